This design comes from an exercise in tuning for a short achievable clock period and few clock cycles on the open sky130 flow, not from production work.
RTL that was checked went through simulation tests only; none was proved equivalent to the original.
The runs stand in the order in which they began. Some may have run side by side, so a run need not build on the results above it, and the first need not be the original design.
Not every run is shown, and edits may drop behaviour that the tests do not exercise.
No functional check of the RTL was part of run 3.
Power figures rest on the tool's default switching activity, not on a simulated workload.

==> design/flow/design.v <==
package core_types_pkg;
	localparam integer IMEM_WORDS = 64;
	localparam integer DMEM_WORDS = 64;
	typedef logic [31:0] word_t;
	typedef logic [4:0]  reg_addr_t;
	typedef logic [31:0] pc_t;
	typedef logic [$clog2(IMEM_WORDS)-1:0] imem_idx_t;
	typedef logic [$clog2(DMEM_WORDS)-1:0] dmem_idx_t;
endpackage
package rv_isa_pkg;
	localparam logic [6:0] OP_RTYPE  = 7'b0110011;
	localparam logic [6:0] OP_ITYPE  = 7'b0010011;
	localparam logic [6:0] OP_LOAD   = 7'b0000011;
	localparam logic [6:0] OP_STORE  = 7'b0100011;
	localparam logic [6:0] OP_BRANCH = 7'b1100011;
	localparam logic [2:0] F3_ADD_SUB = 3'b000;
	localparam logic [2:0] F3_SLT     = 3'b010;
	localparam logic [2:0] F3_XOR     = 3'b100;
	localparam logic [2:0] F3_OR      = 3'b110;
	localparam logic [2:0] F3_AND     = 3'b111;
	localparam logic [2:0] F3_WORD = 3'b010;
	localparam logic [2:0] F3_BEQ  = 3'b000;
	typedef enum logic [2:0] {
		ALU_ADD,
		ALU_SUB,
		ALU_AND,
		ALU_OR,
		ALU_XOR,
		ALU_SLT
	} alu_op_e;
endpackage
`timescale 1ns/1ns
module instr_mem (
	input  logic                      clk,
	input  logic                      we_i,
	input  core_types_pkg::imem_idx_t waddr_i,
	input  core_types_pkg::word_t     wdata_i,
	input  core_types_pkg::imem_idx_t raddr_i,
	output core_types_pkg::word_t     rdata_o
);
	core_types_pkg::word_t mem [0:core_types_pkg::IMEM_WORDS-1];
	always_ff @(posedge clk) begin
		if (we_i) begin
			mem[waddr_i] <= wdata_i;
		end
	end
	assign rdata_o = mem[raddr_i];
endmodule
`timescale 1ns/1ns
module decoder (
	input  core_types_pkg::word_t instr_i,
	output logic                  reg_we_o,
	output logic                  mem_re_o,
	output logic                  mem_we_o,
	output logic                  mem_to_reg_o,
	output logic                  alu_src_o,
	output logic                  is_branch_o,
	output rv_isa_pkg::alu_op_e   alu_op_o,
	output core_types_pkg::word_t imm_o
);
	logic [6:0] opcode;
	logic [2:0] funct3;
	logic       f7_b5;
	assign opcode = instr_i[6:0];
	assign funct3 = instr_i[14:12];
	assign f7_b5  = instr_i[30];
	always_comb begin
		reg_we_o     = 1'b0;
		mem_re_o     = 1'b0;
		mem_we_o     = 1'b0;
		mem_to_reg_o = 1'b0;
		alu_src_o    = 1'b0;
		is_branch_o  = 1'b0;
		alu_op_o     = rv_isa_pkg::ALU_ADD;
		imm_o        = '0;
		case (opcode)
			rv_isa_pkg::OP_RTYPE: begin
				reg_we_o = 1'b1;
				case (funct3)
					rv_isa_pkg::F3_ADD_SUB: alu_op_o = f7_b5 ? rv_isa_pkg::ALU_SUB : rv_isa_pkg::ALU_ADD;
					rv_isa_pkg::F3_SLT:     alu_op_o = rv_isa_pkg::ALU_SLT;
					rv_isa_pkg::F3_XOR:     alu_op_o = rv_isa_pkg::ALU_XOR;
					rv_isa_pkg::F3_OR:      alu_op_o = rv_isa_pkg::ALU_OR;
					rv_isa_pkg::F3_AND:     alu_op_o = rv_isa_pkg::ALU_AND;
					default:    reg_we_o = 1'b0;
				endcase
			end
			rv_isa_pkg::OP_ITYPE: begin
				reg_we_o  = (funct3 == rv_isa_pkg::F3_ADD_SUB);
				alu_src_o = 1'b1;
				imm_o     = {{20{instr_i[31]}}, instr_i[31:20]};
			end
			rv_isa_pkg::OP_LOAD: begin
				reg_we_o     = (funct3 == rv_isa_pkg::F3_WORD);
				mem_re_o     = (funct3 == rv_isa_pkg::F3_WORD);
				mem_to_reg_o = 1'b1;
				alu_src_o    = 1'b1;
				imm_o        = {{20{instr_i[31]}}, instr_i[31:20]};
			end
			rv_isa_pkg::OP_STORE: begin
				mem_we_o  = (funct3 == rv_isa_pkg::F3_WORD);
				alu_src_o = 1'b1;
				imm_o     = {{20{instr_i[31]}}, instr_i[31:25], instr_i[11:7]};
			end
			rv_isa_pkg::OP_BRANCH: begin
				is_branch_o = (funct3 == rv_isa_pkg::F3_BEQ);
				alu_op_o    = rv_isa_pkg::ALU_SUB;
				imm_o       = {{19{instr_i[31]}}, instr_i[31], instr_i[7],
					instr_i[30:25], instr_i[11:8], 1'b0};
			end
			default: begin
				alu_op_o = rv_isa_pkg::ALU_ADD;
			end
		endcase
	end
endmodule
`timescale 1ns/1ns
module regfile (
	input  logic                      clk,
	input  logic                      rst_n,
	input  core_types_pkg::reg_addr_t rs1_i,
	input  core_types_pkg::reg_addr_t rs2_i,
	input  core_types_pkg::reg_addr_t rd_i,
	input  logic                      we_i,
	input  core_types_pkg::word_t     wdata_i,
	output core_types_pkg::word_t     rdata1_o,
	output core_types_pkg::word_t     rdata2_o
);
	core_types_pkg::word_t regs [0:31];
	logic  wr_en;
	assign wr_en = we_i && (rd_i != '0);
	always_ff @(posedge clk or negedge rst_n) begin
		if (!rst_n) begin
			for (int i = 0; i < 32; i++) begin
				regs[i] <= '0;
			end
		end else if (wr_en) begin
			regs[rd_i] <= wdata_i;
		end
	end
	assign rdata1_o = (wr_en && rd_i == rs1_i) ? wdata_i : regs[rs1_i];
	assign rdata2_o = (wr_en && rd_i == rs2_i) ? wdata_i : regs[rs2_i];
endmodule
`timescale 1ns/1ns
module alu (
	input  core_types_pkg::word_t a_i,
	input  core_types_pkg::word_t b_i,
	input  rv_isa_pkg::alu_op_e   op_i,
	output core_types_pkg::word_t y_o,
	output logic                  zero_o
);
	always_comb begin
		case (op_i)
			rv_isa_pkg::ALU_ADD: y_o = a_i + b_i;
			rv_isa_pkg::ALU_SUB: y_o = a_i - b_i;
			rv_isa_pkg::ALU_AND: y_o = a_i & b_i;
			rv_isa_pkg::ALU_OR:  y_o = a_i | b_i;
			rv_isa_pkg::ALU_XOR: y_o = a_i ^ b_i;
			rv_isa_pkg::ALU_SLT: y_o = {31'b0, $signed(a_i) < $signed(b_i)};
			default: y_o = '0;
		endcase
	end
	assign zero_o = (y_o == '0);
endmodule
`timescale 1ns/1ns
module data_mem (
	input  logic                      clk,
	input  logic                      we_i,
	input  core_types_pkg::dmem_idx_t idx_i,
	input  core_types_pkg::word_t     wdata_i,
	output core_types_pkg::word_t     rdata_o
);
	core_types_pkg::word_t mem [0:core_types_pkg::DMEM_WORDS-1];
	always_ff @(posedge clk) begin
		if (we_i) begin
			mem[idx_i] <= wdata_i;
		end
	end
	assign rdata_o = mem[idx_i];
endmodule
`timescale 1ns/1ns
module hazard_unit (
	input  core_types_pkg::reg_addr_t ifid_rs1_i,
	input  core_types_pkg::reg_addr_t ifid_rs2_i,
	input  core_types_pkg::reg_addr_t idex_rs1_i,
	input  core_types_pkg::reg_addr_t idex_rs2_i,
	input  core_types_pkg::reg_addr_t idex_rd_i,
	input  core_types_pkg::reg_addr_t exmem_rd_i,
	input  core_types_pkg::reg_addr_t memwb_rd_i,
	input  logic                      idex_mem_re_i,
	input  logic                      exmem_reg_we_i,
	input  logic                      memwb_reg_we_i,
	input  logic                      branch_taken_i,
	output logic [1:0]                fwd_a_o,
	output logic [1:0]                fwd_b_o,
	output logic                      stall_o,
	output logic                      flush_o
);
	logic load_use;
	function automatic logic [1:0] fwd_sel(input core_types_pkg::reg_addr_t rs, input core_types_pkg::reg_addr_t exmem_rd,
			input logic exmem_we, input core_types_pkg::reg_addr_t memwb_rd, input logic memwb_we);
		if (exmem_we && exmem_rd != '0 && exmem_rd == rs) begin
			fwd_sel = 2'b10;
		end else if (memwb_we && memwb_rd != '0 && memwb_rd == rs) begin
			fwd_sel = 2'b01;
		end else begin
			fwd_sel = 2'b00;
		end
	endfunction
	always_comb begin
		fwd_a_o = fwd_sel(idex_rs1_i, exmem_rd_i, exmem_reg_we_i, memwb_rd_i, memwb_reg_we_i);
		fwd_b_o = fwd_sel(idex_rs2_i, exmem_rd_i, exmem_reg_we_i, memwb_rd_i, memwb_reg_we_i);
	end
	assign load_use = idex_mem_re_i && (idex_rd_i != '0)
		&& (idex_rd_i == ifid_rs1_i || idex_rd_i == ifid_rs2_i);
	assign flush_o = branch_taken_i;
	assign stall_o = load_use && !branch_taken_i;
endmodule
`timescale 1ns/1ns
module core (
	input  logic                      clk,
	input  logic                      rst_n,
	input  logic                      run_i,
	input  logic                      imem_we_i,
	input  core_types_pkg::imem_idx_t imem_addr_i,
	input  core_types_pkg::word_t     imem_wdata_i,
	output logic                      wb_valid_o,
	output core_types_pkg::reg_addr_t wb_rd_o,
	output core_types_pkg::word_t     wb_data_o,
	output logic                      st_valid_o,
	output core_types_pkg::pc_t       st_addr_o,
	output core_types_pkg::word_t     st_data_o
);
	core_types_pkg::pc_t       pc_q;
	core_types_pkg::word_t     fetch_instr;
	logic      ifid_valid;
	core_types_pkg::pc_t       ifid_pc;
	core_types_pkg::word_t     ifid_instr;
	logic      dec_reg_we, dec_mem_re, dec_mem_we, dec_mem_to_reg, dec_alu_src, dec_is_branch;
	rv_isa_pkg::alu_op_e   dec_alu_op;
	core_types_pkg::word_t     dec_imm, rf_rdata1, rf_rdata2;
	logic      id_keep;
	logic      idex_valid, idex_reg_we, idex_mem_re, idex_mem_we;
	logic      idex_mem_to_reg, idex_alu_src, idex_is_branch;
	rv_isa_pkg::alu_op_e   idex_alu_op;
	core_types_pkg::pc_t       idex_pc;
	core_types_pkg::reg_addr_t idex_rs1, idex_rs2, idex_rd;
	core_types_pkg::word_t     idex_rdata1, idex_rdata2, idex_imm;
	logic [1:0] fwd_a, fwd_b;
	logic      stall, flush, alu_zero, branch_taken;
	core_types_pkg::word_t     ex_a, ex_b_fwd, ex_y;
	core_types_pkg::pc_t       branch_target;
	logic      exmem_valid, exmem_reg_we, exmem_mem_we, exmem_mem_to_reg;
	core_types_pkg::reg_addr_t exmem_rd;
	core_types_pkg::word_t     exmem_alu_y, exmem_store_data, mem_rdata;
	logic      memwb_valid, memwb_reg_we, memwb_mem_to_reg;
	core_types_pkg::reg_addr_t memwb_rd;
	core_types_pkg::word_t     memwb_alu_y, memwb_mem_data, wb_data;
	instr_mem i_instr_mem (
		.clk     (clk),
		.we_i    (imem_we_i),
		.waddr_i (imem_addr_i),
		.wdata_i (imem_wdata_i),
		.raddr_i (pc_q[$clog2(core_types_pkg::IMEM_WORDS)+1:2]),
		.rdata_o (fetch_instr)
	);
	always_ff @(posedge clk or negedge rst_n) begin
		if (!rst_n) begin
			pc_q       <= '0;
			ifid_valid <= 1'b0;
			ifid_pc    <= '0;
			ifid_instr <= '0;
		end else if (run_i) begin
			if (flush) begin
				pc_q       <= branch_target;
				ifid_valid <= 1'b0;
				ifid_instr <= '0;
			end else if (!stall) begin
				pc_q       <= pc_q + 32'd4;
				ifid_valid <= 1'b1;
				ifid_pc    <= pc_q;
				ifid_instr <= fetch_instr;
			end
		end
	end
	decoder i_decoder (
		.instr_i      (ifid_instr),
		.reg_we_o     (dec_reg_we),
		.mem_re_o     (dec_mem_re),
		.mem_we_o     (dec_mem_we),
		.mem_to_reg_o (dec_mem_to_reg),
		.alu_src_o    (dec_alu_src),
		.is_branch_o  (dec_is_branch),
		.alu_op_o     (dec_alu_op),
		.imm_o        (dec_imm)
	);
	regfile i_regfile (
		.clk      (clk),
		.rst_n    (rst_n),
		.rs1_i    (ifid_instr[19:15]),
		.rs2_i    (ifid_instr[24:20]),
		.rd_i     (memwb_rd),
		.we_i     (memwb_reg_we && run_i),
		.wdata_i  (wb_data),
		.rdata1_o (rf_rdata1),
		.rdata2_o (rf_rdata2)
	);
	hazard_unit i_hazard_unit (
		.ifid_rs1_i     (ifid_instr[19:15]),
		.ifid_rs2_i     (ifid_instr[24:20]),
		.idex_rs1_i     (idex_rs1),
		.idex_rs2_i     (idex_rs2),
		.idex_rd_i      (idex_rd),
		.exmem_rd_i     (exmem_rd),
		.memwb_rd_i     (memwb_rd),
		.idex_mem_re_i  (idex_mem_re),
		.exmem_reg_we_i (exmem_reg_we),
		.memwb_reg_we_i (memwb_reg_we),
		.branch_taken_i (branch_taken),
		.fwd_a_o        (fwd_a),
		.fwd_b_o        (fwd_b),
		.stall_o        (stall),
		.flush_o        (flush)
	);
	assign id_keep = ifid_valid && !flush && !stall;
	always_ff @(posedge clk or negedge rst_n) begin
		if (!rst_n) begin
			idex_valid       <= 1'b0;
			idex_reg_we      <= 1'b0;
			idex_mem_re      <= 1'b0;
			idex_mem_we      <= 1'b0;
			idex_mem_to_reg  <= 1'b0;
			idex_alu_src     <= 1'b0;
			idex_is_branch   <= 1'b0;
			exmem_valid      <= 1'b0;
			exmem_reg_we     <= 1'b0;
			exmem_mem_we     <= 1'b0;
			exmem_mem_to_reg <= 1'b0;
			memwb_valid      <= 1'b0;
			memwb_reg_we     <= 1'b0;
			memwb_mem_to_reg <= 1'b0;
		end else if (run_i) begin
			idex_valid       <= id_keep;
			idex_reg_we      <= id_keep && dec_reg_we;
			idex_mem_re      <= id_keep && dec_mem_re;
			idex_mem_we      <= id_keep && dec_mem_we;
			idex_mem_to_reg  <= id_keep && dec_mem_to_reg;
			idex_alu_src     <= id_keep && dec_alu_src;
			idex_is_branch   <= id_keep && dec_is_branch;
			exmem_valid      <= idex_valid;
			exmem_reg_we     <= idex_reg_we;
			exmem_mem_we     <= idex_mem_we;
			exmem_mem_to_reg <= idex_mem_to_reg;
			memwb_valid      <= exmem_valid;
			memwb_reg_we     <= exmem_reg_we;
			memwb_mem_to_reg <= exmem_mem_to_reg;
		end
	end
	always_ff @(posedge clk) begin
		if (run_i) begin
			idex_alu_op      <= dec_alu_op;
			idex_pc          <= ifid_pc;
			idex_rs1         <= ifid_instr[19:15];
			idex_rs2         <= ifid_instr[24:20];
			idex_rd          <= ifid_instr[11:7];
			idex_rdata1      <= rf_rdata1;
			idex_rdata2      <= rf_rdata2;
			idex_imm         <= dec_imm;
			exmem_rd         <= idex_rd;
			exmem_alu_y      <= ex_y;
			exmem_store_data <= ex_b_fwd;
			memwb_rd         <= exmem_rd;
			memwb_alu_y      <= exmem_alu_y;
			memwb_mem_data   <= mem_rdata;
		end
	end
	always_comb begin
		case (fwd_a)
			2'b10:   ex_a = exmem_alu_y;
			2'b01:   ex_a = wb_data;
			default: ex_a = idex_rdata1;
		endcase
		case (fwd_b)
			2'b10:   ex_b_fwd = exmem_alu_y;
			2'b01:   ex_b_fwd = wb_data;
			default: ex_b_fwd = idex_rdata2;
		endcase
	end
	alu i_alu (
		.a_i    (ex_a),
		.b_i    (idex_alu_src ? idex_imm : ex_b_fwd),
		.op_i   (idex_alu_op),
		.y_o    (ex_y),
		.zero_o (alu_zero)
	);
	assign branch_taken  = idex_is_branch && alu_zero;
	assign branch_target = idex_pc + idex_imm;
	data_mem i_data_mem (
		.clk     (clk),
		.we_i    (exmem_mem_we && run_i),
		.idx_i   (exmem_alu_y[$clog2(core_types_pkg::DMEM_WORDS)+1:2]),
		.wdata_i (exmem_store_data),
		.rdata_o (mem_rdata)
	);
	assign st_valid_o = run_i && exmem_valid && exmem_mem_we;
	assign st_addr_o  = exmem_alu_y;
	assign st_data_o  = exmem_store_data;
	assign wb_data    = memwb_mem_to_reg ? memwb_mem_data : memwb_alu_y;
	assign wb_valid_o = run_i && memwb_valid && memwb_reg_we && (memwb_rd != '0);
	assign wb_rd_o    = memwb_rd;
	assign wb_data_o  = wb_data;
endmodule
==> design/flow/run.sh <==
#!/bin/bash
# synth_recipe.tcl (not shown) runs the flow's synth.tcl, then flattens the netlist and writes it again
# the make line also repeats each setting of config.mk as NAME=value (left out here)
make -C /OpenROAD-flow-scripts/flow DESIGN_CONFIG=/design/flow/config.mk WORK_HOME=/design/flow/orfs CLKGATE_MAP_FILE= SYNTH_SCRIPT=/design/flow/synth_recipe.tcl finish
==> design/flow/config.mk <==
export PLATFORM = sky130hd
export DESIGN_NAME = core
export DESIGN_NICKNAME = core
export VERILOG_FILES = /design/flow/design.v
export SDC_FILE = /design/flow/constraint.sdc
export NUM_CORES = 4
export LEC_CHECK = 0
export CAP_MARGIN = 20
export CORE_MARGIN = 2
export CORE_UTILIZATION = 35
export PLACE_DENSITY = 0.4
export SLEW_MARGIN = 20
==> design/flow/constraint.sdc <==
create_clock -name core_clock -period 10.0 [get_ports {clk}]
set_input_delay 2.0000 -clock core_clock [delete_from_list [all_inputs] [get_ports {clk}]]
set_output_delay 2.0000 -clock core_clock [all_outputs]
set_load 0.01 [all_outputs]
==> impl_table.tex, run 1 <==
\begin{tabular}{lr}
\hline
Metric & Value \\
\hline
\multicolumn{2}{l}{\textbf{Status}} \\
\quad Run status & complete, no violations \\
\multicolumn{2}{l}{\textbf{Setup path}} \\
\quad Delay of the slowest cell on the worst path & 0.89 ns \\
\quad Ordered list of cells on the worst path & or2\_2, o41ai\_1, nor4\_2, buf\_4, buf\_4, o21ai\_0, o21ai\_0, o21a\_1, ha\_1, nand4\_1, or2\_2, a2111oi\_2, o31ai\_1, or4\_1, a2bb2oi\_1, a311oi\_1, nor4\_1, nand4b\_1, nor4\_4, nor2\_4, a221oi\_1 \\
\quad Buf+Inv Stages, Crit Path & 2 \\
\quad Critical Path Source Type & flop \\
\quad CP arrival & 9.89 ns \\
\quad Worst reg2reg startpoint & memwb\_rd[2]\$\_DFFE\_PP\_ \\
\quad Maximum fanout along the worst path & 34 \\
\quad Required @ worst endpoint & 10.93 ns \\
\quad Flop-to-flop setup slack & 1.04 ns \\
\quad Category of the worst setup path capture point & flop \\
\quad Worst R2R End & pc\_q[2]\$\_DFFE\_PN0P\_ \\
\quad Family with the most delay on the worst path & simple AND/OR/NAND/NOR gates \\
\quad Slowest cell on the critical path & sky130\_fd\_sc\_hd\_\_nor4\_4 \\
\quad Register-to-Register Path Depth & 21 \\
\quad Kind of critical path & reg2reg \\
\multicolumn{2}{l}{\textbf{Logic synthesis}} \\
\quad Cell type with the highest aggregate area in the netlist & sky130\_fd\_sc\_hd\_\_edfxtp\_1 \\
\quad Most frequent cells after synthesis & 4337 x sky130\_fd\_sc\_hd\_\_edfxtp\_1, 1220 x sky130\_fd\_sc\_hd\_\_nor2\_1, 1087 x sky130\_fd\_sc\_hd\_\_dfrtp\_1, 1085 x sky130\_fd\_sc\_hd\_\_a21oi\_1, 941 x sky130\_fd\_sc\_hd\_\_a22oi\_1 \\
\quad Synthesized area divided by synthesized cell count & 15.8 um2 \\
\quad Post-synthesis async set-or-reset flop share & 20.0\% \\
\quad Area of the mapped netlist & 217000 um2 \\
\quad Main synth FF type & sky130\_fd\_sc\_hd\_\_edfxtp\_1 \\
\quad Seq/Total Area, Yosys & 72.5\% \\
\quad Number of synthesized flops with an enable pin & 4337 \\
\quad Post-synthesis net count & 13927 \\
\quad Share of the synthesized area in the top cell type & 59.9\% \\
\quad Number of synthesis warnings & 8 \\
\quad Most numerous cell in the Yosys netlist & sky130\_fd\_sc\_hd\_\_edfxtp\_1 \\
\quad Leading post-synthesis cells by cell area & sky130\_fd\_sc\_hd\_\_edfxtp\_1 60\%, sky130\_fd\_sc\_hd\_\_dfrtp\_1 13\%, sky130\_fd\_sc\_hd\_\_mux4\_2 7.0\% \\
\quad Number of synthesized register bits & 5424 \\
\quad Cell variety after synth & 80 \\
\quad Number of instances in the synthesized netlist & 13775 \\
\multicolumn{2}{l}{\textbf{Power and ir drop}} \\
\quad Net switching fraction of the power & 31.2\% \\
\quad Power per cell area & 243 nW/um2 \\
\quad Maximum VDD drop & 0.000210 V \\
\quad Cell internal pwr & 42.0 mW \\
\quad Switching Power & 19.0 mW \\
\quad Total chip power & 60.9 mW \\
\quad Standby leakage power & 84.5 nW \\
\quad Clock network fraction of total power & 36.4\% \\
\quad Combinational share of power & 20.7\% \\
\quad Part of the power in registers & 43.0\% \\
\multicolumn{2}{l}{\textbf{Timing}} \\
\quad Unrepaired setup endpoints after global routing & no \\
\quad Count of endpoints failing setup in the final report & 0 \\
\quad Final hold slack & 0.405 ns \\
\quad Slack of the critical path & 1.04 ns \\
\quad Total negative slack & 0 ns \\
\quad Minimum clock period after layout & 8.96 ns \\
\quad Final count of hold timing violations & 0 \\
\quad Share of the cycle needed by the critical path after routing & 89.6\% \\
\quad Max-slew violation count & 0 \\
\quad Relative max-transition margin & 11.8\% \\
\quad Worst-Margin Slew & 1.32 ns \\
\quad Peak clock frequency supported by timing & 112 MHz \\
\quad Post-Route Skew & 0.0595 ns \\
\multicolumn{2}{l}{\textbf{Floorplanning}} \\
\quad Number of top-level pins & 145 \\
\quad Starting Density & 35.1\% \\
\quad Placement row count & 289 \\
\quad Die extent in x & 792 um \\
\quad Core region area & 619000 um2 \\
\quad Total die area & 627000 um2 \\
\quad Vert. Die Dim & 792 um \\
\multicolumn{2}{l}{\textbf{Drt}} \\
\quad DRC violation count after routing & 0 \\
\quad Total Routed Length & 877000 um \\
\quad Post-detailed-route wirelength per cell & 38.5 um \\
\quad Via count of the routed design & 138546 \\
\quad Remaining antenna violation count after routing & 0 \\
\quad Total iterations of the first detailed-routing run & 7 \\
\quad Number of vias per cell after detailed routing & 6.08 \\
\quad Detailed router's first-iteration violation count & 16185 \\
\multicolumn{2}{l}{\textbf{Clock network}} \\
\quad Post-CTS repair timing setup buffer count & 0 \\
\quad Clock latency on the worst-skew pair & 1.10 ns \\
\quad Hold buffer count at cts & 0 \\
\quad Clock slew at the register clock pins of the worst setup and hold paths & 0.06 ns \\
\quad Post-cts gate resize count & 0 \\
\quad CTS H-tree lvls & 6 \\
\quad Clock tree buffer depth & 4 \\
\quad Clock sink count & 5424 \\
\quad Clock buffers created by TritonCTS & 620 \\
\quad Clock tree from TritonCTS & built \\
\quad Clock root buffer & sky130\_fd\_sc\_hd\_\_clkbuf\_16 \\
\multicolumn{2}{l}{\textbf{Global routing}} \\
\quad Global-route wire length before repair & 1190000 um \\
\quad Total routing usage reported by global routing & 27.3\% \\
\quad Overall overflow remaining after global route & 0 \\
\quad Largest net degree at the start of global routing & 167 \\
\quad Antenna violations before repair & 49 \\
\quad Via count of the first global-routing pass & 138608 \\
\multicolumn{2}{l}{\textbf{Place}} \\
\quad Count of port buffers added during placement & 144 \\
\quad Routability congestion estimate & 0.884 \\
\quad Worst slack, placed & 1.20 ns \\
\quad Instance area at placement & 231000 um2 \\
\quad DP HPWL & 502000 um \\
\multicolumn{2}{l}{\textbf{Worst hold path}} \\
\quad Worst hold-check path type & reg2reg \\
\quad Worst min-delay path endpoint & i\_regfile.regs[0][8]\$\_DFFE\_PN0P\_ \\
\quad Source of the worst hold timing path & i\_regfile.regs[0][8]\$\_DFFE\_PN0P\_ \\
\quad Worst Hold Path Cells & 0 \\
\multicolumn{2}{l}{\textbf{Cells and area}} \\
\quad Largest regs & i\_data\_mem.mem: 2048 flops, i\_instr\_mem.mem: 2048 flops, i\_regfile.regs: 1024 flops \\
\quad Layout Area Growth over Synthesis & 15.6\% \\
\quad Layout Nets & 14118 \\
\quad Layout Cell Area excl Fill & 251000 um2 \\
\quad Share of layout cells above drive strength 1 & 16.8\% \\
\multicolumn{2}{l}{\textbf{Flow run}} \\
\quad Number of max-cap violations & 0 \\
\hline
\end{tabular}
[cell families after synthesis]
family	count (synthesis)	share of synthesized area [%]
simple gates	2245	4.53
fa+ha+maj	110	0.644
xor+xnor	56	0.226
buf+inv	1228	2.14
flops	5424	72.5
mux	748	7.34
compound gates	3964	12.7
[worst max-delay path by stage]
stage	depth (start not counted)	slack, ns	end	from
3_5_place_dp	21	1.20	pc_q[2]$_DFFE_PN0P_	memwb_rd[2]$_DFFE_PP_
4_1_cts	21	1.13	pc_q[2]$_DFFE_PN0P_	memwb_rd[2]$_DFFE_PP_
6_report	21	1.04	pc_q[2]$_DFFE_PN0P_	memwb_rd[2]$_DFFE_PP_
2_1_floorplan	25	3.16	ifid_pc[0]$_DFFE_PN0P_	memwb_rd[2]$_DFFE_PP_
3_3_place_gp	21	1.27	pc_q[1]$_DFFE_PN0P_	memwb_rd[2]$_DFFE_PP_
5_1_grt	21	0.69	pc_q[2]$_DFFE_PN0P_	memwb_rd[2]$_DFFE_PP_
[metrics by stage]
step                util [%]  std cells
floorplan                  -      13775
global placement        37.4      21633
detailed placement      37.4      21634
CTS                     40.5      22749
global route            40.6      22753
finish                  40.6      22787
[per-layer routing]
| metal | share of wire [%] | track usage (%) |
|---|---|---|
| met1 | 42 | 37.3 |
| met2 | 47 | 44.0 |
| met3 | 7.5 | 5.33 |
| met4 | 3.9 | 9.00 |
| met5 | 0.0039 | 0.121 |
[layout make-up]
| type | count | area [um2] |
|---|---|---|
| diodes | 35 | 87.6 |
| fillers | 56404 | 368000 |
| repair buffers | 656 | 5660 |
| multi-input cells | 7123 | 57400 |
| inverters | 141 | 529 |
| well taps | 8293 | 10400 |
| clock inverters | 298 | 2600 |
| flip-flops and latches | 5424 | 157000 |
| clock buffers | 817 | 17000 |
[cells in the final DEF, fill, tap and decap left out, drive strengths merged, types with 31 or more instances in the layout]
master         instances
xnor2                 35
o21ai                358
o211ai                31
bufinv                31
nor3                  37
buf                  546
diode                 35
clkinv               232
edfxtp              4337
a22o                 564
ha                   107
nand2                421
o32a                  58
mux4                 673
a31oi                231
nor4                  64
nor2                1221
a22oi                941
nand4                182
a21oi               1086
clkdlybuf4s50        110
a221oi               529
inv                  162
dfrtp               1087
mux2i                 49
nand3                144
clkbuf               817
[power by group through the flow]
stage	logic, mW	registers [mW]	clock network [mW]
6_report	12.6	26.2	22.2
5_1_grt	13.1	26.2	23.5
4_1_cts	12.6	26.2	22.6
3_5_place_dp	12.6	26.7	0
3_3_place_gp	12.5	26.7	0
2_1_floorplan	6.31	26.2	0
Testbench counts, summed over its fixed seeds: cycles 22,143.
==> run 2: changes to the inputs <==
--- a/design/flow/design.v
+++ b/design/flow/design.v
@@ -231,182 +231,220 @@
 	output core_types_pkg::pc_t       st_addr_o,
 	output core_types_pkg::word_t     st_data_o
 );
-	core_types_pkg::pc_t       pc_q;
-	core_types_pkg::word_t     fetch_instr;
-	logic      ifid_valid;
-	core_types_pkg::pc_t       ifid_pc;
-	core_types_pkg::word_t     ifid_instr;
-	logic      dec_reg_we, dec_mem_re, dec_mem_we, dec_mem_to_reg, dec_alu_src, dec_is_branch;
-	rv_isa_pkg::alu_op_e   dec_alu_op;
-	core_types_pkg::word_t     dec_imm, rf_rdata1, rf_rdata2;
-	logic      id_keep;
-	logic      idex_valid, idex_reg_we, idex_mem_re, idex_mem_we;
-	logic      idex_mem_to_reg, idex_alu_src, idex_is_branch;
-	rv_isa_pkg::alu_op_e   idex_alu_op;
-	core_types_pkg::pc_t       idex_pc;
-	core_types_pkg::reg_addr_t idex_rs1, idex_rs2, idex_rd;
-	core_types_pkg::word_t     idex_rdata1, idex_rdata2, idex_imm;
-	logic [1:0] fwd_a, fwd_b;
-	logic      stall, flush, alu_zero, branch_taken;
-	core_types_pkg::word_t     ex_a, ex_b_fwd, ex_y;
-	core_types_pkg::pc_t       branch_target;
-	logic      exmem_valid, exmem_reg_we, exmem_mem_we, exmem_mem_to_reg;
-	core_types_pkg::reg_addr_t exmem_rd;
-	core_types_pkg::word_t     exmem_alu_y, exmem_store_data, mem_rdata;
-	logic      memwb_valid, memwb_reg_we, memwb_mem_to_reg;
-	core_types_pkg::reg_addr_t memwb_rd;
-	core_types_pkg::word_t     memwb_alu_y, memwb_mem_data, wb_data;
-	instr_mem i_instr_mem (
-		.clk     (clk),
-		.we_i    (imem_we_i),
-		.waddr_i (imem_addr_i),
-		.wdata_i (imem_wdata_i),
-		.raddr_i (pc_q[$clog2(core_types_pkg::IMEM_WORDS)+1:2]),
-		.rdata_o (fetch_instr)
-	);
-	always_ff @(posedge clk or negedge rst_n) begin
-		if (!rst_n) begin
-			pc_q       <= '0;
-			ifid_valid <= 1'b0;
-			ifid_pc    <= '0;
-			ifid_instr <= '0;
-		end else if (run_i) begin
-			if (flush) begin
-				pc_q       <= branch_target;
-				ifid_valid <= 1'b0;
-				ifid_instr <= '0;
-			end else if (!stall) begin
-				pc_q       <= pc_q + 32'd4;
-				ifid_valid <= 1'b1;
-				ifid_pc    <= pc_q;
-				ifid_instr <= fetch_instr;
+	localparam integer PW = 46;
+	logic [6:0] l_op;
+	logic [2:0] l_f3;
+	logic [4:0] l_rd, l_rs1, l_rs2;
+	logic       l_r, l_rok, l_i, l_ld, l_st, l_b, l_wr, l_unc, l_br, l_nop;
+	logic       l_sub, l_slt, l_xor, l_or, l_and, l_imm, l_use2;
+	logic [11:0] l_imm12;
+	logic [5:0] l_tgt;
+	logic [PW-1:0] l_word;
+	always_comb begin
+		l_op  = imem_wdata_i[6:0];
+		l_f3  = imem_wdata_i[14:12];
+		l_rd  = imem_wdata_i[11:7];
+		l_rs1 = imem_wdata_i[19:15];
+		l_rs2 = imem_wdata_i[24:20];
+		l_r   = (l_op == rv_isa_pkg::OP_RTYPE);
+		l_rok = (l_f3 == 3'b000) || (l_f3 == 3'b010) || (l_f3 == 3'b100)
+			|| (l_f3 == 3'b110) || (l_f3 == 3'b111);
+		l_i   = (l_op == rv_isa_pkg::OP_ITYPE) && (l_f3 == 3'b000);
+		l_ld  = (l_op == rv_isa_pkg::OP_LOAD) && (l_f3 == 3'b010) && (l_rd != 5'd0);
+		l_st  = (l_op == rv_isa_pkg::OP_STORE) && (l_f3 == 3'b010);
+		l_b   = (l_op == rv_isa_pkg::OP_BRANCH) && (l_f3 == 3'b000);
+		l_wr  = ((l_r && l_rok) || l_i || l_ld) && (l_rd != 5'd0);
+		l_unc = l_b && (l_rs1 == l_rs2);
+		l_br  = l_b && (l_rs1 != l_rs2);
+		l_nop = !(l_wr || l_st || l_b);
+		l_sub = l_r && (((l_f3 == 3'b000) && imem_wdata_i[30]) || (l_f3 == 3'b010));
+		l_slt = l_r && (l_f3 == 3'b010);
+		l_xor = l_r && (l_f3 == 3'b100);
+		l_or  = l_r && (l_f3 == 3'b110);
+		l_and = l_r && (l_f3 == 3'b111);
+		l_imm = !l_r;
+		l_use2 = l_r || l_st || l_b;
+		l_imm12 = l_st ? {imem_wdata_i[31:25], imem_wdata_i[11:7]} : imem_wdata_i[31:20];
+		l_tgt = imem_addr_i + {imem_wdata_i[27:25], imem_wdata_i[11:9]};
+		l_word = {l_tgt, l_unc, l_nop, l_br, l_st, l_ld, l_wr,
+			l_sub, l_slt, l_xor, l_or, l_and, l_imm, l_use2,
+			l_imm12, l_rs2, l_rs1, l_rd};
+	end
+	logic [63:0][PW-1:0] imem;
+	for (genvar g = 0; g < 64; g++) begin : g_imem
+		always_ff @(posedge clk) begin
+			if (imem_we_i && imem_addr_i == g) begin
+				imem[g] <= l_word;
 			end
 		end
 	end
-	decoder i_decoder (
-		.instr_i      (ifid_instr),
-		.reg_we_o     (dec_reg_we),
-		.mem_re_o     (dec_mem_re),
-		.mem_we_o     (dec_mem_we),
-		.mem_to_reg_o (dec_mem_to_reg),
-		.alu_src_o    (dec_alu_src),
-		.is_branch_o  (dec_is_branch),
-		.alu_op_o     (dec_alu_op),
-		.imm_o        (dec_imm)
-	);
-	regfile i_regfile (
-		.clk      (clk),
-		.rst_n    (rst_n),
-		.rs1_i    (ifid_instr[19:15]),
-		.rs2_i    (ifid_instr[24:20]),
-		.rd_i     (memwb_rd),
-		.we_i     (memwb_reg_we && run_i),
-		.wdata_i  (wb_data),
-		.rdata1_o (rf_rdata1),
-		.rdata2_o (rf_rdata2)
-	);
-	hazard_unit i_hazard_unit (
-		.ifid_rs1_i     (ifid_instr[19:15]),
-		.ifid_rs2_i     (ifid_instr[24:20]),
-		.idex_rs1_i     (idex_rs1),
-		.idex_rs2_i     (idex_rs2),
-		.idex_rd_i      (idex_rd),
-		.exmem_rd_i     (exmem_rd),
-		.memwb_rd_i     (memwb_rd),
-		.idex_mem_re_i  (idex_mem_re),
-		.exmem_reg_we_i (exmem_reg_we),
-		.memwb_reg_we_i (memwb_reg_we),
-		.branch_taken_i (branch_taken),
-		.fwd_a_o        (fwd_a),
-		.fwd_b_o        (fwd_b),
-		.stall_o        (stall),
-		.flush_o        (flush)
-	);
-	assign id_keep = ifid_valid && !flush && !stall;
+	logic [63:0][7:0] imem_nx;
+	for (genvar g = 0; g < 64; g++) begin : g_nx
+		assign imem_nx[g] = imem[(g + 1) % 64][PW-1:PW-8];
+	end
+	logic [5:0]  pc_q;
+	logic        fx_wr, fx_ld, fx_st, fx_br, fx_lu;
+	logic        fx_sub, fx_slt, fx_xor, fx_or, fx_and, fx_imm;
+	logic        fx_fa_m, fx_fa_w, fx_fb_m, fx_fb_w;
+	logic [4:0]  fx_rd;
+	logic [5:0]  fx_tgt;
+	logic [31:0] fx_a, fx_b, fx_immv;
+	logic        xm_wr, xm_ld, xm_st;
+	logic [4:0]  xm_rd;
+	logic [31:0] xm_y, xm_sd;
+	logic [5:0]  xm_idx;
+	logic        mw_wr;
+	logic [4:0]  mw_rd;
+	logic [31:0] mw_data;
+	logic [31:1][31:0] rf_q;
+	logic [31:0][31:0] rf_v;
+	assign rf_v = {rf_q, 32'b0};
+	logic [63:0][31:0] dm_q;
+	logic [PW-1:0] f_w;
+	logic [7:0]    f_nx;
+	logic [4:0]    f_rd, f_rs1, f_rs2;
+	logic [11:0]   f_imm12;
+	logic          f_use2, f_wr, f_ld, f_st, f_br, f_nop, f_unc, f_nx_nop, f_nx_unc;
+	logic [5:0]    f_tgt, f_nx_tgt, f_npc;
+	logic [31:0]   f_ra, f_rb;
+	assign f_w  = imem[pc_q];
+	assign f_nx = imem_nx[pc_q];
+	assign f_rd     = f_w[4:0];
+	assign f_rs1    = f_w[9:5];
+	assign f_rs2    = f_w[14:10];
+	assign f_imm12  = f_w[26:15];
+	assign f_use2   = f_w[27];
+	assign f_wr     = f_w[34];
+	assign f_ld     = f_w[35];
+	assign f_st     = f_w[36];
+	assign f_br     = f_w[37];
+	assign f_nop    = f_w[38];
+	assign f_unc    = f_w[39];
+	assign f_tgt    = f_w[45:40];
+	assign f_nx_nop = f_nx[0];
+	assign f_nx_unc = f_nx[1];
+	assign f_nx_tgt = f_nx[7:2];
+	always_comb begin
+		if (f_unc) f_npc = f_tgt;
+		else if (f_nx_nop) f_npc = pc_q + 6'd2;
+		else if (f_nx_unc) f_npc = f_nx_tgt;
+		else f_npc = pc_q + 6'd1;
+	end
+	assign f_ra = rf_v[f_rs1];
+	assign f_rb = rf_v[f_rs2];
+	logic        x_stall, x_redir;
+	logic [31:0] x_a, x_b, x_op_b, x_bx, x_sum, x_y;
+	logic        x_lt;
+	assign x_stall = fx_lu;
+	always_comb begin
+		x_a = fx_fa_m ? xm_y : (fx_fa_w ? mw_data : fx_a);
+		x_b = fx_fb_m ? xm_y : (fx_fb_w ? mw_data : fx_b);
+	end
+	assign x_op_b = fx_imm ? fx_immv : x_b;
+	assign x_bx   = x_op_b ^ {32{fx_sub}};
+	assign x_sum  = x_a + x_bx + {31'b0, fx_sub};
+	assign x_lt   = (x_a[31] != x_b[31]) ? x_a[31] : x_sum[31];
+	always_comb begin
+		if (fx_slt) x_y = {31'b0, x_lt};
+		else if (fx_xor) x_y = x_a ^ x_b;
+		else if (fx_or) x_y = x_a | x_b;
+		else if (fx_and) x_y = x_a & x_b;
+		else x_y = x_sum;
+	end
+	assign x_redir = fx_br && !x_stall && (x_a == x_b);
+	logic [31:0] m_rdata, m_data;
+	assign m_rdata = dm_q[xm_idx];
+	assign m_data  = xm_ld ? m_rdata : xm_y;
+	logic f_go;     
+	assign f_go = !x_stall && !x_redir;
 	always_ff @(posedge clk or negedge rst_n) begin
 		if (!rst_n) begin
-			idex_valid       <= 1'b0;
-			idex_reg_we      <= 1'b0;
-			idex_mem_re      <= 1'b0;
-			idex_mem_we      <= 1'b0;
-			idex_mem_to_reg  <= 1'b0;
-			idex_alu_src     <= 1'b0;
-			idex_is_branch   <= 1'b0;
-			exmem_valid      <= 1'b0;
-			exmem_reg_we     <= 1'b0;
-			exmem_mem_we     <= 1'b0;
-			exmem_mem_to_reg <= 1'b0;
-			memwb_valid      <= 1'b0;
-			memwb_reg_we     <= 1'b0;
-			memwb_mem_to_reg <= 1'b0;
+			pc_q    <= '0;
+			fx_wr   <= 1'b0;
+			fx_ld   <= 1'b0;
+			fx_st   <= 1'b0;
+			fx_br   <= 1'b0;
+			fx_lu   <= 1'b0;
+			fx_fa_m <= 1'b0;
+			fx_fa_w <= 1'b0;
+			fx_fb_m <= 1'b0;
+			fx_fb_w <= 1'b0;
+			xm_wr   <= 1'b0;
+			xm_ld   <= 1'b0;
+			xm_st   <= 1'b0;
+			mw_wr   <= 1'b0;
 		end else if (run_i) begin
-			idex_valid       <= id_keep;
-			idex_reg_we      <= id_keep && dec_reg_we;
-			idex_mem_re      <= id_keep && dec_mem_re;
-			idex_mem_we      <= id_keep && dec_mem_we;
-			idex_mem_to_reg  <= id_keep && dec_mem_to_reg;
-			idex_alu_src     <= id_keep && dec_alu_src;
-			idex_is_branch   <= id_keep && dec_is_branch;
-			exmem_valid      <= idex_valid;
-			exmem_reg_we     <= idex_reg_we;
-			exmem_mem_we     <= idex_mem_we;
-			exmem_mem_to_reg <= idex_mem_to_reg;
-			memwb_valid      <= exmem_valid;
-			memwb_reg_we     <= exmem_reg_we;
-			memwb_mem_to_reg <= exmem_mem_to_reg;
+			if (x_redir) pc_q <= fx_tgt;
+			else if (!x_stall) pc_q <= f_npc;
+			if (x_stall) begin
+				fx_lu   <= 1'b0;
+				fx_fa_m <= 1'b0;
+				fx_fb_m <= 1'b0;
+				fx_fa_w <= fx_fa_m;
+				fx_fb_w <= fx_fb_m;
+			end else begin
+				fx_wr   <= f_go && f_wr && !f_unc;
+				fx_ld   <= f_go && f_ld && !f_unc;
+				fx_st   <= f_go && f_st && !f_unc;
+				fx_br   <= f_go && f_br;
+				fx_lu   <= f_go && !f_nop && !f_unc && fx_ld && (fx_rd == f_rs1 || (f_use2 && fx_rd == f_rs2));
+				fx_fa_m <= fx_wr && fx_rd == f_rs1;
+				fx_fb_m <= fx_wr && fx_rd == f_rs2;
+				fx_fa_w <= xm_wr && xm_rd == f_rs1;
+				fx_fb_w <= xm_wr && xm_rd == f_rs2;
+			end
+			xm_wr <= fx_wr && !x_stall;
+			xm_ld <= fx_ld && !x_stall;
+			xm_st <= fx_st && !x_stall;
+			mw_wr <= xm_wr;
 		end
 	end
 	always_ff @(posedge clk) begin
 		if (run_i) begin
-			idex_alu_op      <= dec_alu_op;
-			idex_pc          <= ifid_pc;
-			idex_rs1         <= ifid_instr[19:15];
-			idex_rs2         <= ifid_instr[24:20];
-			idex_rd          <= ifid_instr[11:7];
-			idex_rdata1      <= rf_rdata1;
-			idex_rdata2      <= rf_rdata2;
-			idex_imm         <= dec_imm;
-			exmem_rd         <= idex_rd;
-			exmem_alu_y      <= ex_y;
-			exmem_store_data <= ex_b_fwd;
-			memwb_rd         <= exmem_rd;
-			memwb_alu_y      <= exmem_alu_y;
-			memwb_mem_data   <= mem_rdata;
+			if (x_stall) begin
+				fx_a <= x_a;
+				fx_b <= x_b;
+			end else begin
+				fx_rd   <= f_rd;
+				fx_tgt  <= f_tgt;
+				fx_sub  <= f_w[33];
+				fx_slt  <= f_w[32];
+				fx_xor  <= f_w[31];
+				fx_or   <= f_w[30];
+				fx_and  <= f_w[29];
+				fx_imm  <= f_w[28];
+				fx_immv <= {{20{f_imm12[11]}}, f_imm12};
+				fx_a    <= f_ra;
+				fx_b    <= f_rb;
+			end
+			xm_rd  <= fx_rd;
+			xm_y   <= x_y;
+			xm_idx <= x_y[7:2];
+			xm_sd  <= x_b;
+			mw_rd   <= xm_rd;
+			mw_data <= m_data;
 		end
 	end
-	always_comb begin
-		case (fwd_a)
-			2'b10:   ex_a = exmem_alu_y;
-			2'b01:   ex_a = wb_data;
-			default: ex_a = idex_rdata1;
-		endcase
-		case (fwd_b)
-			2'b10:   ex_b_fwd = exmem_alu_y;
-			2'b01:   ex_b_fwd = wb_data;
-			default: ex_b_fwd = idex_rdata2;
-		endcase
-	end
-	alu i_alu (
-		.a_i    (ex_a),
-		.b_i    (idex_alu_src ? idex_imm : ex_b_fwd),
-		.op_i   (idex_alu_op),
-		.y_o    (ex_y),
-		.zero_o (alu_zero)
-	);
-	assign branch_taken  = idex_is_branch && alu_zero;
-	assign branch_target = idex_pc + idex_imm;
-	data_mem i_data_mem (
-		.clk     (clk),
-		.we_i    (exmem_mem_we && run_i),
-		.idx_i   (exmem_alu_y[$clog2(core_types_pkg::DMEM_WORDS)+1:2]),
-		.wdata_i (exmem_store_data),
-		.rdata_o (mem_rdata)
-	);
-	assign st_valid_o = run_i && exmem_valid && exmem_mem_we;
-	assign st_addr_o  = exmem_alu_y;
-	assign st_data_o  = exmem_store_data;
-	assign wb_data    = memwb_mem_to_reg ? memwb_mem_data : memwb_alu_y;
-	assign wb_valid_o = run_i && memwb_valid && memwb_reg_we && (memwb_rd != '0);
-	assign wb_rd_o    = memwb_rd;
-	assign wb_data_o  = wb_data;
+	for (genvar g = 1; g < 32; g++) begin : g_rf
+		always_ff @(posedge clk or negedge rst_n) begin
+			if (!rst_n) begin
+				rf_q[g] <= '0;
+			end else if (run_i && xm_wr && xm_rd == g) begin
+				rf_q[g] <= m_data;
+			end
+		end
+	end
+	for (genvar g = 0; g < 64; g++) begin : g_dm
+		always_ff @(posedge clk) begin
+			if (run_i && xm_st && xm_idx == g) begin
+				dm_q[g] <= xm_sd;
+			end
+		end
+	end
+	assign wb_valid_o = run_i && mw_wr;
+	assign wb_rd_o    = mw_rd;
+	assign wb_data_o  = mw_data;
+	assign st_valid_o = run_i && xm_st;
+	assign st_addr_o  = xm_y;
+	assign st_data_o  = xm_sd;
 endmodule
==> impl_table.tex, run 2 <==
\begin{tabular}{lr}
\hline
Metric & Value \\
\hline
\multicolumn{2}{l}{\textbf{Status}} \\
\quad Run status & complete, no violations \\
\multicolumn{2}{l}{\textbf{Timing}} \\
\quad Worst-Margin Slew & 1.27 ns \\
\quad Unrepaired setup endpoints after global routing & no \\
\quad Slack of the critical path & 3.17 ns \\
\quad Post-Route Skew & 0.0635 ns \\
\quad Share of the cycle needed by the critical path after routing & 68.3\% \\
\quad Minimum clock period after layout & 6.83 ns \\
\quad Final hold slack & 0.528 ns \\
\quad Relative max-transition margin & 15.4\% \\
\quad Max-slew violation count & 0 \\
\quad Peak clock frequency supported by timing & 146 MHz \\
\quad Final count of hold timing violations & 0 \\
\quad Count of endpoints failing setup in the final report & 0 \\
\quad Total negative slack & 0 ns \\
\multicolumn{2}{l}{\textbf{Cells and area}} \\
\quad Commonest cells after routing, fill and taps aside & 5191 x sky130\_fd\_sc\_hd\_\_edfxtp\_1, 1355 x sky130\_fd\_sc\_hd\_\_mux4\_2, 1178 x sky130\_fd\_sc\_hd\_\_mux2\_2, 1116 x sky130\_fd\_sc\_hd\_\_nand2\_1, 999 x sky130\_fd\_sc\_hd\_\_dfrtp\_1 \\
\quad Share of layout cells above drive strength 1 & 27.9\% \\
\quad Layout Nets & 15321 \\
\quad Most frequent standard cell in the layout excluding fill and tap cells & sky130\_fd\_sc\_hd\_\_edfxtp\_1 \\
\quad Largest register by flop count & imem \\
\quad Flip-flop count of the largest register, all copies and words added & 2944 \\
\quad Layout Area Growth over Synthesis & 14.2\% \\
\quad Largest regs & imem: 2944 flops, dm\_q: 2048 flops, rf\_q: 992 flops \\
\multicolumn{2}{l}{\textbf{Logic synthesis}} \\
\quad Most numerous cell in the Yosys netlist & sky130\_fd\_sc\_hd\_\_edfxtp\_1 \\
\quad Main synth FF type & sky130\_fd\_sc\_hd\_\_edfxtp\_1 \\
\quad Cell type with the highest aggregate area in the netlist & sky130\_fd\_sc\_hd\_\_edfxtp\_1 \\
\quad Seq/Total Area, Yosys & 68.7\% \\
\quad Share of the synthesized area in the top cell type & 59.1\% \\
\quad Post-synthesis async set-or-reset flop share & 16.3\% \\
\quad Leading post-synthesis cells by cell area & sky130\_fd\_sc\_hd\_\_edfxtp\_1 59\%, sky130\_fd\_sc\_hd\_\_mux4\_2 12\%, sky130\_fd\_sc\_hd\_\_dfrtp\_1 9.6\% \\
\quad Synthesized area divided by synthesized cell count & 17.8 um2 \\
\quad Number of synthesis warnings & 1 \\
\quad Cell variety after synth & 95 \\
\quad Number of synthesized flops with an enable pin & 5191 \\
\quad Most frequent cells after synthesis & 5191 x sky130\_fd\_sc\_hd\_\_edfxtp\_1, 1355 x sky130\_fd\_sc\_hd\_\_mux4\_2, 1178 x sky130\_fd\_sc\_hd\_\_mux2\_2, 1128 x sky130\_fd\_sc\_hd\_\_nand2\_1, 1011 x sky130\_fd\_sc\_hd\_\_dfrtp\_1 \\
\quad Post-synthesis net count & 14969 \\
\quad Number of synthesized register bits & 6202 \\
\quad Area of the mapped netlist & 264000 um2 \\
\quad Number of instances in the synthesized netlist & 14821 \\
\multicolumn{2}{l}{\textbf{Global routing}} \\
\quad Overall overflow remaining after global route & 0 \\
\quad Largest net degree at the start of global routing & 168 \\
\quad Antenna violations before repair & 88 \\
\quad Global-route wire length before repair & 1340000 um \\
\quad Total routing usage reported by global routing & 25.4\% \\
\quad Via count of the first global-routing pass & 152926 \\
\multicolumn{2}{l}{\textbf{Floorplanning}} \\
\quad Number of top-level pins & 145 \\
\quad Placement row count & 318 \\
\quad Die extent in x & 872 um \\
\quad Starting Density & 35.1\% \\
\quad Total die area & 760000 um2 \\
\quad Vert. Die Dim & 872 um \\
\quad Core region area & 750000 um2 \\
\multicolumn{2}{l}{\textbf{Worst hold path}} \\
\quad Source of the worst hold timing path & rf\_q[97]\$\_DFFE\_PN0P\_ \\
\quad Worst min-delay path endpoint & rf\_q[97]\$\_DFFE\_PN0P\_ \\
\quad Worst hold-check path type & reg2reg \\
\quad Worst Hold Path Cells & 1 \\
\multicolumn{2}{l}{\textbf{Drt}} \\
\quad DRC violation count after routing & 0 \\
\quad Total Routed Length & 990000 um \\
\quad Detailed router's first-iteration violation count & 16034 \\
\quad Via count of the routed design & 149605 \\
\quad Post-detailed-route wirelength per cell & 38.4 um \\
\quad Remaining antenna violation count after routing & 0 \\
\quad Total iterations of the first detailed-routing run & 9 \\
\quad Number of vias per cell after detailed routing & 5.80 \\
\multicolumn{2}{l}{\textbf{Setup path}} \\
\quad Register-to-Register Path Depth & 13 \\
\quad Kind of critical path & reg2reg \\
\quad Maximum fanout along the worst path & 95 \\
\quad Critical Path Source Type & flop \\
\quad Required @ worst endpoint & 10.86 ns \\
\quad Ordered list of cells on the worst path & buf\_12, buf\_4, mux4\_2, a22o\_1, a211oi\_1, a211o\_1, nand2\_2, nor2\_4, buf\_4, buf\_4, a31oi\_1, a22o\_1, or3\_1 \\
\quad Slowest cell on the critical path & sky130\_fd\_sc\_hd\_\_dfrtp\_4 \\
\quad Worst reg2reg startpoint & pc\_q[1]\$\_DFFE\_PN0P\_ \\
\quad Category of the worst setup path capture point & flop \\
\quad Most used cell along the critical path & sky130\_fd\_sc\_hd\_\_buf\_4 \\
\quad Flop-to-flop setup slack & 3.17 ns \\
\quad CP arrival & 7.69 ns \\
\quad Worst R2R End & fx\_a[9]\$\_DFFE\_PP\_ \\
\quad Delay of the slowest cell on the worst path & 0.83 ns \\
\multicolumn{2}{l}{\textbf{Clock network}} \\
\quad Hold buffer count at cts & 0 \\
\quad CTS H-tree lvls & 6 \\
\quad Clock root buffer & sky130\_fd\_sc\_hd\_\_clkbuf\_16 \\
\quad Clock latency on the worst-skew pair & 1.14 ns \\
\quad Clock buffers created by TritonCTS & 710 \\
\quad Post-cts gate resize count & 0 \\
\quad Post-CTS repair timing setup buffer count & 0 \\
\quad Clock tree from TritonCTS & built \\
\quad Clock sink count & 6202 \\
\quad Clock tree buffer depth & 4 \\
\quad Clock slew at the register clock pins of the worst setup and hold paths & 0.06 ns \\
\multicolumn{2}{l}{\textbf{Place}} \\
\quad Routability congestion estimate & 0.820 \\
\quad Count of port buffers added during placement & 144 \\
\quad Worst slack, placed & 3.16 ns \\
\quad DP HPWL & 561000 um \\
\multicolumn{2}{l}{\textbf{Flow run}} \\
\quad Number of max-cap violations & 0 \\
\multicolumn{2}{l}{\textbf{Power and ir drop}} \\
\quad Standby leakage power & 101 nW \\
\quad Maximum VDD drop & 0.000706 V \\
\quad Total chip power & 99.9 mW \\
\quad Power per cell area & 332 nW/um2 \\
\hline
\end{tabular}
[run 2: where the power goes]
part	internal, mW	total, mW	switching [mW]	leakage (nW)
sequential	31.2	33.3	2.06	59.7
clock	14.5	25.4	10.8	10.9
combinational	14.0	41.2	27.3	30.5
total	59.7	99.9	40.2	101
[run 2: cells by family after synthesis]
| family | share of synthesized area, % |
|---|---|
| adders and majority gates | 0.509 |
| and+or+nand+nor | 3.47 |
| buffers and inverters | 2.30 |
| DFF | 68.7 |
| AOI/OAI and AO/OA | 4.07 |
| muxes | 20.6 |
| xor gates and xnor gates | 0.292 |
[run 2: final cells by class]
type / count / area, um2
multi-input combinational: 7437 / 77900
timing repair buffer: 719 / 6450
tap: 9920 / 12400
inverter: 103 / 397
clock buffer: 927 / 19300
clock inverter: 366 / 3040
antenna: 126 / 315
fill: 67180 / 449000
sequential: 6202 / 181000
[run 2: routing by layer]
metal  global-route usage, %  part of all wire (%)
met3                    2.98                   5.2
met1                    35.3                    43
met2                    42.0                    48
met4                    7.85                   3.3
met5                       0                0.0086
[run 2: how the worst max path moves through the flow]
stage	start	end	slack [ns]	depth (start not counted)
5_1_grt	pc_q[1]$_DFFE_PN0P_	fx_a[9]$_DFFE_PP_	2.99	13
3_5_place_dp	pc_q[1]$_DFFE_PN0P_	fx_a[11]$_DFFE_PP_	3.16	13
2_1_floorplan	imem_wdata_i[3]	imem[1004]$_DFFE_PP_	0.31	8
6_report	pc_q[1]$_DFFE_PN0P_	fx_a[9]$_DFFE_PP_	3.17	13
4_1_cts	pc_q[1]$_DFFE_PN0P_	fx_a[27]$_DFFE_PP_	3.12	13
3_3_place_gp	pc_q[1]$_DFFE_PN0P_	fx_a[28]$_DFFE_PP_	3.19	14
[run 2: worst max-delay path: cells and delay by family (launching register included)]
family | cells | cell delay [ns]
muxes | 1 | 0.38
and+or+nand+nor | 3 | 1.37
AOI/OAI and AO/OA | 5 | 1.60
DFF | 1 | 0.83
buffers and inverters | 4 | 2.10
[run 2: metrics by stage]
step | area, um2 | std cells | utilization [%]
final | 301000 | 25800 | 40.1
after floorplan | 264000 | 14821 | -
after detailed placement | 278000 | 24375 | 37.1
after CTS | 301000 | 25668 | 40.1
after global placement | 278000 | 24370 | 37.1
after global routing | 301000 | 25780 | 40.1
Testbench counts for the RTL of run 2, summed over its fixed seeds: cycles 15,834.
==> run 3: changes to the inputs <==
--- a/design/flow/design.v
+++ b/design/flow/design.v
@@ -278,173 +278,436 @@
 			end
 		end
 	end
-	logic [63:0][7:0] imem_nx;
-	for (genvar g = 0; g < 64; g++) begin : g_nx
-		assign imem_nx[g] = imem[(g + 1) % 64][PW-1:PW-8];
-	end
-	logic [5:0]  pc_q;
-	logic        fx_wr, fx_ld, fx_st, fx_br, fx_lu;
-	logic        fx_sub, fx_slt, fx_xor, fx_or, fx_and, fx_imm;
-	logic        fx_fa_m, fx_fa_w, fx_fb_m, fx_fb_w;
-	logic [4:0]  fx_rd;
-	logic [5:0]  fx_tgt;
-	logic [31:0] fx_a, fx_b, fx_immv;
-	logic        xm_wr, xm_ld, xm_st;
-	logic [4:0]  xm_rd;
-	logic [31:0] xm_y, xm_sd;
-	logic [5:0]  xm_idx;
-	logic        mw_wr;
-	logic [4:0]  mw_rd;
-	logic [31:0] mw_data;
+	logic [63:0][PW-1:0] imem_r1;
+	logic [63:0][7:0]    imem_r2;
+	for (genvar g = 0; g < 64; g++) begin : g_rot
+		assign imem_r1[g] = imem[(g + 1) % 64];
+		assign imem_r2[g] = imem[(g + 2) % 64][PW-1:PW-8];
+	end
+	logic [63:0] pc_q;     
+	localparam integer NOP = 8;
+	logic        fx_w0, fx_w1, fx_ld0, fx_ld1, fx_st, fx_st1, fx_lu;
+	logic [4:0]  fx_rd0, fx_rd1;
+	logic [NOP-1:0][31:0] fx_v;
+	logic [NOP-1:0] fx_m1, fx_m0, fx_w1s, fx_w0s, fx_rf;
+	logic [1:0]  fa_sub, fa_slt, fa_xor, fa_or, fa_and, fa_imm;
+	logic [1:0][31:0] fa_immv;
+	logic [31:0] fm_immv;
+	logic        fb_v, fb_first;
+	logic [63:0] fb_tgt;
+	logic [31:0] fb_y;
+	logic        xm_w0, xm_w1, xm_ld0, xm_ld1, xm_st, xm_st1;
+	logic [4:0]  xm_rd0, xm_rd1;
+	logic [31:0] xm_y0, xm_y1, xm_addr, xm_sd;
+	logic [63:0] xm_idx;   
+	logic        mw_w0, mw_w1, mw_st, mw_st1;
+	logic [4:0]  mw_rd0, mw_rd1;
+	logic [31:0] mw_d0, mw_d1, mw_addr, mw_sd;
 	logic [31:1][31:0] rf_q;
 	logic [31:0][31:0] rf_v;
 	assign rf_v = {rf_q, 32'b0};
 	logic [63:0][31:0] dm_q;
-	logic [PW-1:0] f_w;
-	logic [7:0]    f_nx;
-	logic [4:0]    f_rd, f_rs1, f_rs2;
-	logic [11:0]   f_imm12;
-	logic          f_use2, f_wr, f_ld, f_st, f_br, f_nop, f_unc, f_nx_nop, f_nx_unc;
-	logic [5:0]    f_tgt, f_nx_tgt, f_npc;
-	logic [31:0]   f_ra, f_rb;
-	assign f_w  = imem[pc_q];
-	assign f_nx = imem_nx[pc_q];
-	assign f_rd     = f_w[4:0];
-	assign f_rs1    = f_w[9:5];
-	assign f_rs2    = f_w[14:10];
-	assign f_imm12  = f_w[26:15];
-	assign f_use2   = f_w[27];
-	assign f_wr     = f_w[34];
-	assign f_ld     = f_w[35];
-	assign f_st     = f_w[36];
-	assign f_br     = f_w[37];
-	assign f_nop    = f_w[38];
-	assign f_unc    = f_w[39];
-	assign f_tgt    = f_w[45:40];
-	assign f_nx_nop = f_nx[0];
-	assign f_nx_unc = f_nx[1];
-	assign f_nx_tgt = f_nx[7:2];
-	always_comb begin
-		if (f_unc) f_npc = f_tgt;
-		else if (f_nx_nop) f_npc = pc_q + 6'd2;
-		else if (f_nx_unc) f_npc = f_nx_tgt;
-		else f_npc = pc_q + 6'd1;
-	end
-	assign f_ra = rf_v[f_rs1];
-	assign f_rb = rf_v[f_rs2];
-	logic        x_stall, x_redir;
-	logic [31:0] x_a, x_b, x_op_b, x_bx, x_sum, x_y;
-	logic        x_lt;
+	logic [PW-1:0] w0, w1;
+	logic [7:0]    w2;
+	logic [4:0]    rd0, rs10, rs20, rd1, rs11, rs21;
+	logic [11:0]   imm0, imm1;
+	logic          use20, use21, wr0, wr1, ld0, ld1, st0, st1, br0, br1;
+	logic          nop0, nop1, nop2, unc0, unc1, unc2, alu0, alu1, addi0;
+	logic [5:0]    tgt0, tgt1, tgt2;
+	logic          real0, real1, raw, fuse, pair;
+	logic [63:0]   f_npc;
+	logic [31:0]   r0a, r0b, r1a, r1b;
+	always_comb begin
+		w0 = '0;
+		w1 = '0;
+		w2 = '0;
+		for (int k = 0; k < 64; k++) begin
+			w0 = w0 | ({PW{pc_q[k]}} & imem[k]);
+			w1 = w1 | ({PW{pc_q[k]}} & imem_r1[k]);
+			w2 = w2 | ({8{pc_q[k]}} & imem_r2[k]);
+		end
+	end
+	function automatic logic [63:0] onehot(input logic [5:0] i);
+		onehot = 64'd1 << i;
+	endfunction
+	assign rd0   = w0[4:0];
+	assign rs10  = w0[9:5];
+	assign rs20  = w0[14:10];
+	assign imm0  = w0[26:15];
+	assign use20 = w0[27];
+	assign wr0   = w0[34];
+	assign ld0   = w0[35];
+	assign st0   = w0[36];
+	assign br0   = w0[37];
+	assign nop0  = w0[38];
+	assign unc0  = w0[39];
+	assign tgt0  = w0[45:40];
+	assign rd1   = w1[4:0];
+	assign rs11  = w1[9:5];
+	assign rs21  = w1[14:10];
+	assign imm1  = w1[26:15];
+	assign use21 = w1[27];
+	assign wr1   = w1[34];
+	assign ld1   = w1[35];
+	assign st1   = w1[36];
+	assign br1   = w1[37];
+	assign nop1  = w1[38];
+	assign unc1  = w1[39];
+	assign tgt1  = w1[45:40];
+	assign nop2  = w2[0];
+	assign unc2  = w2[1];
+	assign tgt2  = w2[7:2];
+	assign alu0  = wr0 && !ld0;
+	assign alu1  = wr1 && !ld1;
+	assign addi0 = alu0 && w0[28];
+	assign real0 = !nop0 && !unc0;
+	assign real1 = !nop1 && !unc1;
+	assign raw  = wr0 && (rd0 == rs11 || (use21 && rd0 == rs21));
+	assign fuse = addi0 && br1 && raw;
+	assign pair = (nop0 && real1) || (real0 && real1
+		&& !((ld0 || st0) && (ld1 || st1)) && !(br0 && br1) && (!raw || fuse));
+	always_comb begin
+		if (unc0) f_npc = onehot(tgt0);
+		else if (pair) begin
+			if (nop2) f_npc = {pc_q[60:0], pc_q[63:61]};
+			else if (unc2) f_npc = onehot(tgt2);
+			else f_npc = {pc_q[61:0], pc_q[63:62]};
+		end else begin
+			if (nop1) f_npc = {pc_q[61:0], pc_q[63:62]};
+			else if (unc1) f_npc = onehot(tgt1);
+			else f_npc = {pc_q[62:0], pc_q[63]};
+		end
+	end
+	assign r0a = rf_v[rs10];
+	assign r0b = rf_v[rs20];
+	assign r1a = rf_v[rs11];
+	assign r1b = rf_v[rs21];
+	logic        g_w0, g_w1, g_ld0, g_ld1, g_st, g_st1, g_a0, g_a1, g_m, g_b;
+	logic        m_s1, b_s1, fz1;
+	logic [NOP-1:0][4:0]  n_op;
+	logic [NOP-1:0][31:0] v_op;
+	logic [NOP-1:0]       u_op;
+	logic [31:0]          v_by;
+	logic [11:0]          m_imm12;
+	always_comb begin
+		g_w0  = wr0;
+		g_w1  = pair && wr1;
+		g_ld0 = ld0;
+		g_ld1 = pair && ld1;
+		g_st  = st0 || (pair && st1);
+		g_st1 = !st0;
+		g_a0  = alu0;
+		g_a1  = pair && alu1;
+		g_m   = ld0 || st0 || (pair && (ld1 || st1));
+		g_b   = br0 || (pair && br1);
+		m_s1  = !(ld0 || st0);
+		b_s1  = !br0;
+		fz1   = (rs11 == rd0);
+		n_op[0] = rs10;
+		v_op[0] = r0a;
+		u_op[0] = g_a0;
+		n_op[1] = rs20;
+		v_op[1] = r0b;
+		u_op[1] = g_a0 && use20;
+		n_op[2] = rs11;
+		v_op[2] = r1a;
+		u_op[2] = g_a1;
+		n_op[3] = rs21;
+		v_op[3] = r1b;
+		u_op[3] = g_a1 && use21;
+		n_op[4] = m_s1 ? rs11 : rs10;
+		v_op[4] = m_s1 ? r1a : r0a;
+		u_op[4] = g_m;
+		n_op[5] = m_s1 ? rs21 : rs20;
+		v_op[5] = m_s1 ? r1b : r0b;
+		u_op[5] = g_st;
+		m_imm12 = m_s1 ? imm1 : imm0;
+		if (real0 && fuse) begin
+			n_op[6] = rs10;
+			v_op[6] = r0a;
+			v_by    = {{20{imm0[11]}}, imm0};
+			n_op[7] = fz1 ? rs21 : rs11;
+			v_op[7] = fz1 ? r1b : r1a;
+		end else begin
+			n_op[6] = b_s1 ? rs11 : rs10;
+			v_op[6] = b_s1 ? r1a : r0a;
+			v_by    = '0;
+			n_op[7] = b_s1 ? rs21 : rs20;
+			v_op[7] = b_s1 ? r1b : r0b;
+		end
+		u_op[6] = g_b;
+		u_op[7] = g_b;
+	end
+	logic [NOP-1:0] s_m1, s_m0, s_w1, s_w0, s_rf;
+	logic           g_lu;
+	always_comb begin
+		g_lu = 1'b0;
+		for (int i = 0; i < NOP; i++) begin
+			s_m1[i] = fx_w1 && (fx_rd1 == n_op[i]);
+			s_m0[i] = !s_m1[i] && fx_w0 && (fx_rd0 == n_op[i]);
+			s_w1[i] = !s_m1[i] && !s_m0[i] && xm_w1 && (xm_rd1 == n_op[i]);
+			s_w0[i] = !s_m1[i] && !s_m0[i] && !s_w1[i] && xm_w0 && (xm_rd0 == n_op[i]);
+			s_rf[i] = !s_m1[i] && !s_m0[i] && !s_w1[i] && !s_w0[i];
+			g_lu = g_lu || (u_op[i] && ((s_m1[i] && fx_ld1) || (s_m0[i] && fx_ld0)));
+		end
+	end
+	logic        x_stall, x_redir, x_kill1;
+	logic [NOP-1:0][31:0] x_v;
+	logic [1:0][31:0] x_y;
+	logic [31:0] x_addr;
+	logic        x_eq;
+	logic [31:0] e_c, e_k;
 	assign x_stall = fx_lu;
 	always_comb begin
-		x_a = fx_fa_m ? xm_y : (fx_fa_w ? mw_data : fx_a);
-		x_b = fx_fb_m ? xm_y : (fx_fb_w ? mw_data : fx_b);
+		for (int i = 0; i < NOP; i++) begin
+			x_v[i] = ({32{fx_m1[i]}} & xm_y1) | ({32{fx_m0[i]}} & xm_y0)
+				| ({32{fx_w1s[i]}} & mw_d1) | ({32{fx_w0s[i]}} & mw_d0)
+				| ({32{fx_rf[i]}} & fx_v[i]);
+		end
+	end
+	for (genvar l = 0; l < 2; l++) begin : g_alu
+		logic [31:0] a, b, opb, bx, sum;
+		logic        lt;
+		assign a   = x_v[2*l];
+		assign b   = x_v[2*l+1];
+		assign opb = fa_imm[l] ? fa_immv[l] : b;
+		assign bx  = opb ^ {32{fa_sub[l]}};
+		assign sum = a + bx + {31'b0, fa_sub[l]};
+		assign lt  = (a[31] != b[31]) ? a[31] : sum[31];
+		always_comb begin
+			if (fa_slt[l]) x_y[l] = {31'b0, lt};
+			else if (fa_xor[l]) x_y[l] = a ^ b;
+			else if (fa_or[l]) x_y[l] = a | b;
+			else if (fa_and[l]) x_y[l] = a & b;
+			else x_y[l] = sum;
+		end
+	end
+	assign x_addr = x_v[4] + fm_immv;
+	assign e_c  = x_v[6] ^ fb_y ^ x_v[7];
+	assign e_k  = {((x_v[6][30:0] & fb_y[30:0]) | ((x_v[6][30:0] ^ fb_y[30:0]) & ~x_v[7][30:0])), 1'b0};
+	assign x_eq = (e_c == e_k);
+	assign x_redir = fb_v && !x_stall && x_eq;
+	assign x_kill1 = x_redir && fb_first;
+	logic [31:0] m_rdata, m_d0, m_d1;
+	always_comb begin
+		m_rdata = '0;
+		for (int k = 0; k < 64; k++) begin
+			m_rdata = m_rdata | ({32{xm_idx[k]}} & dm_q[k]);
+		end
+	end
+	assign m_d0 = xm_ld0 ? m_rdata : xm_y0;
+	assign m_d1 = xm_ld1 ? m_rdata : xm_y1;
+	logic        r_wv, r_sv, q0_v, q1_v, sb_v;
+	logic [4:0]  r_rd, q0_rd, q1_rd;
+	logic [31:0] r_wd, q0_d, q1_d, r_sa, r_sd, sb_a, sb_d;
+	logic [1:0]  sb_c;
+	logic        freeze, en;
+	logic        ga_v, gb_v, gs_v, gs_after;
+	logic [4:0]  g0_rd, g1_rd;
+	logic [31:0] g0_d, g1_d;
+	logic [1:0]  qn, gn, ahead;
+	logic [2:0]  pn;
+	logic        sb_go;
+	always_comb begin
+		ga_v     = mw_w0;
+		gb_v     = mw_w1;
+		gs_v     = mw_st;
+		gs_after = mw_st1 && mw_w0;
+		g0_rd = mw_w0 ? mw_rd0 : mw_rd1;
+		g0_d  = mw_w0 ? mw_d0 : mw_d1;
+		g1_rd = mw_rd1;
+		g1_d  = mw_d1;
+		qn    = {q1_v, q0_v && !q1_v};
+		sb_go = sb_v && (sb_c <= 2'd1);
+		freeze = (q1_v && ga_v && gb_v) || (gs_v && sb_v && !sb_go);
+		gn    = freeze ? 2'd0 : ({1'b0, ga_v} + {1'b0, gb_v});
+		pn    = {1'b0, qn} + {1'b0, gn};
+		ahead = qn + {1'b0, gs_after};
+	end
+	assign en = run_i && !freeze;
+	always_ff @(posedge clk or negedge rst_n) begin
+		if (!rst_n) begin
+			r_wv <= 1'b0;
+			q0_v <= 1'b0;
+			q1_v <= 1'b0;
+			r_sv <= 1'b0;
+			sb_v <= 1'b0;
+		end else if (run_i) begin
+			r_wv <= (pn >= 3'd1);
+			q0_v <= (pn >= 3'd2);
+			q1_v <= (pn >= 3'd3);
+			if (sb_v) begin
+				r_sv <= sb_go;
+				sb_v <= !sb_go || (gs_v && !freeze);
+			end else begin
+				r_sv <= gs_v && !freeze && (ahead <= 2'd1);
+				sb_v <= gs_v && !freeze && (ahead > 2'd1);
+			end
+		end
+	end
+	always_ff @(posedge clk) begin
+		if (run_i) begin
+			if (q0_v) begin
+				r_rd <= q0_rd;
+				r_wd <= q0_d;
+			end else begin
+				r_rd <= g0_rd;
+				r_wd <= g0_d;
+			end
+			if (q1_v) begin
+				q0_rd <= q1_rd;
+				q0_d  <= q1_d;
+			end else if (q0_v) begin
+				q0_rd <= g0_rd;
+				q0_d  <= g0_d;
+			end else begin
+				q0_rd <= g1_rd;
+				q0_d  <= g1_d;
+			end
+			if (q1_v) begin
+				q1_rd <= g0_rd;
+				q1_d  <= g0_d;
+			end else begin
+				q1_rd <= g1_rd;
+				q1_d  <= g1_d;
+			end
+			if (sb_v) begin
+				if (sb_go) begin
+					r_sa <= sb_a;
+					r_sd <= sb_d;
+					sb_a <= mw_addr;
+					sb_d <= mw_sd;
+					sb_c <= (ahead == 2'd0) ? 2'd0 : ahead - 2'd1;
+				end else begin
+					sb_c <= sb_c - 2'd1;
+				end
+			end else begin
+				r_sa <= mw_addr;
+				r_sd <= mw_sd;
+				sb_a <= mw_addr;
+				sb_d <= mw_sd;
+				sb_c <= ahead - 2'd1;
+			end
+		end
 	end
-	assign x_op_b = fx_imm ? fx_immv : x_b;
-	assign x_bx   = x_op_b ^ {32{fx_sub}};
-	assign x_sum  = x_a + x_bx + {31'b0, fx_sub};
-	assign x_lt   = (x_a[31] != x_b[31]) ? x_a[31] : x_sum[31];
-	always_comb begin
-		if (fx_slt) x_y = {31'b0, x_lt};
-		else if (fx_xor) x_y = x_a ^ x_b;
-		else if (fx_or) x_y = x_a | x_b;
-		else if (fx_and) x_y = x_a & x_b;
-		else x_y = x_sum;
-	end
-	assign x_redir = fx_br && !x_stall && (x_a == x_b);
-	logic [31:0] m_rdata, m_data;
-	assign m_rdata = dm_q[xm_idx];
-	assign m_data  = xm_ld ? m_rdata : xm_y;
 	logic f_go;     
 	assign f_go = !x_stall && !x_redir;
 	always_ff @(posedge clk or negedge rst_n) begin
 		if (!rst_n) begin
-			pc_q    <= '0;
-			fx_wr   <= 1'b0;
-			fx_ld   <= 1'b0;
-			fx_st   <= 1'b0;
-			fx_br   <= 1'b0;
-			fx_lu   <= 1'b0;
-			fx_fa_m <= 1'b0;
-			fx_fa_w <= 1'b0;
-			fx_fb_m <= 1'b0;
-			fx_fb_w <= 1'b0;
-			xm_wr   <= 1'b0;
-			xm_ld   <= 1'b0;
-			xm_st   <= 1'b0;
-			mw_wr   <= 1'b0;
-		end else if (run_i) begin
-			if (x_redir) pc_q <= fx_tgt;
+			pc_q   <= 64'd1;
+			fx_w0  <= 1'b0;
+			fx_w1  <= 1'b0;
+			fx_ld0 <= 1'b0;
+			fx_ld1 <= 1'b0;
+			fx_st  <= 1'b0;
+			fx_lu  <= 1'b0;
+			fb_v   <= 1'b0;
+			fx_m1  <= '0;
+			fx_m0  <= '0;
+			fx_w1s <= '0;
+			fx_w0s <= '0;
+			fx_rf  <= '0;
+			xm_w0  <= 1'b0;
+			xm_w1  <= 1'b0;
+			xm_ld0 <= 1'b0;
+			xm_ld1 <= 1'b0;
+			xm_st  <= 1'b0;
+			mw_w0  <= 1'b0;
+			mw_w1  <= 1'b0;
+			mw_st  <= 1'b0;
+		end else if (en) begin
+			if (x_redir) pc_q <= fb_tgt;
 			else if (!x_stall) pc_q <= f_npc;
 			if (x_stall) begin
-				fx_lu   <= 1'b0;
-				fx_fa_m <= 1'b0;
-				fx_fb_m <= 1'b0;
-				fx_fa_w <= fx_fa_m;
-				fx_fb_w <= fx_fb_m;
-			end else begin
-				fx_wr   <= f_go && f_wr && !f_unc;
-				fx_ld   <= f_go && f_ld && !f_unc;
-				fx_st   <= f_go && f_st && !f_unc;
-				fx_br   <= f_go && f_br;
-				fx_lu   <= f_go && !f_nop && !f_unc && fx_ld && (fx_rd == f_rs1 || (f_use2 && fx_rd == f_rs2));
-				fx_fa_m <= fx_wr && fx_rd == f_rs1;
-				fx_fb_m <= fx_wr && fx_rd == f_rs2;
-				fx_fa_w <= xm_wr && xm_rd == f_rs1;
-				fx_fb_w <= xm_wr && xm_rd == f_rs2;
-			end
-			xm_wr <= fx_wr && !x_stall;
-			xm_ld <= fx_ld && !x_stall;
-			xm_st <= fx_st && !x_stall;
-			mw_wr <= xm_wr;
+				fx_lu  <= 1'b0;
+				fx_m1  <= '0;
+				fx_m0  <= '0;
+				fx_w1s <= fx_m1;
+				fx_w0s <= fx_m0;
+				fx_rf  <= fx_rf | fx_w1s | fx_w0s;
+			end else begin
+				fx_w0  <= f_go && g_w0;
+				fx_w1  <= f_go && g_w1;
+				fx_ld0 <= f_go && g_ld0;
+				fx_ld1 <= f_go && g_ld1;
+				fx_st  <= f_go && g_st;
+				fb_v   <= f_go && g_b;
+				fx_lu  <= f_go && g_lu;
+				fx_m1  <= s_m1;
+				fx_m0  <= s_m0;
+				fx_w1s <= s_w1;
+				fx_w0s <= s_w0;
+				fx_rf  <= s_rf;
+			end
+			xm_w0  <= fx_w0 && !x_stall;
+			xm_w1  <= fx_w1 && !x_stall && !x_kill1;
+			xm_ld0 <= fx_ld0 && !x_stall;
+			xm_ld1 <= fx_ld1 && !x_stall && !x_kill1;
+			xm_st  <= fx_st && !x_stall && !(x_kill1 && fx_st1);
+			mw_w0  <= xm_w0;
+			mw_w1  <= xm_w1;
+			mw_st  <= xm_st;
 		end
 	end
 	always_ff @(posedge clk) begin
-		if (run_i) begin
+		if (en) begin
 			if (x_stall) begin
-				fx_a <= x_a;
-				fx_b <= x_b;
+				fx_v <= x_v;
 			end else begin
-				fx_rd   <= f_rd;
-				fx_tgt  <= f_tgt;
-				fx_sub  <= f_w[33];
-				fx_slt  <= f_w[32];
-				fx_xor  <= f_w[31];
-				fx_or   <= f_w[30];
-				fx_and  <= f_w[29];
-				fx_imm  <= f_w[28];
-				fx_immv <= {{20{f_imm12[11]}}, f_imm12};
-				fx_a    <= f_ra;
-				fx_b    <= f_rb;
-			end
-			xm_rd  <= fx_rd;
-			xm_y   <= x_y;
-			xm_idx <= x_y[7:2];
-			xm_sd  <= x_b;
-			mw_rd   <= xm_rd;
-			mw_data <= m_data;
+				fx_rd0   <= rd0;
+				fx_rd1   <= rd1;
+				fx_st1   <= g_st1;
+				fa_sub   <= {w1[33], w0[33]};
+				fa_slt   <= {w1[32], w0[32]};
+				fa_xor   <= {w1[31], w0[31]};
+				fa_or    <= {w1[30], w0[30]};
+				fa_and   <= {w1[29], w0[29]};
+				fa_imm   <= {w1[28], w0[28]};
+				fa_immv  <= {{{20{imm1[11]}}, imm1}, {{20{imm0[11]}}, imm0}};
+				fm_immv  <= {{20{m_imm12[11]}}, m_imm12};
+				fx_v     <= v_op;
+				fb_first <= br0;
+				fb_tgt   <= onehot(b_s1 ? tgt1 : tgt0);
+				fb_y     <= v_by;
+			end
+			xm_rd0  <= fx_rd0;
+			xm_rd1  <= fx_rd1;
+			xm_st1  <= fx_st1;
+			xm_y0   <= x_y[0];
+			xm_y1   <= x_y[1];
+			xm_addr <= x_addr;
+			xm_idx  <= onehot(x_addr[7:2]);
+			xm_sd   <= x_v[5];
+			mw_rd0  <= xm_rd0;
+			mw_rd1  <= xm_rd1;
+			mw_d0   <= m_d0;
+			mw_d1   <= m_d1;
+			mw_st1  <= xm_st1;
+			mw_addr <= xm_addr;
+			mw_sd   <= xm_sd;
 		end
 	end
 	for (genvar g = 1; g < 32; g++) begin : g_rf
 		always_ff @(posedge clk or negedge rst_n) begin
 			if (!rst_n) begin
 				rf_q[g] <= '0;
-			end else if (run_i && xm_wr && xm_rd == g) begin
-				rf_q[g] <= m_data;
+			end else if (en) begin
+				if (xm_w1 && xm_rd1 == g) rf_q[g] <= m_d1;
+				else if (xm_w0 && xm_rd0 == g) rf_q[g] <= m_d0;
 			end
 		end
 	end
 	for (genvar g = 0; g < 64; g++) begin : g_dm
 		always_ff @(posedge clk) begin
-			if (run_i && xm_st && xm_idx == g) begin
+			if (en && xm_st && xm_idx[g]) begin
 				dm_q[g] <= xm_sd;
 			end
 		end
 	end
-	assign wb_valid_o = run_i && mw_wr;
-	assign wb_rd_o    = mw_rd;
-	assign wb_data_o  = mw_data;
-	assign st_valid_o = run_i && xm_st;
-	assign st_addr_o  = xm_y;
-	assign st_data_o  = xm_sd;
+	assign wb_valid_o = run_i && r_wv;
+	assign wb_rd_o    = r_rd;
+	assign wb_data_o  = r_wd;
+	assign st_valid_o = run_i && r_sv;
+	assign st_addr_o  = r_sa;
+	assign st_data_o  = r_sd;
 endmodule
==> design/flow/flow/run.sh (new file) <==
#!/bin/bash
set -euo pipefail
bash standard.sh SETUP_SLACK_MARGIN=5.8 finish > standard.log 2>&1
==> design/flow/standard.sh (new file) <==
#!/bin/bash
# synth_recipe.tcl (not shown) runs the flow's synth.tcl, then flattens the netlist and writes it again
# the make line also repeats each setting of config.mk as NAME=value (left out here)
make -C /OpenROAD-flow-scripts/flow DESIGN_CONFIG=/design/flow/config.mk WORK_HOME=/design/flow/orfs CLKGATE_MAP_FILE= SYNTH_SCRIPT=/design/flow/synth_recipe.tcl "${@:-finish}"
==> design/flow/config.mk (replaced) <==
export PLATFORM = sky130hd
export DESIGN_NAME = core
export DESIGN_NICKNAME = core
export VERILOG_FILES = /design/flow/design.v
export SDC_FILE = /design/flow/constraint.sdc
export NUM_CORES = 4
export LEC_CHECK = 0
export ABC_CLOCK_PERIOD_IN_PS = 3500
export CAP_MARGIN = 20
export CORE_MARGIN = 2
export CORE_UTILIZATION = 50
export PLACE_DENSITY = 0.65
export SLEW_MARGIN = 20
export TNS_END_PERCENT = 100
removed: design/flow/run.sh
==> impl_table.tex, run 3 <==
\begin{tabular}{lr}
\hline
Metric & Value \\
\hline
\multicolumn{2}{l}{\textbf{Logic synthesis}} \\
\quad Area of the mapped netlist & 346000 um2 \\
\quad Leading post-synthesis cells by cell area & sky130\_fd\_sc\_hd\_\_edfxtp\_1 52\%, sky130\_fd\_sc\_hd\_\_dfrtp\_1 8.1\%, sky130\_fd\_sc\_hd\_\_nand2\_1 4.9\% \\
\quad Number of synthesis warnings & 1 \\
\quad Cell type with the highest aggregate area in the netlist & sky130\_fd\_sc\_hd\_\_edfxtp\_1 \\
\quad Seq/Total Area, Yosys & 59.8\% \\
\quad Post-synthesis xor/xnor area fraction & 0.851\% \\
\quad Compound-cell area share of the yosys netlist & 21.1\% \\
\quad Number of synthesized flops with an enable pin & 5967 \\
\quad Synthesized area divided by synthesized cell count & 11.2 um2 \\
\quad Most frequent cells after synthesis & 5967 x sky130\_fd\_sc\_hd\_\_edfxtp\_1, 4543 x sky130\_fd\_sc\_hd\_\_nand2\_1, 2329 x sky130\_fd\_sc\_hd\_\_clkbuf\_1, 2014 x sky130\_fd\_sc\_hd\_\_nor2\_1, 2008 x sky130\_fd\_sc\_hd\_\_a21oi\_1 \\
\quad Most numerous cell in the Yosys netlist & sky130\_fd\_sc\_hd\_\_edfxtp\_1 \\
\quad Number of instances in the synthesized netlist & 30876 \\
\quad Adder-cell share of the synthesized area & 1.04\% \\
\quad Mux cell area share after synthesis & 2.12\% \\
\quad Dominant combinational cell family by area after synthesis & compound AO/OA/AOI/OAI gates \\
\quad Area fraction in and, or, nand and nor cells after synthesis & 11.4\% \\
\quad Cell variety after synth & 95 \\
\quad Number of synthesized register bits & 7083 \\
\quad Post-synthesis async set-or-reset flop share & 15.8\% \\
\quad Main synth FF type & sky130\_fd\_sc\_hd\_\_edfxtp\_1 \\
\quad Share of the synthesized area in the top cell type & 51.8\% \\
\quad Post-synthesis net count & 31185 \\
\multicolumn{2}{l}{\textbf{Clock network}} \\
\quad Hold buffer count at cts & 0 \\
\quad Clock tree buffer depth & 4 \\
\quad Clock buffers created by TritonCTS & 746 \\
\quad Clock sink count & 7083 \\
\quad Clock root buffer & sky130\_fd\_sc\_hd\_\_clkbuf\_16 \\
\quad CTS H-tree lvls & 6 \\
\multicolumn{2}{l}{\textbf{Place}} \\
\quad Count of port buffers added during placement & 144 \\
\quad Routability congestion estimate & 1.10 \\
\quad Instance area at placement & 361000 um2 \\
\quad DP HPWL & 1140000 um \\
\multicolumn{2}{l}{\textbf{Status}} \\
\quad Stage reached & global routing \\
\quad First logged error message & [ERROR GRT-0232] Routing congestion too high. Check the congestion heatmap in the GUI. \\
\quad Run status & did not finish \\
\multicolumn{2}{l}{\textbf{Floorplanning}} \\
\quad Placement row count & 305 \\
\quad Die extent in x & 836 um \\
\quad Starting Density & 50.2\% \\
\quad Vert. Die Dim & 836 um \\
\quad Number of top-level pins & 145 \\
\multicolumn{2}{l}{\textbf{Global routing}} \\
\quad Overall overflow remaining after global route & 1 \\
\quad Largest net degree at the start of global routing & 145 \\
\quad Total routing usage reported by global routing & 63.5\% \\
\hline
\end{tabular}
run 3: cell types whose count changed after synthesis, moves of 715 or more:
| cell | change |
|---|---|
| sky130_fd_sc_hd__clkbuf_1 | +1787 |
| sky130_fd_sc_hd__a221oi_1 | +1675 |
| sky130_fd_sc_hd__mux2_2 | -946 |
| sky130_fd_sc_hd__edfxtp_1 | +776 |
| sky130_fd_sc_hd__a22oi_1 | +1159 |
| sky130_fd_sc_hd__mux4_2 | -1355 |
| sky130_fd_sc_hd__nor2_1 | +1628 |
| sky130_fd_sc_hd__a211oi_1 | +715 |
| sky130_fd_sc_hd__a22o_1 | +1598 |
| sky130_fd_sc_hd__a21oi_1 | +1753 |
| sky130_fd_sc_hd__o21ai_0 | +1044 |
| sky130_fd_sc_hd__nand2_1 | +3415 |
run 3: worst max-delay path by stage:
| stage | end | slack (ns) | depth (start not counted) |
|---|---|---|---|
| after floorplan | imem[1008]$_DFFE_PP_ | 4.97 | 4 |
| after global placement | fx_lu$_DFFE_PN0P_ | 2.92 | 16 |
| after detailed placement | fx_lu$_DFFE_PN0P_ | 3.06 | 16 |
| after CTS | xm_y0[30]$_SDFFCE_PP0P_ | 5.09 | 18 |
run 3: timing repair:
action	4_1_cts
setup buffers	1192
pin swaps	792
gates resized for setup	3060
setup endpoints to repair	4073
cloned	357
run 3: power by group through the flow:
stage	logic (mW)	clock network, mW	registers [mW]
detailed placement	1.24	0	32.9
CTS	1.25	28.9	32.3
global placement	1.22	0	32.9
floorplan	0.377	0	32.9
run 3: kinds of logic after synthesis:
logic type	Yosys count
muxes	702
adders and majority gates	267
AOI/OAI and AO/OA	10190
xor gates and xnor gates	335
DFF	7083
buffers and inverters	3291
and+or+nand+nor	9008
run 3: routing by layer:
layer	overflow	track usage, %
met1	0	68.4
met2	0	76.7
met3	0	47.8
met4	1	58.4
met5	0	20.9
run 3: per-stage QoR:
stage / worst slack, ns / hold slack (ns) / total power, mW / std cells
floorplan: 4.97 / 0.400 / 33.2 / 30876
global placement: 2.92 / 0.403 / 34.1 / 38439
detailed placement: 3.06 / 0.406 / 34.1 / 38452
CTS: 5.09 / 0.407 / 62.4 / 41390
==> run 4: changes to the inputs <==
==> design/flow/design.v: back to that of run 2 <==
==> design/flow/flow/run.sh (replaced) <==
#!/bin/bash
set -euo pipefail
bash standard.sh SETUP_SLACK_MARGIN=5.6 MATCH_CELL_FOOTPRINT=0 finish > standard.log 2>&1
--- a/design/flow/config.mk
+++ b/design/flow/config.mk
@@ -8,7 +8,7 @@
 export ABC_CLOCK_PERIOD_IN_PS = 3500
 export CAP_MARGIN = 20
 export CORE_MARGIN = 2
-export CORE_UTILIZATION = 50
-export PLACE_DENSITY = 0.65
+export CORE_UTILIZATION = 30
+export PLACE_DENSITY = 0.4
 export SLEW_MARGIN = 20
 export TNS_END_PERCENT = 100
==> impl_table.tex, run 4 <==
\begin{tabular}{lr}
\hline
Metric & Value \\
\hline
\multicolumn{2}{l}{\textbf{Status}} \\
\quad Run status & complete, no violations \\
\multicolumn{2}{l}{\textbf{Timing}} \\
\quad Worst-Margin Slew & 1.31 ns \\
\quad Relative max-transition margin & 12.2\% \\
\quad Final count of hold timing violations & 0 \\
\quad Max-slew violation count & 0 \\
\quad Share of the cycle needed by the critical path after routing & 47.0\% \\
\quad Minimum clock period after layout & 4.70 ns \\
\quad Total negative slack & 0 ns \\
\quad Count of endpoints failing setup in the final report & 0 \\
\quad Peak clock frequency supported by timing & 213 MHz \\
\quad Unrepaired setup endpoints after global routing & yes \\
\quad Post-Route Skew & 0.104 ns \\
\quad Slack of the critical path & 5.30 ns \\
\multicolumn{2}{l}{\textbf{Floorplanning}} \\
\quad Starting Density & 30.1\% \\
\quad Number of top-level pins & 145 \\
\quad Vert. Die Dim & 941 um \\
\quad Core region area & 876000 um2 \\
\quad Die extent in x & 941 um \\
\quad Total die area & 886000 um2 \\
\quad Placement row count & 344 \\
\multicolumn{2}{l}{\textbf{Clock network}} \\
\quad Clock tree from TritonCTS & built \\
\quad Hold buffer count at cts & 0 \\
\quad Clock buffers created by TritonCTS & 723 \\
\quad Clock latency on the worst-skew pair & 1.16 ns \\
\quad CTS H-tree lvls & 6 \\
\quad Clock tree buffer depth & 4 \\
\quad Clock root buffer & sky130\_fd\_sc\_hd\_\_clkbuf\_16 \\
\quad Clock slew at the register clock pins of the worst setup and hold paths & 0.06 ns \\
\quad Clock sink count & 6202 \\
\multicolumn{2}{l}{\textbf{Logic synthesis}} \\
\quad Area of the mapped netlist & 264000 um2 \\
\quad Main synth FF type & sky130\_fd\_sc\_hd\_\_edfxtp\_1 \\
\quad Leading post-synthesis cells by cell area & sky130\_fd\_sc\_hd\_\_edfxtp\_1 59\%, sky130\_fd\_sc\_hd\_\_mux4\_2 12\%, sky130\_fd\_sc\_hd\_\_dfrtp\_1 9.6\% \\
\quad Seq/Total Area, Yosys & 68.7\% \\
\quad Most frequent cells after synthesis & 5191 x sky130\_fd\_sc\_hd\_\_edfxtp\_1, 1355 x sky130\_fd\_sc\_hd\_\_mux4\_2, 1178 x sky130\_fd\_sc\_hd\_\_mux2\_2, 1128 x sky130\_fd\_sc\_hd\_\_nand2\_1, 1011 x sky130\_fd\_sc\_hd\_\_dfrtp\_1 \\
\quad Share of the synthesized area in the top cell type & 59.1\% \\
\quad Post-synthesis net count & 14969 \\
\quad Number of synthesized register bits & 6202 \\
\quad Number of synthesized flops with an enable pin & 5191 \\
\quad Most numerous cell in the Yosys netlist & sky130\_fd\_sc\_hd\_\_edfxtp\_1 \\
\quad Number of synthesis warnings & 1 \\
\quad Synthesized area divided by synthesized cell count & 17.8 um2 \\
\quad Cell type with the highest aggregate area in the netlist & sky130\_fd\_sc\_hd\_\_edfxtp\_1 \\
\quad Number of instances in the synthesized netlist & 14821 \\
\quad Cell variety after synth & 95 \\
\quad Post-synthesis async set-or-reset flop share & 16.3\% \\
\multicolumn{2}{l}{\textbf{Power and ir drop}} \\
\quad Maximum VDD drop & 0.000380 V \\
\quad Power per cell area & 361 nW/um2 \\
\quad Standby leakage power & 108 nW \\
\multicolumn{2}{l}{\textbf{Global routing}} \\
\quad Antenna violations before repair & 64 \\
\quad Global-route track usage on met1 & 32.6\% \\
\quad Global-route wire length before repair & 1420000 um \\
\quad Met3 track demand over resource in global routing & 2.84\% \\
\quad Total routing usage reported by global routing & 23.3\% \\
\quad Largest net degree at the start of global routing & 139 \\
\quad Global Route met2 Usage & 38.5\% \\
\quad Via count of the first global-routing pass & 152099 \\
\quad Overall overflow remaining after global route & 0 \\
\quad GRT Max-Usage Layer & met2 \\
\multicolumn{2}{l}{\textbf{Setup path}} \\
\quad Category of the worst setup path capture point & output port \\
\quad Worst R2R End & fx\_b[17]\$\_DFFE\_PP\_ \\
\quad Ordered list of cells on the worst path & buf\_16, buf\_6, and2\_4, buf\_12, buf\_8 \\
\quad Kind of critical path & in2out \\
\quad Required @ worst endpoint & 8.00 ns \\
\quad Critical Path Source Type & primary input \\
\quad Maximum fanout along the worst path & 3 \\
\quad Worst reg2reg startpoint & pc\_q[0]\$\_DFFE\_PN0P\_ \\
\quad Slowest cell on the critical path & sky130\_fd\_sc\_hd\_\_and2\_4 \\
\quad Register-to-Register Path Depth & 18 \\
\quad Delay of the slowest cell on the worst path & 0.14 ns \\
\quad Flop-to-flop setup slack & 5.44 ns \\
\quad CP arrival & 2.70 ns \\
\multicolumn{2}{l}{\textbf{Drt}} \\
\quad DRC violation count after routing & 0 \\
\quad Total iterations of the first detailed-routing run & 8 \\
\quad Remaining antenna violation count after routing & 0 \\
\quad Via count of the routed design & 154222 \\
\quad Number of vias per cell after detailed routing & 5.51 \\
\quad Total Routed Length & 1090000 um \\
\quad Post-detailed-route wirelength per cell & 38.8 um \\
\quad Detailed router's first-iteration violation count & 17655 \\
\multicolumn{2}{l}{\textbf{Place}} \\
\quad Cell Count Post-Placement & 26070 \\
\quad Routability congestion estimate & 0.776 \\
\quad Count of port buffers added during placement & 144 \\
\quad DP HPWL & 561000 um \\
\quad Worst slack, placed & 3.43 ns \\
\multicolumn{2}{l}{\textbf{Cells and area}} \\
\quad Most frequent standard cell in the layout excluding fill and tap cells & sky130\_fd\_sc\_hd\_\_edfxtp\_1 \\
\quad Number of cells in the finished layout apart from fillers & 28011 \\
\quad End-of-flow core utilization & 36.1\% \\
\quad Share of layout cells above drive strength 1 & 32.1\% \\
\quad Flip-flop count of the largest register, all copies and words added & 2944 \\
\quad Largest regs & imem: 2944 flops, dm\_q: 2048 flops, rf\_q: 992 flops \\
\quad Commonest cells after routing, fill and taps aside & 5191 x sky130\_fd\_sc\_hd\_\_edfxtp\_1, 1355 x sky130\_fd\_sc\_hd\_\_mux4\_2, 1153 x sky130\_fd\_sc\_hd\_\_mux2\_2, 1109 x sky130\_fd\_sc\_hd\_\_nand2\_1, 999 x sky130\_fd\_sc\_hd\_\_dfrtp\_1 \\
\quad Layout Area Growth over Synthesis & 20.1\% \\
\quad Layout Nets & 15952 \\
\quad Largest register by flop count & imem \\
\multicolumn{2}{l}{\textbf{Worst hold path}} \\
\quad Worst Hold Path Cells & 2 \\
\quad Worst min-delay path endpoint & fx\_wr\$\_DFFE\_PN0P\_ \\
\quad Source of the worst hold timing path & fx\_wr\$\_DFFE\_PN0P\_ \\
\quad Worst hold-check path type & reg2reg \\
\multicolumn{2}{l}{\textbf{Flow run}} \\
\quad Number of max-cap violations & 0 \\
\hline
\end{tabular}
[run 4: cell count changes after synthesis, sizes merged, moves of 1160 or more]
cell    previous run  this run
a22oi           1181        21
a21oi           2010       257
nand2           4544      1129
a22o            1641        43
mux4               0      1355
nor2            2016       391
a221oi          1756        81
clkbuf          2329       544
[run 4: what timing repair did]
action	CTS	global route
endpoints found under the setup margin	2892	1097
setup buffers	270	150
resized for setup	683	352
cloned	126	53
pin swaps	64	122
[run 4: critical path: cells and delay by family]
kind / cells / cell delay (ns)
simple gates: 1 / 0.14
buf+inv: 4 / 0.52
[run 4: cells by family (layout without fill, tap and decap cells)]
logic type	after synthesis	count (layout)	synth area share, %
buf+inv	1182	2743	2.30
simple gates	2141	2142	3.47
compound gates	1524	1526	4.07
flops	6202	6202	68.7
xor+xnor	88	88	0.292
mux	3578	3589	20.6
other cells	0	24	0
fa+ha+maj	106	106	0.509
[run 4: worst max-delay path by stage]
| stage | start | to | slack, ns | cells past startpoint |
|---|---|---|---|---|
| 6_report | run_i | st_valid_o | 5.30 | 5 |
| 5_1_grt | run_i | st_valid_o | 5.30 | 5 |
| 4_1_cts | run_i | st_valid_o | 5.23 | 5 |
| 3_5_place_dp | pc_q[1]$_DFFE_PN0P_ | fx_b[0]$_DFFE_PP_ | 3.43 | 14 |
| 3_3_place_gp | pc_q[2]$_DFFE_PN0P_ | fx_a[1]$_DFFE_PP_ | 3.40 | 13 |
| 2_1_floorplan | imem_wdata_i[3] | imem[1004]$_DFFE_PP_ | 4.70 | 8 |
[run 4: final cells by class]
| type | instances | area, um2 |
|---|---|---|
| Clock inverter | 365 | 3590 |
| Sequential cell | 6202 | 181000 |
| Timing Repair Buffer | 1323 | 16900 |
| Clock buffer | 952 | 19500 |
| Antenna cell | 24 | 60.1 |
| Tap cell | 11591 | 14500 |
| Fill cell | 82091 | 560000 |
| Inverter | 103 | 417 |
| Multi-Input combinational cell | 7451 | 80400 |
[run 4: power by group]
part | internal, mW | switching (mW) | total [mW] | leakage, nW
combinational | 20.4 | 34.8 | 55.1 | 36.6
clock | 14.9 | 11.2 | 26.1 | 11.2
sequential | 31.2 | 1.67 | 32.9 | 59.7
[run 4: routing by layer]
layer	wire length, um	part of all wire [%]	up-vias
met5	75	0.0069	-
met3	58800	5.4	1334
met2	518000	48	5517
met4	34200	3.2	12
met1	475000	44	85621
li1	-	-	61738
[run 4: through the flow]
stage,power (mW),hold WS (ns),area (um2)
after CTS,109,0.478,312000
final,114,0.472,317000
after global routing,117,0.501,316000
after floorplan,57.9,0.424,264000
after global placement,75.4,0.465,281000
after detailed placement,75.3,0.464,281000
Testbench counts for the RTL of run 4, summed over its fixed seeds: cycles 15,834.
==> run 5: changes to the inputs <==
--- a/design/flow/design.v
+++ b/design/flow/design.v
@@ -282,7 +282,7 @@
 	for (genvar g = 0; g < 64; g++) begin : g_nx
 		assign imem_nx[g] = imem[(g + 1) % 64][PW-1:PW-8];
 	end
-	logic [5:0]  pc_q;
+	logic [63:0] pc_q;     
 	logic        fx_wr, fx_ld, fx_st, fx_br, fx_lu;
 	logic        fx_sub, fx_slt, fx_xor, fx_or, fx_and, fx_imm;
 	logic        fx_fa_m, fx_fa_w, fx_fb_m, fx_fb_w;
@@ -292,7 +292,7 @@
 	logic        xm_wr, xm_ld, xm_st;
 	logic [4:0]  xm_rd;
 	logic [31:0] xm_y, xm_sd;
-	logic [5:0]  xm_idx;
+	logic [63:0] xm_idx;   
 	logic        mw_wr;
 	logic [4:0]  mw_rd;
 	logic [31:0] mw_data;
@@ -305,10 +305,20 @@
 	logic [4:0]    f_rd, f_rs1, f_rs2;
 	logic [11:0]   f_imm12;
 	logic          f_use2, f_wr, f_ld, f_st, f_br, f_nop, f_unc, f_nx_nop, f_nx_unc;
-	logic [5:0]    f_tgt, f_nx_tgt, f_npc;
+	logic [5:0]    f_tgt, f_nx_tgt;
+	logic [63:0]   f_npc;
 	logic [31:0]   f_ra, f_rb;
-	assign f_w  = imem[pc_q];
-	assign f_nx = imem_nx[pc_q];
+	always_comb begin
+		f_w  = '0;
+		f_nx = '0;
+		for (int k = 0; k < 64; k++) begin
+			f_w  = f_w | ({PW{pc_q[k]}} & imem[k]);
+			f_nx = f_nx | ({8{pc_q[k]}} & imem_nx[k]);
+		end
+	end
+	function automatic logic [63:0] onehot(input logic [5:0] i);
+		onehot = 64'd1 << i;
+	endfunction
 	assign f_rd     = f_w[4:0];
 	assign f_rs1    = f_w[9:5];
 	assign f_rs2    = f_w[14:10];
@@ -325,10 +335,10 @@
 	assign f_nx_unc = f_nx[1];
 	assign f_nx_tgt = f_nx[7:2];
 	always_comb begin
-		if (f_unc) f_npc = f_tgt;
-		else if (f_nx_nop) f_npc = pc_q + 6'd2;
-		else if (f_nx_unc) f_npc = f_nx_tgt;
-		else f_npc = pc_q + 6'd1;
+		if (f_unc) f_npc = onehot(f_tgt);
+		else if (f_nx_nop) f_npc = {pc_q[61:0], pc_q[63:62]};
+		else if (f_nx_unc) f_npc = onehot(f_nx_tgt);
+		else f_npc = {pc_q[62:0], pc_q[63]};
 	end
 	assign f_ra = rf_v[f_rs1];
 	assign f_rb = rf_v[f_rs2];
@@ -353,13 +363,18 @@
 	end
 	assign x_redir = fx_br && !x_stall && (x_a == x_b);
 	logic [31:0] m_rdata, m_data;
-	assign m_rdata = dm_q[xm_idx];
+	always_comb begin
+		m_rdata = '0;
+		for (int k = 0; k < 64; k++) begin
+			m_rdata = m_rdata | ({32{xm_idx[k]}} & dm_q[k]);
+		end
+	end
 	assign m_data  = xm_ld ? m_rdata : xm_y;
 	logic f_go;     
 	assign f_go = !x_stall && !x_redir;
 	always_ff @(posedge clk or negedge rst_n) begin
 		if (!rst_n) begin
-			pc_q    <= '0;
+			pc_q    <= 64'd1;
 			fx_wr   <= 1'b0;
 			fx_ld   <= 1'b0;
 			fx_st   <= 1'b0;
@@ -374,7 +389,7 @@
 			xm_st   <= 1'b0;
 			mw_wr   <= 1'b0;
 		end else if (run_i) begin
-			if (x_redir) pc_q <= fx_tgt;
+			if (x_redir) pc_q <= onehot(fx_tgt);
 			else if (!x_stall) pc_q <= f_npc;
 			if (x_stall) begin
 				fx_lu   <= 1'b0;
@@ -419,7 +434,7 @@
 			end
 			xm_rd  <= fx_rd;
 			xm_y   <= x_y;
-			xm_idx <= x_y[7:2];
+			xm_idx <= onehot(x_y[7:2]);
 			xm_sd  <= x_b;
 			mw_rd   <= xm_rd;
 			mw_data <= m_data;
@@ -436,7 +451,7 @@
 	end
 	for (genvar g = 0; g < 64; g++) begin : g_dm
 		always_ff @(posedge clk) begin
-			if (run_i && xm_st && xm_idx == g) begin
+			if (run_i && xm_st && xm_idx[g]) begin
 				dm_q[g] <= xm_sd;
 			end
 		end
==> impl_table.tex, run 5 <==
\begin{tabular}{lr}
\hline
Metric & Value \\
\hline
\multicolumn{2}{l}{\textbf{Setup path}} \\
\quad Maximum fanout along the worst path & 5 \\
\quad Register-to-Register Path Depth & 21 \\
\quad Family with the most delay on the worst path & buffers and inverters \\
\quad Required @ worst endpoint & 8.00 ns \\
\quad Worst R2R End & xm\_y[28]\$\_SDFFCE\_PP0P\_ \\
\quad Slowest cell on the critical path & sky130\_fd\_sc\_hd\_\_nor2\_4 \\
\quad Capture point of the critical path & wb\_valid\_o \\
\quad Delay of the slowest cell on the worst path & 0.27 ns \\
\quad Critical Path Source Type & primary input \\
\quad Ordered list of cells on the worst path & buf\_16, clkinvlp\_4, nor2\_4, buf\_6 \\
\quad Flop-to-flop setup slack & 5.33 ns \\
\quad CP arrival & 2.84 ns \\
\quad Kind of critical path & in2out \\
\quad Buf+Inv Stages, Crit Path & 3 \\
\quad Worst reg2reg startpoint & fx\_fb\_w\$\_DFFE\_PN0P\_ \\
\quad Levels on crit path & 4 \\
\quad Start point of the critical path & run\_i \\
\quad Category of the worst setup path capture point & output port \\
\multicolumn{2}{l}{\textbf{Worst hold path}} \\
\quad Worst hold-check path type & reg2reg \\
\multicolumn{2}{l}{\textbf{Drt}} \\
\quad Total iterations of the first detailed-routing run & 8 \\
\quad DRC violation count after routing & 0 \\
\quad Post-detailed-route wirelength per cell & 47.8 um \\
\quad Number of vias per cell after detailed routing & 6.26 \\
\quad Total Routed Length & 1400000 um \\
\quad Remaining antenna violation count after routing & 0 \\
\quad Detailed router's first-iteration violation count & 29235 \\
\quad Via count of the routed design & 182900 \\
\multicolumn{2}{l}{\textbf{Logic synthesis}} \\
\quad Number of synthesized flops with an enable pin & 5255 \\
\quad Main synth FF type & sky130\_fd\_sc\_hd\_\_edfxtp\_1 \\
\quad Number of synthesis warnings & 1 \\
\quad Leading post-synthesis cells by cell area & sky130\_fd\_sc\_hd\_\_edfxtp\_1 61\%, sky130\_fd\_sc\_hd\_\_dfrtp\_1 10\%, sky130\_fd\_sc\_hd\_\_mux2\_2 5.0\% \\
\quad Cell type with the highest aggregate area in the netlist & sky130\_fd\_sc\_hd\_\_edfxtp\_1 \\
\quad Synthesized area divided by synthesized cell count & 15.8 um2 \\
\quad Post-synthesis async set-or-reset flop share & 16.9\% \\
\quad Cell variety after synth & 85 \\
\quad Number of instances in the synthesized netlist & 16273 \\
\quad Most numerous cell in the Yosys netlist & sky130\_fd\_sc\_hd\_\_edfxtp\_1 \\
\quad Area of the mapped netlist & 257000 um2 \\
\quad Seq/Total Area, Yosys & 71.7\% \\
\quad Most frequent cells after synthesis & 5255 x sky130\_fd\_sc\_hd\_\_edfxtp\_1, 1151 x sky130\_fd\_sc\_hd\_\_mux2\_2, 1068 x sky130\_fd\_sc\_hd\_\_dfrtp\_1, 1020 x sky130\_fd\_sc\_hd\_\_mux2i\_1, 987 x sky130\_fd\_sc\_hd\_\_a221oi\_1 \\
\quad Post-synthesis net count & 16416 \\
\quad Share of the synthesized area in the top cell type & 61.3\% \\
\quad Number of synthesized register bits & 6324 \\
\multicolumn{2}{l}{\textbf{Timing}} \\
\quad Post-Route Skew & 0.125 ns \\
\quad Minimum clock period after layout & 4.84 ns \\
\quad Share of the cycle needed by the critical path after routing & 48.4\% \\
\quad Relative max-transition margin & 18.6\% \\
\quad Count of endpoints failing setup in the final report & 0 \\
\quad Final count of hold timing violations & 0 \\
\quad Max-slew violation count & 0 \\
\quad Worst-Margin Slew & 1.22 ns \\
\quad Peak clock frequency supported by timing & 207 MHz \\
\quad Total negative slack & 0 ns \\
\quad Unrepaired setup endpoints after global routing & yes \\
\multicolumn{2}{l}{\textbf{Cells and area}} \\
\quad Commonest cells after routing, fill and taps aside & 5255 x sky130\_fd\_sc\_hd\_\_edfxtp\_1, 1148 x sky130\_fd\_sc\_hd\_\_mux2\_2, 1006 x sky130\_fd\_sc\_hd\_\_mux2i\_1, 998 x sky130\_fd\_sc\_hd\_\_dfrtp\_1, 934 x sky130\_fd\_sc\_hd\_\_a221oi\_1 \\
\quad Number of cells in the finished layout apart from fillers & 29230 \\
\quad Share of layout cells above drive strength 1 & 23.2\% \\
\quad Number of filler cells placed in the layout & 81309 \\
\quad Largest regs & imem: 2944 flops, dm\_q: 2048 flops, rf\_q: 992 flops \\
\quad Layout Area Growth over Synthesis & 19.9\% \\
\quad Largest register by flop count & imem \\
\quad Flip-flop count of the largest register, all copies and words added & 2944 \\
\quad Layout Nets & 17285 \\
\quad Most frequent standard cell in the layout excluding fill and tap cells & sky130\_fd\_sc\_hd\_\_edfxtp\_1 \\
\quad Layout Cell Area excl Fill & 308000 um2 \\
\multicolumn{2}{l}{\textbf{Clock network}} \\
\quad Clock latency on the worst-skew pair & 1.18 ns \\
\quad Clock buffers created by TritonCTS & 712 \\
\quad Clock tree buffer depth & 4 \\
\quad Clock tree from TritonCTS & built \\
\quad Clock root buffer & sky130\_fd\_sc\_hd\_\_clkbuf\_16 \\
\quad Clock slew at the register clock pins of the worst setup and hold paths & 0.06 ns \\
\quad CTS H-tree lvls & 6 \\
\quad Hold buffer count at cts & 0 \\
\quad Clock sink count & 6324 \\
\multicolumn{2}{l}{\textbf{Floorplanning}} \\
\quad Core region area & 856000 um2 \\
\quad Starting Density & 30.1\% \\
\quad Number of top-level pins & 145 \\
\quad Die extent in x & 930 um \\
\quad Vert. Die Dim & 930 um \\
\quad Placement row count & 340 \\
\quad Total die area & 865000 um2 \\
\multicolumn{2}{l}{\textbf{Flow run}} \\
\quad Number of max-cap violations & 0 \\
\multicolumn{2}{l}{\textbf{Power and ir drop}} \\
\quad Power per cell area & 288 nW/um2 \\
\quad Maximum VDD drop & 0.000253 V \\
\quad Standby leakage power & 107 nW \\
\multicolumn{2}{l}{\textbf{Place}} \\
\quad DP HPWL & 774000 um \\
\quad Instance area at placement & 277000 um2 \\
\quad Routability congestion estimate & 0.898 \\
\quad Cell Count Post-Placement & 27426 \\
\quad Count of port buffers added during placement & 144 \\
\multicolumn{2}{l}{\textbf{Status}} \\
\quad Run status & complete, no violations \\
\multicolumn{2}{l}{\textbf{Global routing}} \\
\quad Global-route wire length before repair & 1790000 um \\
\quad Via count of the first global-routing pass & 170789 \\
\quad Largest net degree at the start of global routing & 143 \\
\quad Overall overflow remaining after global route & 0 \\
\quad Antenna violations before repair & 125 \\
\quad Total routing usage reported by global routing & 31.1\% \\
\hline
\end{tabular}
run 5: cell types whose count changed after synthesis, moves of 137 or more:
cell                       before  now
sky130_fd_sc_hd__a22oi_1       21  915
sky130_fd_sc_hd__a221oi_1      81  987
sky130_fd_sc_hd__nand4_1       80  388
sky130_fd_sc_hd__buf_1         74  225
sky130_fd_sc_hd__clkbuf_1     542  834
sky130_fd_sc_hd__mux4_2      1355    0
sky130_fd_sc_hd__a22o_1        43  906
sky130_fd_sc_hd__o221ai_1     137    0
sky130_fd_sc_hd__nand2_1     1128  720
run 5: area by class of cell:
type	count	area (um2)	area share [%]
flip-flops and latches	6324	185000	59.9
repair inverters	1	30.0	0.00974
diodes	44	110	0.0357
repair buffers	1416	15000	4.85
multi-input cells	8588	71500	23.2
clock buffers	948	19300	6.26
well taps	11457	14300	4.65
clock inverters	353	2980	0.965
inverters	99	408	0.132
run 5: power breakdown:
part / leakage [nW] / total, mW / switching (mW) / internal, mW
registers: 61.1 / 33.4 / 1.67 / 31.8
logic: 35.2 / 29.4 / 19.6 / 9.76
clock network: 10.9 / 25.9 / 11.4 / 14.5
run 5: per-stage QoR:
| step | utilization [%] | total power [mW] | hold WS [ns] | setup slack, ns |
|---|---|---|---|---|
| after detailed placement | 32.4 | 58.5 | 0.496 | 3.69 |
| final | 36.0 | 88.8 | 0.506 | 5.16 |
| after floorplan | - | 46.6 | 0.424 | 4.76 |
| after CTS | 35.8 | 87.2 | 0.509 | 5.07 |
| after global routing | 36.0 | 90.8 | 0.541 | 5.14 |
| after global placement | 32.3 | 58.3 | 0.488 | 3.32 |
run 5: how the worst min path moves through the flow:
stage	start	end	slack (ns)	cells after the start
final	fx_ld$_DFFE_PN0P_	fx_ld$_DFFE_PN0P_	0.51	1
after global routing	fx_ld$_DFFE_PN0P_	fx_ld$_DFFE_PN0P_	0.54	1
after CTS	fx_ld$_DFFE_PN0P_	fx_ld$_DFFE_PN0P_	0.51	1
after detailed placement	fx_ld$_DFFE_PN0P_	fx_ld$_DFFE_PN0P_	0.50	1
after global placement	fx_ld$_DFFE_PN0P_	fx_ld$_DFFE_PN0P_	0.49	1
after floorplan	xm_rd[0]$_DFFE_PP_	mw_rd[0]$_DFFE_PP_	0.42	0
run 5: cell families after synthesis:
group,share of synthesized area [%]
flip-flops,71.7
AO/OA/AOI/OAI,12.0
AND/OR/NAND/NOR,4.35
multiplexers,9.06
buffers and inverters,2.10
adder cells (fa/ha/maj),0.497
XOR/XNOR,0.266
run 5: metal layers:
layer	routed length [um]	track usage, %	vias to the layer above
met5	447	0	-
met4	76900	13.1	52
met3	130000	6.01	2827
met2	626000	48.7	12202
met1	565000	42.3	99746
li1	-	-	68073
run 5: repair_timing:
| action | CTS | global route |
|---|---|---|
| setup buffers | 343 | 66 |
| pin swaps | 86 | 72 |
| hold endpoints to repair | 0 | 0 |
| endpoints found under the setup margin | 1011 | 725 |
| gates resized for setup | 700 | 217 |
| gates cloned | 33 | 12 |
Testbench counts for the RTL of run 5, summed over its fixed seeds: cycles 15,834.

==> port drivers added, routing unchanged <==
The results above use ideal ports. As a check the final layouts listed here were re-extracted and re-timed, cells and wires unchanged. Step 1 (the two cells are an assumption about what drives the block):
set clk [get_ports {clk}]
set_driving_cell -lib_cell sky130_fd_sc_hd__clkbuf_16 $clk
set_driving_cell -lib_cell sky130_fd_sc_hd__buf_2 [delete_from_list [all_inputs] $clk]
Step 2 times the ports against the registers' clock, not the clock port: input delays grow and output delays shrink by t, the midpoint of the rising clock arrivals with the driver on. Slacks: ideal / step 1 / step 2; pairs: ideal / step 1.
| run | t (ns) | setup WS [ns] | worst hold slack (ns) | worst setup path at the end | worst slew at a driven data input, ns |
|---|---|---|---|---|---|
| run 1 | 1.200 | 1.040 / 1.040 / 1.040 | 0.405 / 0.405 / 0.405 | register to register | 0.20 |
| run 2 | 1.244 | 3.170 / 3.170 / 3.170 | 0.528 / 0.528 / 0.528 | register to register | 0.19 |
| run 4 | 1.253 | 5.297 / 5.233 / 4.378 | 0.472 / 0.472 / 0.472 | input to register | 0.18 |
| run 5 | 1.288 | 5.159 / 5.072 / 4.335 | 0.506 / 0.506 / 0.506 | input to register | 0.27 |
After both steps setup and hold are still met in every run listed. The setup slack of run 4, which loses most, moves by -0.064 ns with the drivers and by -0.919 ns with both steps.
